Source: an optimization exercise on an open RTL-to-GDS flow (aim: small area, a short achievable clock period and few clock cycles per item). Production flows keep margins and buffers that such runs may drop. Only simulation tests tie the RTL to the original design; equivalence was not proved. Runs are listed by start time; runs that overlapped did not see each other's results, and the first one shown may already differ from the original design. Some runs may be left out. An edit can pass the tests and still lose a function that they never use. Power and IR drop assume default switching activity.

<file path="design/flow/design.v">
package tpl_pkg;
  localparam int TxnSlotsDef    = 16;
  localparam int LockEntriesDef = 64;
  localparam int KeyBitsDef     = 32;
  localparam logic [6:0] RetryReset = 7'd100;
  localparam logic [2:0] CmdBegin  = 3'd0;
  localparam logic [2:0] CmdLockSh = 3'd1;
  localparam logic [2:0] CmdLockEx = 3'd2;
  localparam logic [2:0] CmdUnlock = 3'd3;
  localparam logic [2:0] CmdEnd    = 3'd4;
  localparam logic [2:0] StDone    = 3'd0;
  localparam logic [2:0] StBlocked = 3'd1;
  localparam logic [2:0] StRetry   = 3'd2;
  localparam logic [2:0] StNotHeld = 3'd3;
  localparam logic [2:0] StFull    = 3'd4;
  typedef struct packed {
    logic [2:0]  cmd;
    logic [3:0]  txn_id;
    logic [31:0] record_key;
  } req_t;
  typedef struct packed {
    logic       ok;
    logic [2:0] status;
    logic       deadlock_found;
    logic       victim_valid;
    logic [3:0] victim_slot;
  } rsp_t;
  typedef struct packed {
    logic set_live;
    logic clr_slot;
    logic add_edges;
    logic reach_start;
  } wfg_ctl_t;
endpackage
module tpl_ram #(
  parameter int Width = 8,
  parameter int Depth = 16
) (
  input  logic                     clk_i,
  input  logic                     we_i,
  input  logic [$clog2(Depth)-1:0] waddr_i,
  input  logic [Width-1:0]         wdata_i,
  input  logic                     re_i,
  input  logic [$clog2(Depth)-1:0] raddr_i,
  output logic [Width-1:0]         rdata_o
);
  logic [Width-1:0] mem_q [Depth];
  always_ff @(posedge clk_i) begin
    if (we_i) begin
      mem_q[waddr_i] <= wdata_i;
    end
    if (re_i) begin
      rdata_o <= mem_q[raddr_i];
    end
  end
endmodule
module tpl_wfg #(
  parameter int TxnSlots = tpl_pkg::TxnSlotsDef,
  parameter int SlotW    = $clog2(TxnSlots)
) (
  input  logic                 clk_i,
  input  logic                 rst_ni,
  input  tpl_pkg::wfg_ctl_t    ctl_i,
  input  logic [SlotW-1:0]     slot_i,
  input  logic [TxnSlots-1:0]  edges_i,
  output logic                 done_o,
  output logic                 cycle_o,
  output logic                 cand_o,
  output logic [SlotW-1:0]     victim_o
);
  logic [TxnSlots-1:0] rows_q [TxnSlots];
  logic [TxnSlots-1:0] live_q;
  logic [TxnSlots-1:0] r_q, r_d, cand;
  logic                run_q;
  logic [SlotW-1:0]    rs_q;
  always_comb begin
    r_d = r_q;
    for (int j = 0; j < TxnSlots; j++) begin
      if (r_q[j]) begin
        r_d = r_d | rows_q[j];
      end
    end
  end
  assign done_o  = run_q && (r_d == r_q);
  assign cycle_o = r_q[rs_q];
  assign cand    = (r_q | (TxnSlots'(1) << rs_q)) & live_q;
  assign cand_o  = |cand;
  always_comb begin
    victim_o = '0;
    for (int j = 0; j < TxnSlots; j++) begin
      if (cand[j]) begin
        victim_o = SlotW'(j);
      end
    end
  end
  always_ff @(posedge clk_i or negedge rst_ni) begin
    if (!rst_ni) begin
      for (int j = 0; j < TxnSlots; j++) begin
        rows_q[j] <= '0;
      end
      live_q <= '0;
      run_q  <= 1'b0;
      r_q    <= '0;
      rs_q   <= '0;
    end else begin
      if (ctl_i.add_edges) begin
        rows_q[slot_i] <= rows_q[slot_i] | edges_i;
      end
      if (ctl_i.set_live) begin
        live_q[slot_i] <= 1'b1;
      end
      if (ctl_i.clr_slot) begin
        live_q[slot_i] <= 1'b0;
        for (int j = 0; j < TxnSlots; j++) begin
          if (j == int'(slot_i)) begin
            rows_q[j] <= '0;
          end else begin
            rows_q[j][slot_i] <= 1'b0;
          end
        end
      end
      if (ctl_i.reach_start) begin
        r_q   <= rows_q[slot_i];
        rs_q  <= slot_i;
        run_q <= 1'b1;
      end else if (run_q) begin
        r_q <= r_d;
        if (r_d == r_q) begin
          run_q <= 1'b0;
        end
      end
    end
  end
endmodule
module two_phase_lock_table_with_deadlock_check_core #(
  parameter int TXN_SLOTS    = tpl_pkg::TxnSlotsDef,
  parameter int LOCK_ENTRIES = tpl_pkg::LockEntriesDef,
  parameter int KEY_BITS     = tpl_pkg::KeyBitsDef
) (
  input  logic          clk_i,
  input  logic          rst_ni,
  input  logic          start_i,
  output logic          busy_o,
  input  logic [38:0]   req_i,
  output logic          done_o,
  output logic [9:0]    rsp_o,
  input  logic          psel,
  input  logic          penable,
  input  logic          pwrite,
  input  logic [2:0]    paddr,
  input  logic [31:0]   pwdata,
  output logic [31:0]   prdata,
  output logic          pready
);
  localparam int SW = $clog2(TXN_SLOTS);
  localparam int IW = $clog2(LOCK_ENTRIES);
  localparam int CW = IW + 1;
  localparam int EW    = 2 + SW + TXN_SLOTS + KEY_BITS;
  localparam int SmLo  = KEY_BITS;
  localparam int OsLo  = KEY_BITS + TXN_SLOTS;
  localparam logic [3:0] ST_CLEAR      = 4'd0;
  localparam logic [3:0] ST_IDLE       = 4'd1;
  localparam logic [3:0] ST_FIND       = 4'd2;
  localparam logic [3:0] ST_REACH_GO   = 4'd3;
  localparam logic [3:0] ST_REACH_WAIT = 4'd4;
  localparam logic [3:0] ST_WALK       = 4'd5;
  localparam logic [3:0] ST_CHK_RD     = 4'd6;
  localparam logic [3:0] ST_CHK        = 4'd7;
  logic [3:0]          state_q, state_d;
  logic [2:0]          cmd_q, cmd_d;
  logic [SW-1:0]       slot_q, slot_d;
  logic [KEY_BITS-1:0] key_q, key_d;
  logic [7:0]          depth_q, depth_d;
  logic                dl_q, dl_d, vv_q, vv_d;
  logic [SW-1:0]       vt_q, vt_d;
  logic [CW-1:0]       cnt_q, cnt_d;
  logic                pv_q, pv_d;
  logic [IW-1:0]       paddr_q, paddr_d;
  logic                found_q, found_d, free_q, free_d;
  logic [IW-1:0]       fidx_q, fidx_d, free_idx_q, free_idx_d, cur_idx_q, cur_idx_d;
  logic [EW-1:0]       fdata_q, fdata_d;
  logic                walk_end_q, walk_end_d;
  logic [SW-1:0]       walk_slot_q, walk_slot_d;
  logic                done_q;
  tpl_pkg::rsp_t       rsp_q;
  logic [6:0]          maxr_q;
  tpl_pkg::req_t       req_s;
  assign req_s = tpl_pkg::req_t'(req_i);
  logic          ram_we, ram_re;
  logic [IW-1:0] ram_waddr, ram_raddr;
  logic [EW-1:0] ram_wdata, ram_rdata;
  tpl_ram #(.Width(EW), .Depth(LOCK_ENTRIES)) u_ram (
    .clk_i   (clk_i),
    .we_i    (ram_we),
    .waddr_i (ram_waddr),
    .wdata_i (ram_wdata),
    .re_i    (ram_re),
    .raddr_i (ram_raddr),
    .rdata_o (ram_rdata)
  );
  tpl_pkg::wfg_ctl_t  wctl;
  logic [SW-1:0]      wslot;
  logic [TXN_SLOTS-1:0] wedges;
  logic               w_done, w_cycle, w_cand;
  logic [SW-1:0]      w_victim;
  tpl_wfg #(.TxnSlots(TXN_SLOTS), .SlotW(SW)) u_wfg (
    .clk_i    (clk_i),
    .rst_ni   (rst_ni),
    .ctl_i    (wctl),
    .slot_i   (wslot),
    .edges_i  (wedges),
    .done_o   (w_done),
    .cycle_o  (w_cycle),
    .cand_o   (w_cand),
    .victim_o (w_victim)
  );
  assign pready = 1'b1;
  assign prdata = paddr[2] ? 32'd0 : {25'd0, maxr_q};
  always_ff @(posedge clk_i or negedge rst_ni) begin
    if (!rst_ni) begin
      maxr_q <= tpl_pkg::RetryReset;
    end else if (psel && penable && pwrite && pready && !paddr[2]) begin
      maxr_q <= pwdata[6:0];
    end
  end
  logic                 r_used, r_ov;
  logic [SW-1:0]        r_os;
  logic [TXN_SLOTS-1:0] r_sm;
  logic [KEY_BITS-1:0]  r_key;
  assign r_used = ram_rdata[EW-1];
  assign r_ov   = ram_rdata[EW-2];
  assign r_os   = ram_rdata[OsLo +: SW];
  assign r_sm   = ram_rdata[SmLo +: TXN_SLOTS];
  assign r_key  = ram_rdata[KEY_BITS-1:0];
  logic                 issue, scan_end, emit, e_ok, is_shared;
  logic [2:0]           e_st;
  logic [TXN_SLOTS-1:0] bit_t, bit_w, others, edges;
  logic                 d_ov, nov, grant, own, shr, w_ov;
  logic [SW-1:0]        d_os, nos;
  logic [TXN_SLOTS-1:0] d_sm, nsm, w_sm;
  logic [EW-1:0]        dsel;
  logic [IW-1:0]        idx;
  logic                 freed;
  assign issue     = cnt_q < CW'(LOCK_ENTRIES);
  assign scan_end  = !pv_q && !issue;
  assign is_shared = (cmd_q == tpl_pkg::CmdLockSh);
  assign bit_t     = TXN_SLOTS'(1) << slot_q;
  assign bit_w     = TXN_SLOTS'(1) << walk_slot_q;
  always_comb begin
    state_d     = state_q;
    cmd_d       = cmd_q;
    slot_d      = slot_q;
    key_d       = key_q;
    depth_d     = depth_q;
    dl_d        = dl_q;
    vv_d        = vv_q;
    vt_d        = vt_q;
    cnt_d       = cnt_q;
    pv_d        = pv_q;
    paddr_d     = paddr_q;
    found_d     = found_q;
    fidx_d      = fidx_q;
    fdata_d     = fdata_q;
    free_d      = free_q;
    free_idx_d  = free_idx_q;
    cur_idx_d   = cur_idx_q;
    walk_end_d  = walk_end_q;
    walk_slot_d = walk_slot_q;
    ram_we      = 1'b0;
    ram_waddr   = paddr_q;
    ram_wdata   = '0;
    ram_re      = 1'b0;
    ram_raddr   = cnt_q[IW-1:0];
    wctl        = '0;
    wslot       = slot_q;
    wedges      = '0;
    emit        = 1'b0;
    e_ok        = 1'b0;
    e_st        = tpl_pkg::StDone;
    idx    = found_q ? fidx_q : free_idx_q;
    dsel   = found_q ? fdata_q : {1'b1, 1'b0, SW'(0), TXN_SLOTS'(0), key_q};
    d_ov   = dsel[EW-2];
    d_os   = dsel[OsLo +: SW];
    d_sm   = dsel[SmLo +: TXN_SLOTS];
    others = d_sm & ~bit_t;
    grant  = 1'b0;
    nov    = d_ov;
    nos    = d_os;
    nsm    = d_sm;
    edges  = '0;
    own    = found_q && fdata_q[EW-2] && (fdata_q[OsLo +: SW] == slot_q);
    shr    = found_q && |(fdata_q[SmLo +: TXN_SLOTS] & bit_t);
    w_ov   = r_ov && (r_os != walk_slot_q);
    w_sm   = r_sm & ~bit_w;
    freed  = !r_used || (!r_ov && (is_shared || (r_sm == '0)));
    case (state_q)
      ST_CLEAR: begin
        ram_we    = 1'b1;
        ram_waddr = cnt_q[IW-1:0];
        cnt_d     = cnt_q + CW'(1);
        if (cnt_q[IW-1:0] == IW'(LOCK_ENTRIES - 1)) begin
          state_d = ST_IDLE;
        end
      end
      ST_IDLE: begin
        if (start_i) begin
          cmd_d   = req_s.cmd;
          slot_d  = SW'(req_s.txn_id);
          key_d   = KEY_BITS'(req_s.record_key);
          depth_d = '0;
          dl_d    = 1'b0;
          vv_d    = 1'b0;
          vt_d    = '0;
          cnt_d   = '0;
          pv_d    = 1'b0;
          found_d = 1'b0;
          free_d  = 1'b0;
          wslot   = SW'(req_s.txn_id);
          if (req_s.cmd > tpl_pkg::CmdEnd) begin
            emit = 1'b1;
          end else if (int'(req_s.txn_id) >= TXN_SLOTS) begin
            emit = 1'b1;
            e_st = tpl_pkg::StNotHeld;
          end else begin
            case (req_s.cmd)
              tpl_pkg::CmdBegin: begin
                wctl.set_live = 1'b1;
                emit          = 1'b1;
                e_ok          = 1'b1;
              end
              tpl_pkg::CmdEnd: begin
                wctl.clr_slot = 1'b1;
                walk_slot_d   = SW'(req_s.txn_id);
                walk_end_d    = 1'b1;
                state_d       = ST_WALK;
              end
              default: begin
                state_d = ST_FIND;
              end
            endcase
          end
        end
      end
      ST_FIND: begin
        ram_re  = issue;
        pv_d    = issue;
        paddr_d = cnt_q[IW-1:0];
        if (issue) begin
          cnt_d = cnt_q + CW'(1);
        end
        if (pv_q) begin
          if (r_used && (r_key == key_q) && !found_q) begin
            found_d = 1'b1;
            fidx_d  = paddr_q;
            fdata_d = ram_rdata;
          end
          if (!r_used && !free_q) begin
            free_d     = 1'b1;
            free_idx_d = paddr_q;
          end
        end
        if (scan_end) begin
          if (cmd_q == tpl_pkg::CmdUnlock) begin
            emit = 1'b1;
            if (own || shr) begin
              e_ok = 1'b1;
              nov  = fdata_q[EW-2] && !own;
              nsm  = own ? fdata_q[SmLo +: TXN_SLOTS] : (fdata_q[SmLo +: TXN_SLOTS] & ~bit_t);
              ram_we    = 1'b1;
              ram_waddr = fidx_q;
              ram_wdata = {nov || (nsm != '0), nov, fdata_q[OsLo +: SW], nsm,
                           fdata_q[KEY_BITS-1:0]};
            end else begin
              e_st = tpl_pkg::StNotHeld;
            end
          end else if (!found_q && !free_q) begin
            emit = 1'b1;
            e_st = tpl_pkg::StFull;
          end else begin
            if (is_shared) begin
              grant = !d_ov || (d_os == slot_q);
              if (grant) begin
                nsm = d_sm | bit_t;
              end
              edges = TXN_SLOTS'(1) << d_os;
            end else if (d_ov && (d_os == slot_q)) begin
              grant = 1'b1;
            end else if (!d_ov && (others == '0)) begin
              grant = 1'b1;
              nsm   = '0;
              nov   = 1'b1;
              nos   = slot_q;
            end else begin
              edges = (d_ov ? (TXN_SLOTS'(1) << d_os) : TXN_SLOTS'(0)) | others;
            end
            ram_we    = 1'b1;
            ram_waddr = idx;
            ram_wdata = {1'b1, nov, nos, nsm, key_q};
            cur_idx_d = idx;
            if (grant) begin
              emit = 1'b1;
              e_ok = 1'b1;
            end else begin
              wctl.add_edges = 1'b1;
              wedges         = edges;
              state_d        = ST_REACH_GO;
            end
          end
        end
      end
      ST_REACH_GO: begin
        wctl.reach_start = 1'b1;
        state_d          = ST_REACH_WAIT;
      end
      ST_REACH_WAIT: begin
        if (w_done) begin
          if (!w_cycle) begin
            emit = 1'b1;
            e_st = tpl_pkg::StBlocked;
          end else begin
            dl_d = 1'b1;
            if (w_cand) begin
              vv_d          = 1'b1;
              vt_d          = w_victim;
              wctl.clr_slot = 1'b1;
              wslot         = w_victim;
              walk_slot_d   = w_victim;
              walk_end_d    = 1'b0;
              cnt_d         = '0;
              pv_d          = 1'b0;
              state_d       = ST_WALK;
            end else begin
              state_d = ST_CHK_RD;
            end
          end
        end
      end
      ST_WALK: begin
        ram_re  = issue;
        pv_d    = issue;
        paddr_d = cnt_q[IW-1:0];
        if (issue) begin
          cnt_d = cnt_q + CW'(1);
        end
        if (pv_q && r_used) begin
          ram_we    = 1'b1;
          ram_waddr = paddr_q;
          ram_wdata = {w_ov || (w_sm != '0), w_ov, r_os, w_sm, r_key};
        end
        if (scan_end) begin
          if (walk_end_q) begin
            emit = 1'b1;
            e_ok = 1'b1;
          end else begin
            state_d = ST_CHK_RD;
          end
        end
      end
      ST_CHK_RD: begin
        ram_re    = 1'b1;
        ram_raddr = cur_idx_q;
        state_d   = ST_CHK;
      end
      ST_CHK: begin
        if (!freed) begin
          emit = 1'b1;
          e_st = tpl_pkg::StBlocked;
        end else begin
          depth_d = depth_q + 8'd1;
          if (depth_d > {1'b0, maxr_q}) begin
            emit = 1'b1;
            e_st = tpl_pkg::StRetry;
          end else begin
            cnt_d   = '0;
            pv_d    = 1'b0;
            found_d = 1'b0;
            free_d  = 1'b0;
            state_d = ST_FIND;
          end
        end
      end
      default: begin
        state_d = ST_IDLE;
      end
    endcase
    if (emit) begin
      state_d = ST_IDLE;
    end
  end
  always_ff @(posedge clk_i or negedge rst_ni) begin
    if (!rst_ni) begin
      state_q <= ST_CLEAR;
      cnt_q   <= '0;
      pv_q    <= 1'b0;
      done_q  <= 1'b0;
    end else begin
      state_q <= state_d;
      cnt_q   <= cnt_d;
      pv_q    <= pv_d;
      done_q  <= emit;
    end
  end
  always_ff @(posedge clk_i) begin
    cmd_q       <= cmd_d;
    slot_q      <= slot_d;
    key_q       <= key_d;
    depth_q     <= depth_d;
    dl_q        <= dl_d;
    vv_q        <= vv_d;
    vt_q        <= vt_d;
    paddr_q     <= paddr_d;
    found_q     <= found_d;
    fidx_q      <= fidx_d;
    fdata_q     <= fdata_d;
    free_q      <= free_d;
    free_idx_q  <= free_idx_d;
    cur_idx_q   <= cur_idx_d;
    walk_end_q  <= walk_end_d;
    walk_slot_q <= walk_slot_d;
    if (emit) begin
      rsp_q.ok             <= e_ok;
      rsp_q.status         <= e_st;
      rsp_q.deadlock_found <= dl_d;
      rsp_q.victim_valid   <= vv_d;
      rsp_q.victim_slot    <= vv_d ? 4'(vt_d) : 4'd0;
    end
  end
  assign busy_o = (state_q != ST_IDLE);
  assign done_o = done_q;
  assign rsp_o  = rsp_q;
endmodule
</file>
<file path="design/flow/run.sh">
#!/bin/bash
# synth_recipe.tcl (not shown) runs the flow's synth.tcl, then flattens the netlist and writes it again
# the make line also repeats each setting of config.mk as NAME=value (left out here)
make -C /OpenROAD-flow-scripts/flow DESIGN_CONFIG=/design/flow/config.mk WORK_HOME=/design/flow/orfs CLKGATE_MAP_FILE= SYNTH_SCRIPT=/design/flow/synth_recipe.tcl finish
</file>
<file path="design/flow/config.mk">
export PLATFORM = sky130hd
export DESIGN_NAME = two_phase_lock_table_with_deadlock_check_core
export DESIGN_NICKNAME = two_phase_lock_table_with_deadlock_check_core
export VERILOG_FILES = /design/flow/design.v
export SDC_FILE = /design/flow/constraint.sdc
export NUM_CORES = 8
export LEC_CHECK = 0
export CAP_MARGIN = 20
export CORE_MARGIN = 2
export CORE_UTILIZATION = 40
export SLEW_MARGIN = 20
</file>
<file path="design/flow/constraint.sdc">
create_clock -name core_clock -period 9.0 [get_ports {clk_i}]
set_input_delay 1.8000 -clock core_clock [delete_from_list [all_inputs] [get_ports {clk_i}]]
set_output_delay 1.8000 -clock core_clock [all_outputs]
set_load 0.01 [all_outputs]
</file>
==> notes.md, run 1 <==
run status=no timing/DRC/antenna violations; Final WS setup=0.994 ns; Setup Viol. Count Final=0; Register-to-Register Path Depth=17; gr ovfl total=0; Max-slew headroom=0.164; DRC Markers=0; clk buf depth=4; Buffers on Ports=71; kind of end point of the critical path=flop; cts hold-fix bufs=0; design area=185,000 sq um; Worst Hold Depth=1; die height=640 um; Layout Nets=9,427; initial core utilization=0.402; htree depth=5; I/O pin cnt=125; post-CTS setup buffers=0; Pwr Density=~290 nW/um^2; Horiz. Die Dim=between 600 and 700 um; antenna-violating nets left=0; Worst Clk Skew=between 0.06 and 0.07 ns; Final GP Congestion=0.945; CTS tree=done; fmax=~0.12 GHz; Num CTS Buffers=405; setup TNS=0 ns; crit share post-route=0.890; Pleak=approximately 57 nW; Layout area overhead=14.2%; Least-Margin Pin Slew=1.25 ns; share of cells above drive strength 1=0.218; max-cap viol count=0; DP Worst Slack=1.21 ns; Yosys reg bits=3,969; routed vias=~94k; Core Area=403,000 sq um; drt total wl=approximately 510,000 um; Final Instance Count excl. Fillers=15.1k; DRT Pass-1 Iters=9; Rows=around 230; CP Launch Type=flop; dpl cells=14.3k; number of unique standard cell types used by synthesis=111; dpl cell area=171,000 sq um; Fin. Hold Viols=0; Final min period=roughly 8.0 ns; worst path required time=9.79 ns; Root Buffer=clkbuf_16; post-DR vias/cell=6.22; largest net degree at the start of global routing=120; Syn Std Cell Area=162,000 sq um; post-synthesis cell count=9,100; sequential area share after synthesis=0.726; die area=410,000 sq um; CP max FO=16; Reg clk slew, reported paths=0.06 ns; clk sinks=3,969; WL/cell=34.0 um; hpwl dp=279,000 um; post-cts sizing count=0; RSZ-0062 raised after global routing=false; Yosys warning count=4; first-pass GRT wire length=713,000 um; number of global-route vias before repair=slightly above 90k; asr flop ratio synth=0.0786; worst min path class=flop to flop; clock latency on the worst-skew pair=0.99 ns; synthesized area per cell=~18 sq um; VDD IR-drop max=0.258 mV; Slew Viols, Final=0; initial antenna violation count=16; Worst EP arrival=8.80 ns; worst hold margin=0.444 ns; EDFF count, synth=3,651; All-Layer GR Usage=0.245; critical path class=flop to flop; drt first-iter violations=between 10k and 15k; Primary FF master, synth=edfxtp_1
[sequential cells by signal (all words and copies together), names as in the netlist, 3 cells and up, named ones only]
signal	flops
cmd_q	3
cnt_q	7
cur_idx_q	6
depth_q	8
fdata_q	53
fidx_q	6
free_idx_q	6
key_q	32
maxr_q	7
paddr_q	6
rsp_q	10
slot_q	4
state_q	3
u_ram.mem_q	3456
u_ram.rdata_o	54
u_wfg.r_q	16
u_wfg.rows_q	256
u_wfg.rs_q	4
vt_q	4
walk_slot_q	4
[logic make-up after synthesis]
family | Yosys count | synth area share
AO/OA/AOI/OAI | 1661 | 0.0726
XOR/XNOR | 46 | 0.00249
adder cells (fa/ha/maj) | 18 | 0.00139
buffers and inverters | 693 | 0.0183
flip-flops | 3969 | 0.726
multiplexers | 970 | 0.127
other | 2 | 0.0000464
AND/OR/NAND/NOR | 1741 | 0.0516
[layout by cell type, fill, tap and decap left out, drive strengths merged, types with 113 or more instances in the layout]
master / n
a211oi: 300
buf: 380
clkbuf: 505
a31oi: 148
a311oi: 113
a22oi: 127
o21ai: 274
nand3: 118
nand2: 702
and2: 236
clkinv: 172
nor2: 318
edfxtp: 3651
dfrtp: 309
mux4: 869
a21oi: 281
[through the flow]
step,util,power (mW)
6_report,0.459,53.1
5_1_grt,0.459,54.9
4_1_cts,0.458,53.2
3_5_place_dp,0.426,36.5
3_3_place_gp,0.425,36.4
2_1_floorplan,-,31.6
[Yosys cell counts (all sizes together) (69+ instances only)]
cell type  instances  area (sq um)
buf              246          1290
clkbuf           406          1520
dfrtp            309          7730
nand2            702          2650
nor2             318          1220
a311oi           113          1010
a21oi            281          1500
nand4             69           432
o21ai            274          1380
and2             236          1480
edfxtp          3651        110000
a31oi            148           945
mux4             869         19600
a22oi            127           953
nand3            118           613
a211oi           300          2260
nor3              94           500
[layout make-up]
class / instances / area, sq um
Sequential cell: 3969 / 118000
Fill cell: 34100 / 218000
Multi-Input combinational cell: 4462 / 42800
Clock inverter: 240 / 2510
Inverter: 41 / 154
Antenna cell: 5 / 12.5
Tap cell: 5405 / 6760
Timing Repair Buffer: 450 / 4300
Clock buffer: 505 / 10700
[power breakdown]
part / switching (mW) / internal [mW] / leakage [nW]
clock network: 7.19 / 9.68 / 6.43
logic: 8.74 / 5.31 / 15.7
registers: 0.970 / 21.2 / 34.6
total: 16.9 / 36.2 / 56.8
[worst max-delay path: stages, from the launching register on]
cell and delay, ns:
dfrtp_1 0.73, buf_4 0.36, a222oi_1 0.38, nand3_1 0.15, o31ai_1 0.49, o2111ai_1 0.31
or3_1 0.65, or4_1 0.76, nor2_1 0.39, nand3b_2 0.37, inv_2 0.24, ha_2 0.44
inv_1 0.39, nand4_1 0.54, a21oi_2 0.85, buf_12 0.25, nor2_1 0.05, a2111oi_0 0.45
[final timing paths]
check / startpoint / end / slack [ns]
max in group asynchronous: rst_ni / u_wfg.rows_q[10][5]$_DFF_PN0_ / 6.42
min in group asynchronous: rst_ni / u_wfg.rows_q[5][1]$_DFF_PN0_ / 0.75
hold / removal: vt_q[1]$_DFF_P_ / vt_q[1]$_DFF_P_ / 0.44
hold reg to reg: vt_q[1]$_DFF_P_ / vt_q[1]$_DFF_P_ / 0.44
setup / recovery: u_wfg.r_q[2]$_DFFE_PN0P_ / u_wfg.rows_q[2][11]$_DFF_PN0_ / 0.99
setup reg to reg: u_wfg.r_q[2]$_DFFE_PN0P_ / u_wfg.rows_q[2][11]$_DFF_PN0_ / 0.99
[metal layers]
layer  up-vias  wire length (um)  share of wire  GRT usage
met3      1091             49900          0.098     0.0504
met2      5063            239000           0.47      0.389
li1      37700                 -              -          -
met4         4             22400          0.044     0.0948
met1     49900            201000           0.39      0.334
met5         -                27       0.000053          0
Testbench counts, summed over its fixed seeds: cycles 709,467, items 12,000.
==> run 2: changes to the inputs <==
==> design/flow/design.v (replaced) <==
package tpl_pkg;
  localparam int TxnSlotsDef    = 16;
  localparam int LockEntriesDef = 64;
  localparam int KeyBitsDef     = 32;
  localparam logic [6:0] RetryReset = 7'd100;
  localparam logic [2:0] CmdBegin  = 3'd0;
  localparam logic [2:0] CmdLockSh = 3'd1;
  localparam logic [2:0] CmdLockEx = 3'd2;
  localparam logic [2:0] CmdUnlock = 3'd3;
  localparam logic [2:0] CmdEnd    = 3'd4;
  localparam logic [2:0] StDone    = 3'd0;
  localparam logic [2:0] StBlocked = 3'd1;
  localparam logic [2:0] StRetry   = 3'd2;
  localparam logic [2:0] StNotHeld = 3'd3;
  localparam logic [2:0] StFull    = 3'd4;
  typedef struct packed {
    logic [2:0]  cmd;
    logic [3:0]  txn_id;
    logic [31:0] record_key;
  } req_t;
  typedef struct packed {
    logic       ok;
    logic [2:0] status;
    logic       deadlock_found;
    logic       victim_valid;
    logic [3:0] victim_slot;
  } rsp_t;
  typedef struct packed {
    logic set_live;
    logic clr_slot;
    logic add_edges;
    logic reach_start;
  } wfg_ctl_t;
endpackage
module two_phase_lock_table_with_deadlock_check_core #(
  parameter int TXN_SLOTS    = tpl_pkg::TxnSlotsDef,
  parameter int LOCK_ENTRIES = tpl_pkg::LockEntriesDef,
  parameter int KEY_BITS     = tpl_pkg::KeyBitsDef
) (
  input  logic          clk_i,
  input  logic          rst_ni,
  input  logic          start_i,
  output logic          busy_o,
  input  logic [38:0]   req_i,
  output logic          done_o,
  output logic [9:0]    rsp_o,
  input  logic          psel,
  input  logic          penable,
  input  logic          pwrite,
  input  logic [2:0]    paddr,
  input  logic [31:0]   pwdata,
  output logic [31:0]   prdata,
  output logic          pready
);
  localparam int N  = LOCK_ENTRIES;
  localparam int T  = TXN_SLOTS;
  localparam int SW = $clog2(TXN_SLOTS);
  localparam int KB = KEY_BITS;
  localparam int NS = 8;          
  localparam int SP = N / NS;     
  localparam int AS = 2;          
  localparam int RS = 2;          
  logic [N-1:0][KB-1:0] key_q;
  logic [N-1:0][T-1:0]  smn_q;    
  logic [N-1:0]         ov_q;
  logic [N-1:0][SW-1:0] os_q;
  logic [T-1:0][T-1:0]  row_q;    
  logic [T-1:0]         live_q;
  logic                 init_q, x_v, s_v, done_q, pend_q, dph_q, stw_q, full_q;
  logic [2:0]           s_cmd;
  logic [SW-1:0]        x_t, s_t;
  logic [T-1:0]         x_dt;
  logic                 x_beg, x_sh, x_ex, x_unl, x_end;
  logic [KB-1:0]        x_key, s_key;
  logic [N-1:0]         x_hk;
  logic                 x_sk;
  logic [NS-1:0]        alloc_q;
  logic [SW-1:0]        dl_t, v_q;
  logic [T-1:0]         dl_dt, dv_q, reach_q;
  logic                 dl_sh;
  logic [N-1:0]         dl_e;
  logic [9:0]           rsp_q;
  logic [6:0]           maxr_q;
  assign pready = 1'b1;
  assign prdata = paddr[2] ? 32'd0 : {25'd0, maxr_q};
  always_ff @(posedge clk_i or negedge rst_ni) begin
    if (!rst_ni) begin
      maxr_q <= tpl_pkg::RetryReset;
    end else if (psel && penable && pwrite && !paddr[2]) begin
      maxr_q <= pwdata[6:0];
    end
  end
  logic [N-1:0][T-1:0] sm;
  logic [N-1:0]        used, hk_eff, hit;
  logic                x_go, dla, dlb;
  assign x_go = x_v && !pend_q;
  assign dla  = pend_q && !dph_q;
  assign dlb  = pend_q && dph_q;
  always_comb begin
    for (int i = 0; i < N; i++) begin
      sm[i]     = ~smn_q[i];
      used[i]   = ov_q[i] | ~(&smn_q[i]);
      hk_eff[i] = x_hk[i];
    end
    for (int k = 0; k < NS; k++) begin
      if (alloc_q[k]) hk_eff[k*SP] = x_sk;
    end
    for (int i = 0; i < N; i++) begin
      hit[i]  = hk_eff[i] & used[i];
    end
  end
  logic          rd_ov;
  logic [SW-1:0] rd_os;
  logic [T-1:0]  rd_sm;
  logic          found;
  always_comb begin
    rd_ov = 1'b0;
    rd_os = '0;
    rd_sm = '0;
    for (int i = 0; i < N; i++) begin
      rd_ov = rd_ov | (hk_eff[i] & ov_q[i]);
      rd_os = rd_os | ((hk_eff[i] & ov_q[i]) ? os_q[i] : SW'(0));
      rd_sm = rd_sm | (hk_eff[i] ? sm[i] : T'(0));
    end
  end
  assign found = |hit;
  logic [T-1:0] dos, others, edges;
  logic         x_lock, own, shr, oth_nz, grant_sh, upgrade, blocked;
  assign x_lock   = x_sh | x_ex;
  assign own      = rd_ov && (rd_os == x_t);
  assign shr      = |(rd_sm & x_dt);
  assign others   = rd_sm & ~x_dt;
  assign oth_nz   = |others;
  assign dos      = rd_ov ? (T'(1) << rd_os) : T'(0);
  assign grant_sh = !rd_ov || own;
  assign upgrade  = !rd_ov && !oth_nz;
  assign blocked  = x_lock && found && (x_sh ? !grant_sh : !(own || upgrade));
  assign edges    = x_sh ? dos : (dos | others);
  logic [NS-1:0] st_free, alloc_sel, alloc_do;
  logic          any_free_st, full, st_wait, lk_new;
  always_comb begin
    for (int k = 0; k < NS; k++) begin
      st_free[k] = !used[(k*SP + N - 1) % N];
    end
    alloc_sel = '0;
    for (int k = NS - 1; k >= 0; k--) begin
      if (st_free[k]) alloc_sel = NS'(1) << k;
    end
  end
  assign any_free_st = |st_free;
  assign full        = &used;
  assign st_wait     = x_lock && !any_free_st && !(stw_q && full_q);
  assign lk_new      = x_go && x_lock && !found && any_free_st;
  assign alloc_do    = lk_new ? alloc_sel : '0;
  logic [T-1:0] anc, anc_prev;
  logic         anc_conv, dlk, pend_set, x_fin;
  always_comb begin
    anc = '0;
    for (int u = 0; u < T; u++) begin
      anc[u] = |(row_q[u] & x_dt);
    end
    anc_prev = anc;
    for (int s = 0; s < AS; s++) begin
      anc_prev = anc;
      for (int u = 0; u < T; u++) begin
        anc[u] = anc[u] | (|(row_q[u] & anc_prev));
      end
    end
  end
  assign anc_conv = (anc == anc_prev);
  assign dlk      = (rd_ov && anc[rd_os]) || |(((x_ex ? rd_sm : '0) | x_dt) & anc);
  assign x_fin    = x_go && !st_wait;
  assign pend_set = x_fin && blocked && (dlk || !anc_conv);
  logic [T-1:0]  rprev, rk, cand;
  logic          r_conv, r_cyc, has;
  logic [SW-1:0] vic;
  always_comb begin
    rprev = reach_q;
    rk    = reach_q;
    for (int s = 0; s < RS; s++) begin
      rprev = rk;
      for (int j = 0; j < T; j++) begin
        if (rprev[j]) rk = rk | row_q[j];
      end
    end
    cand = (rk | dl_dt) & live_q;
    vic  = '0;
    for (int j = 0; j < T; j++) begin
      if (cand[j]) vic = SW'(j);
    end
  end
  assign r_conv = (rk == rprev);
  assign r_cyc  = rk[dl_t];
  assign has    = |cand;
  logic [N-1:0] pass_e;
  logic         pass, rg_ok;
  assign pass  = |(dl_e & pass_e);
  assign rg_ok = dlb && (maxr_q != 7'd0);
  logic dla_done, dla_go_b;
  assign dla_done = dla && r_conv && (!r_cyc || !has);
  assign dla_go_b = dla && r_conv && r_cyc && has;
  logic          col_clr, m_all, m_hit, p_hit, ov_set_hit, ov_clr_hit;
  logic [T-1:0]  dclr, dset, omask;
  logic [SW-1:0] cslot, oslot;
  assign col_clr    = (x_go && x_end) || dlb;
  assign cslot      = dlb ? v_q : x_t;
  assign oslot      = dlb ? dl_t : x_t;
  assign dclr       = init_q ? {T{1'b1}} : (dlb ? dv_q : x_dt);
  assign dset       = dlb ? dl_dt : x_dt;
  assign omask      = dlb ? dv_q : x_dt;
  assign m_all      = init_q || col_clr;
  logic sh_go, ex_go, unl_go;
  assign sh_go      = x_fin && x_sh;
  assign ex_go      = x_fin && x_ex;
  assign unl_go     = x_go && x_unl;
  logic [N-1:0][T-1:0]  nx_smn;
  logic [N-1:0]         nx_ov;
  logic [N-1:0][SW-1:0] nx_os;
  always_comb begin
    for (int i = 0; i < N; i++) begin
      logic m_i, p_i, clr_i, set_i, own_i, oth_i, up_i, rg_i;
      own_i     = ov_q[i] && (os_q[i] == cslot);
      oth_i     = |(sm[i] & ~omask);
      up_i      = !ov_q[i] && !oth_i;
      pass_e[i] = (!ov_q[i] || own_i) && (dl_sh || !oth_i);
      rg_i      = dl_e[i] && rg_ok && pass_e[i];
      m_i   = m_all || (hit[i] && ((ex_go && up_i) || (unl_go && !own_i)));
      p_i   = (hit[i] && sh_go && (!ov_q[i] || own_i)) || (rg_i && dl_sh);
      clr_i = init_q || (col_clr && own_i) || (hit[i] && unl_go && own_i);
      set_i = (hit[i] && ex_go && up_i) || (rg_i && !dl_sh);
      for (int k = 0; k < NS; k++) begin
        if (i == (k*SP + N - 1) % N) begin
          p_i   = p_i || (alloc_do[k] && x_sh);
          set_i = set_i || (alloc_do[k] && x_ex);
        end
      end
      nx_smn[i] = ~({T{p_i}} & dset) & (({T{m_i}} & dclr) | smn_q[i]);
      nx_ov[i]  = (ov_q[i] && !clr_i) || set_i;
      nx_os[i]  = set_i ? oslot : os_q[i];
    end
  end
  always_ff @(posedge clk_i) begin
    for (int j = 0; j < N; j++) begin
      key_q[j] <= key_q[(j + N - 1) % N];
      smn_q[j] <= nx_smn[(j + N - 1) % N];
      ov_q[j]  <= nx_ov[(j + N - 1) % N];
      os_q[j]  <= nx_os[(j + N - 1) % N];
    end
    for (int k = 0; k < NS; k++) begin
      if (st_free[k]) begin
        key_q[k*SP] <= x_key;
      end
    end
  end
  logic add_edges;
  assign add_edges = x_fin && blocked;
  always_ff @(posedge clk_i) begin
    for (int a = 0; a < T; a++) begin
      if (init_q) begin
        row_q[a] <= '0;
      end else if (col_clr) begin
        if (a == int'(cslot)) begin
          row_q[a] <= '0;
        end else begin
          row_q[a][cslot] <= 1'b0;
        end
      end else if (add_edges && (a == int'(x_t))) begin
        row_q[a] <= row_q[a] | edges;
      end
    end
    if (init_q) begin
      live_q <= '0;
    end else if (col_clr) begin
      live_q[cslot] <= 1'b0;
    end else if (x_go && x_beg) begin
      live_q[x_t] <= 1'b1;
    end
  end
  logic       run_ok;
  logic [2:0] run_st;
  always_comb begin
    run_ok = 1'b0;
    run_st = tpl_pkg::StDone;
    if (x_beg || x_end) begin
      run_ok = 1'b1;
    end else if (x_unl) begin
      run_ok = own || shr;
      run_st = (own || shr) ? tpl_pkg::StDone : tpl_pkg::StNotHeld;
    end else if (x_lock) begin
      if (!found) begin
        run_ok = any_free_st;
        run_st = any_free_st ? tpl_pkg::StDone : tpl_pkg::StFull;
      end else begin
        run_ok = !blocked;
        run_st = blocked ? tpl_pkg::StBlocked : tpl_pkg::StDone;
      end
    end
  end
  logic [9:0] rsp_d;
  logic       done_d;
  always_comb begin
    if (dla) begin
      rsp_d = {1'b0, tpl_pkg::StBlocked, r_cyc, 5'b0};
    end else if (dlb) begin
      rsp_d = {!pass ? 1'b0 : (maxr_q != 7'd0),
               !pass ? tpl_pkg::StBlocked : ((maxr_q != 7'd0) ? tpl_pkg::StDone : tpl_pkg::StRetry),
               1'b1, 1'b1, 4'(v_q)};
    end else begin
      rsp_d = {run_ok, run_st, 6'b0};
    end
  end
  assign done_d = (x_fin && !pend_set) || dla_done || dlb;
  logic          accept, x_free, x_load;
  logic [KB-1:0] cam_key;
  logic [2:0]    ld_cmd;
  logic [SW-1:0] ld_t;
  logic [N-1:0]  hk_in;
  logic          sk_in;
  assign busy_o  = s_v || init_q;
  assign accept  = start_i && !busy_o;
  assign x_free  = !x_v || x_fin;
  assign x_load  = x_free && (s_v || accept);
  assign cam_key = s_v ? s_key : req_i[KB-1:0];
  assign ld_cmd  = s_v ? s_cmd : req_i[38:36];
  assign ld_t    = s_v ? s_t : req_i[35:32];
  assign sk_in   = (cam_key == x_key);
  always_comb begin
    for (int i = 0; i < N; i++) begin
      hk_in[i] = (key_q[i] == cam_key);
    end
  end
  always_ff @(posedge clk_i or negedge rst_ni) begin
    if (!rst_ni) begin
      init_q  <= 1'b1;
      x_v     <= 1'b0;
      s_v     <= 1'b0;
      done_q  <= 1'b0;
      pend_q  <= 1'b0;
      dph_q   <= 1'b0;
      alloc_q <= '0;
      stw_q   <= 1'b0;
    end else begin
      stw_q   <= x_go && st_wait;
      init_q  <= 1'b0;
      x_v     <= x_load || (x_v && !x_fin);
      s_v     <= (s_v && !x_free) || (accept && !x_free);
      done_q  <= done_d;
      pend_q  <= pend_set || (pend_q && !dla_done && !dlb);
      dph_q   <= dla_go_b;
      alloc_q <= alloc_do;
    end
  end
  always_ff @(posedge clk_i) begin
    if (!s_v) begin
      s_cmd <= req_i[38:36];
      s_t   <= req_i[35:32];
      s_key <= req_i[31:0];
    end
    if (x_load) begin
      x_t   <= ld_t;
      x_dt  <= T'(1) << ld_t;
      x_beg <= (ld_cmd == tpl_pkg::CmdBegin);
      x_sh  <= (ld_cmd == tpl_pkg::CmdLockSh);
      x_ex  <= (ld_cmd == tpl_pkg::CmdLockEx);
      x_unl <= (ld_cmd == tpl_pkg::CmdUnlock);
      x_end <= (ld_cmd == tpl_pkg::CmdEnd);
      x_key <= cam_key;
      x_sk  <= sk_in;
      for (int i = 0; i < N; i++) begin
        x_hk[(i + 1) % N] <= hk_in[i];
      end
    end else begin
      for (int i = 0; i < N; i++) begin
        x_hk[(i + 1) % N] <= hk_eff[i];
      end
    end
    if (!pend_q) begin
      dl_t    <= x_t;
      dl_dt   <= x_dt;
      dl_sh   <= x_sh;
      reach_q <= row_q[x_t] | edges;
      for (int i = 0; i < N; i++) begin
        dl_e[(i + 1) % N] <= hit[i];
      end
    end else begin
      if (dla) begin
        reach_q <= rk;
      end
      for (int i = 0; i < N; i++) begin
        dl_e[(i + 1) % N] <= dl_e[i];
      end
    end
    if (dla) begin
      v_q  <= vic;
      dv_q <= T'(1) << vic;
    end
    rsp_q  <= rsp_d;
    full_q <= full;
  end
  assign done_o = done_q;
  assign rsp_o  = rsp_q;
endmodule
--- a/design/flow/config.mk
+++ b/design/flow/config.mk
@@ -7,5 +7,7 @@
 export LEC_CHECK = 0
-export CAP_MARGIN = 20
+export ABC_AREA = 1
+export CAP_MARGIN = 30
 export CORE_MARGIN = 2
 export CORE_UTILIZATION = 40
+export SETUP_SLACK_MARGIN = 4
 export SLEW_MARGIN = 20
==> run 2 against run 1 <==
First-iteration DRC count grew to 3.0 times the previous value; maximum frequency grew 47%; sequential cell count grew 10; sequential share of layout area fell by 25 points; worst setup slack improved by 2.6 ns; total power is 70% higher; critical path depth rose by 5.
==> notes.md, run 2 <==
critical path class=flop to flop; dpl cells=27.8k (+94%); largest family of logic cells by synthesized area=simple AND/OR/NAND/NOR gates; Final WS setup=3.54 ns (+2.55 ns); Pleak=86.6 nW (+52%); crit share post-route=0.606 (-0.283); Num CTS Buffers=423 (+4.4%); asr flop ratio synth=0.00553 (-0.0731); clock latency on the worst-skew pair=1.11 ns (+0.12 ns); Layout Nets=22.7k (+140%); Worst EP arrival=6.36 ns (-2.44 ns); post-synthesis cell count=22.3k (+140%); synth cell count leaders=3,842 x dfxtp_1, 3,824 x nand2_1, 2,511 x a21oi_1; drt total wl=1,370,000 um (+170%); design area=208,000 sq um (+13%); sequential area share after synthesis=0.458 (-0.268); Layout area overhead=17.7%; die area=447,000 sq um (+9.1%); Final GP Congestion=1.24 (+31%); compound-gate portion of the synthesized area=0.170 (+0.0974); adder-cell share of the synthesized area=0.000991 (-0.000400); most common cell in the netlist=dfxtp_1; Pwr Density=434 nW/um^2 (+51%); Horiz. Die Dim=669 um (+4.5%); htree depth=5 (unchanged); number of flip-flops in the largest register=2,048 (-41%); worst hold margin=0.309 ns (-0.135 ns); worst path required time=9.90 ns (+0.11 ns); Buffers on Ports=71 (unchanged); clk sinks=3,979 (+0.25%); Reg clk slew, reported paths=0.07 ns (about the same); most common cell after layout, fill and taps aside=dfxtp_1; routed vias=201k (+110%); share of cells above drive strength 1=0.122 (-0.0962); Final Instance Count excl. Fillers=29.1k (+93%); hpwl dp=1,010,000 um (+260%); Fin. Hold Viols=0 (unchanged); mux contribution to synthesized area=0 (-0.127); die height=669 um (+4.5%); cts hold-fix bufs=0 (unchanged); setup TNS=0 ns (unchanged); Yosys reg bits=3,979 (+0.25%); Root Buffer=clkbuf_16; xor/xnor share of the synthesized area=0.104 (+0.101); fmax=0.183 GHz (+47%); largest registers=key_q (2048), smn_q (1024); gr ovfl total=0 (unchanged); Rows=244 (+4.7%); first-pass GRT wire length=1,740,000 um (+140%); Core Area=441,000 sq um (+9.4%); drt first-iter violations=40.1k (+200%); CTS tree=done; post-DR vias/cell=6.91 (+11%); Worst Clk Skew=0.0997 ns (+0.0362 ns); Yosys warning count=1 (-3); commonest cells after routing, fill and taps aside=3,786 x dfxtp_1, 3,700 x nand2_1, 2,503 x a21oi_1; All-Layer GR Usage=0.585 (+0.340); dpl cell area=188,000 sq um (+9.4%); RSZ-0062 raised after global routing=true; largest area contributor in the netlist=dfxtp_1; Primary FF master, synth=dfxtp_1; run status=no timing/DRC/antenna violations; EDFF count, synth=115 (-97%); Slew Viols, Final=0 (unchanged); Least-Margin Pin Slew=1.39 ns (+0.141 ns); DRC Markers=0 (unchanged); CP max FO=23 (+7); Worst Hold Depth=0 (-1); largest net degree at the start of global routing=143 (+19%); share of the synthesized area in the top cell type=0.435 (-0.242); Simple-Gate Fraction of Synth Area=0.199 (+0.147); initial core utilization=0.401 (-0.000821); Syn Std Cell Area=177,000 sq um (+9.2%); FILL cells=43.4k (+27%); most flop-heavy register=key_q; synthesized area per cell=7.94 sq um (-55%); CP Launch Type=flop; number of global-route vias before repair=176k (+90%); max-cap viol count=0 (unchanged); I/O pin cnt=125 (unchanged); DRT Pass-1 Iters=14 (+5); Setup Viol. Count Final=0 (unchanged); Final min period=5.46 ns (-2.55 ns); kind of end point of the critical path=flop; Register-to-Register Path Depth=22 (+5); Core Util, Final=0.472 (+0.0131); largest cells by area after synthesis=dfxtp_1 44%, nand2_1 8.1%, a21oi_1 7.1%; Max-slew headroom=0.0701 (-0.0939); clk buf depth=4 (unchanged); initial antenna violation count=264 (+248); DP Worst Slack=2.29 ns (+1.08 ns); worst min path class=flop to flop; number of unique standard cell types used by synthesis=81 (-27%); antenna-violating nets left=0 (unchanged); VDD IR-drop max=0.388 mV (+50%); WL/cell=47.1 um (+39%); Power Total=90.3 mW (+70%)
[run 2: layout make-up]
cell class                 count  area [sq um]  area share
multi-input combinational  15400         86900       0.418
clock buffer                 607         12500      0.0602
clock inverter               165          2240      0.0108
antenna                      279           698     0.00336
timing repair inverter         1          8.76   0.0000421
sequential                  3979         81000       0.389
timing repair buffer        1163         11000      0.0528
tap                         5904          7390      0.0355
inverter                    1609          6310      0.0303
[run 2: worst max-delay path, stage by stage, from the launching register on]
cell and delay [ns]:
dfxtp_1 0.31, buf_4 0.29, clkinvlp_4 0.51, o22ai_1 1.20
nor4_1 0.13, nand3b_1 0.32, nor2_1 0.07, nand4_1 0.08
buf_4 0.24, nand2_1 0.09, nand2_1 0.09, nor2_1 0.04
nand2_1 0.06, o21ai_1 0.07, nand2_1 0.20, nand3_4 0.12
buf_12 0.17, inv_16 0.16, buf_6 0.32, buf_8 0.33
nand2_1 0.15, nand2_1 0.09, nand2_2 0.12
[run 2: final timing paths]
check / from / endpoint / slack [ns]
worst max register to register: x_hk[36]$_DFF_P_ / done_q$_DFF_PN0_ / 3.54
worst min-delay path: key_q[988]$_DFF_P_ / key_q[1020]$_DFF_P_ / 0.31
worst min register to register: key_q[988]$_DFF_P_ / key_q[1020]$_DFF_P_ / 0.31
worst max-delay path: x_hk[36]$_DFF_P_ / done_q$_DFF_PN0_ / 3.54
max in group asynchronous: rst_ni / dph_q$_DFF_PN0_ / 7.24
min in group asynchronous: rst_ni / maxr_q[3]$_DFFE_PN0P_ / 0.94
[run 2: timing repair]
action / 4_1_cts / 5_1_grt
cloned: 5 / 3
pin swaps: 53 / 47
setup endpoints to repair: 1768 / 825
setup buffers: 131 / 69
gates resized for setup: 405 / 261
[run 2: kinds of logic after synthesis]
group           count (synthesis)
other cells                     2
fa+ha+maj                      14
xor+xnor                     2095
buf+inv                      2907
flops                        3979
simple gates                 7921
compound gates               5341
[run 2: power breakdown]
part / internal (mW) / switching [mW]
Sequential: 22.6 / 4.97
Clock: 10.6 / 8.31
Combinational: 11.0 / 32.8
[run 2: metal layers]
layer	share of wire	track usage	routed length (um)	up-vias
met1	0.35	0.662	485000	97600
met3	0.18	0.390	241000	6167
met4	0.10	0.480	143000	214
met2	0.36	0.737	492000	20800
met5	0.0069	0.121	9490	-
li1	-	-	-	76300
Testbench counts for the RTL of run 2, summed over its fixed seeds: cycles 12,603, items 12,000.
==> run 3: changes to the inputs <==
--- a/design/flow/config.mk
+++ b/design/flow/config.mk
@@ -10,4 +10,7 @@
 export CORE_MARGIN = 2
-export CORE_UTILIZATION = 40
-export SETUP_SLACK_MARGIN = 4
+export CORE_UTILIZATION = 60
+export CTS_BUF_LIST = sky130_fd_sc_hd__clkbuf_8
+export CTS_CLUSTER_DIAMETER = 80
+export CTS_CLUSTER_SIZE = 30
+export SETUP_SLACK_MARGIN = 4.5
 export SLEW_MARGIN = 20
==> run 3 against run 2 <==
The flow now stops in global routing; synthesized cell count is the same; area after synthesis is the same.
==> notes.md, run 3 <==
cts hold-fix bufs=0 (unchanged); compound-gate portion of the synthesized area=0.170 (unchanged); gr ovfl total=8,531; All-Layer GR Usage=0.954; share of the synthesized area in the top cell type=0.435 (unchanged); Primary FF master, synth=dfxtp_1; run status=stopped before the end; hpwl dp=890,000 um (-12%); htree depth=4 (-1); Root Buffer=clkbuf_8; Simple-Gate Fraction of Synth Area=0.199 (unchanged); number of unique standard cell types used by synthesis=81 (unchanged); mux contribution to synthesized area=0 (unchanged); stop err=[ERROR GRT-0116] Global routing finished with congestion. Check the congestion regions in the DRC Viewer.; post-synthesis cell count=22.3k (unchanged); Syn Std Cell Area=177,000 sq um (unchanged); Horiz. Die Dim=547 um (-18%); initial core utilization=0.602 (+0.201); I/O pin cnt=125 (unchanged); clk buf depth=4 (unchanged); number of global-route vias before repair=roughly 220k; clk sinks=3,979 (unchanged); adder-cell share of the synthesized area=0.000991 (unchanged); Rows=199 (-18%); synthesized area per cell=7.94 sq um (unchanged); asr flop ratio synth=0.00553 (unchanged); DP Worst Slack=1.99 ns (-0.296 ns); failing step=global routing; Num CTS Buffers=191 (-55%); dpl cells=25.6k (-8.1%); synth cell count leaders=3,842 x dfxtp_1, 3,824 x nand2_1, 2,511 x a21oi_1; xor/xnor share of the synthesized area=0.104 (unchanged); first-pass GRT wire length=2,030,000 um; largest family of logic cells by synthesized area=simple AND/OR/NAND/NOR gates; EDFF count, synth=115 (unchanged); Final GP Congestion=1.37 (+11%); largest cells by area after synthesis=dfxtp_1 44%, nand2_1 8.1%, a21oi_1 7.1%; most common cell in the netlist=dfxtp_1; Yosys warning count=1 (unchanged); die height=547 um (-18%); Yosys reg bits=3,979 (unchanged); largest area contributor in the netlist=dfxtp_1; sequential area share after synthesis=0.458 (unchanged); largest net degree at the start of global routing=80; Buffers on Ports=71 (unchanged)
## run 3: cell counts after synthesis
No cell type changed its count.
## run 3: power groups by stage
| stage | logic, mW | registers [mW] | clock network (mW) |
|---|---|---|---|
| CTS | 38.7 | 27.7 | 8.58 |
| detailed placement | 34.6 | 27.9 | 0 |
| global placement | 32.6 | 27.4 | 0 |
| floorplan | 19.0 | 25.4 | 0 |
## run 3: layer usage
| metal | global-route usage | overflow |
|---|---|---|
| met5 | 0.790 | 97 |
| met4 | 0.926 | 1828 |
| met3 | 0.899 | 1244 |
| met2 | 1.03 | 4179 |
| met1 | 0.947 | 1183 |
## run 3: logic make-up after synthesis
family | count (synthesis)
AO/OA/AOI/OAI | 5341
XOR/XNOR | 2095
adder cells (fa/ha/maj) | 14
buffers and inverters | 2907
flip-flops | 3979
other | 2
AND/OR/NAND/NOR | 7921
## run 3: per-stage QoR
step	instance area [sq um]	hold slack, ns	power [mW]
2_1_floorplan	177000	0.331	44.3
3_3_place_gp	182000	0.340	60.0
3_5_place_dp	182000	0.345	62.5
4_1_cts	192000	0.223	74.9
## run 3: worst max-delay path by stage
stage / endpoint / depth (start not counted) / start / slack [ns]
after floorplan: x_beg$_DFFE_PP_ / 4 / start_i / 4.58
after global placement: x_hk[2]$_DFF_P_ / 15 / smn_q[1017]$_DFF_P_ / 2.30
after detailed placement: os_q[207]$_DFF_P_ / 16 / smn_q[1017]$_DFF_P_ / 1.99
after CTS: row_q[51]$_DFF_P_ / 25 / x_sk$_DFFE_PP_ / 4.46
## run 3: timing repair
| item | CTS |
|---|---|
| endpoints found under the setup margin | 1794 |
| resized for setup | 836 |
| pin swaps | 76 |
| gates cloned | 6 |
| setup buffers | 272 |
==> run 4: changes to the inputs <==
--- a/design/flow/design.v
+++ b/design/flow/design.v
@@ -151,3 +151,3 @@
   assign full        = &used;
-  assign st_wait     = x_lock && !any_free_st && !(stw_q && full_q);
+  assign st_wait     = x_lock && !found && !any_free_st && !(stw_q && full_q);
   assign lk_new      = x_go && x_lock && !found && any_free_st;
@@ -172,3 +172,3 @@
   assign x_fin    = x_go && !st_wait;
-  assign pend_set = x_fin && blocked && (dlk || !anc_conv);
+  assign pend_set = x_go && blocked && (dlk || !anc_conv);
   logic [T-1:0]  rprev, rk, cand;
@@ -212,4 +212,4 @@
   logic sh_go, ex_go, unl_go;
-  assign sh_go      = x_fin && x_sh;
-  assign ex_go      = x_fin && x_ex;
+  assign sh_go      = x_go && x_sh;
+  assign ex_go      = x_go && x_ex;
   assign unl_go     = x_go && x_unl;
@@ -255,3 +255,3 @@
   logic add_edges;
-  assign add_edges = x_fin && blocked;
+  assign add_edges = x_go && blocked;
   always_ff @(posedge clk_i) begin
@@ -313,3 +313,4 @@
   logic          accept, x_free, x_load;
-  logic [KB-1:0] cam_key;
+  logic [N-1:0]  s_hk;
+  logic          sk_s, sk_r;
   logic [2:0]    ld_cmd;
@@ -322,9 +323,10 @@
   assign x_load  = x_free && (s_v || accept);
-  assign cam_key = s_v ? s_key : req_i[KB-1:0];
   assign ld_cmd  = s_v ? s_cmd : req_i[38:36];
   assign ld_t    = s_v ? s_t : req_i[35:32];
-  assign sk_in   = (cam_key == x_key);
+  assign sk_r    = (req_i[KB-1:0] == x_key);
+  assign sk_s    = (s_key == x_key);
+  assign sk_in   = s_v ? sk_s : sk_r;
   always_comb begin
     for (int i = 0; i < N; i++) begin
-      hk_in[i] = (key_q[i] == cam_key);
+      hk_in[i] = (key_q[i] == req_i[KB-1:0]);
     end
@@ -357,2 +359,9 @@
       s_key <= req_i[31:0];
+      for (int i = 0; i < N; i++) begin
+        s_hk[(i + 1) % N] <= hk_in[i];
+      end
+    end else begin
+      for (int i = 0; i < N; i++) begin
+        s_hk[(i + 1) % N] <= s_hk[i];
+      end
     end
@@ -366,6 +375,6 @@
       x_end <= (ld_cmd == tpl_pkg::CmdEnd);
-      x_key <= cam_key;
+      x_key <= s_v ? s_key : req_i[KB-1:0];
       x_sk  <= sk_in;
       for (int i = 0; i < N; i++) begin
-        x_hk[(i + 1) % N] <= hk_in[i];
+        x_hk[(i + 1) % N] <= s_v ? s_hk[i] : hk_in[i];
       end
--- a/design/flow/config.mk
+++ b/design/flow/config.mk
@@ -10,6 +10,3 @@
 export CORE_MARGIN = 2
-export CORE_UTILIZATION = 60
-export CTS_BUF_LIST = sky130_fd_sc_hd__clkbuf_8
-export CTS_CLUSTER_DIAMETER = 80
-export CTS_CLUSTER_SIZE = 30
+export CORE_UTILIZATION = 40
 export SETUP_SLACK_MARGIN = 4.5
==> run 4 against run 3 <==
Synthesized cell count is 4.2% higher; the flow again stops in global routing; area after synthesis grew 1.6%.
==> notes.md, run 4 <==
hpwl dp=978,000 um (+9.9%); run status=stopped before the end; Num CTS Buffers=436 (+130%); largest area contributor in the netlist=dfxtp_1; All-Layer GR Usage=0.613; most common cell in the netlist=nand2_1; clk sinks=4,043 (+1.6%); Rows=246 (+24%); Syn Std Cell Area=180,000 sq um (+1.6%); share of the synthesized area in the top cell type=0.435 (about the same); synthesized area per cell=7.74 sq um (-2.5%); Yosys warning count=1 (unchanged); stop err=[ERROR GRT-0116] Global routing finished with congestion. Check the congestion regions in the DRC Viewer.; Horiz. Die Dim=674 um (+23%); first-pass GRT wire length=1,910,000 um; htree depth=5 (+1); Primary FF master, synth=dfxtp_1; I/O pin cnt=125 (unchanged); Final GP Congestion=1.45 (+5.3%); clk buf depth=4 (unchanged); dpl cell area=188,000 sq um (+3.3%); number of unique standard cell types used by synthesis=91 (+12%); Buffers on Ports=71 (unchanged); failing step=global routing; asr flop ratio synth=0.00544 (-0.0000875); initial core utilization=0.401 (-0.201); Root Buffer=clkbuf_16; die height=674 um (+23%); largest cells by area after synthesis=dfxtp_1 44%, nand2_1 8.3%, o21ai_0 5.9%; Yosys reg bits=4,043 (+1.6%); EDFF count, synth=115 (unchanged); synth cell count leaders=3,972 x nand2_1, 3,906 x dfxtp_1, 2,116 x o21ai_0; post-synthesis cell count=23.2k (+4.2%); gr ovfl total=31; number of global-route vias before repair=roughly 200k; sequential area share after synthesis=0.458 (about the same); largest net degree at the start of global routing=129
[run 4: cells by family after synthesis]
group / Yosys count / share of synthesized area
DFF: 4043 / 0.458
AOI/OAI and AO/OA: 6387 / 0.206
and+or+nand+nor: 8012 / 0.195
other: 2 / 0.0000418
xor gates and xnor gates: 1292 / 0.0630
adders and majority gates: 13 / 0.000906
buffers and inverters: 3450 / 0.0774
[run 4: timing repair]
action                                  4_1_cts
endpoints found under the setup margin     1780
pin swaps                                    74
hold buffers                                  0
cloned                                        6
setup buffers                               222
gates resized for setup                     605
[run 4: routing by layer]
layer  overflow  global-route usage
met5          0               0.306
met4         16               0.529
met3          2               0.481
met2         13               0.718
met1          0               0.668
[run 4: power groups by stage]
stage | logic [mW] | clock network (mW) | registers [mW]
floorplan | 14.1 | 0 | 25.5
global placement | 26.8 | 0 | 28.0
detailed placement | 26.8 | 0 | 28.0
CTS | 29.3 | 19.3 | 27.6
[run 4: through the flow]
stage	instances	util	hold WS (ns)	worst slack, ns
floorplan	23200	-	0.331	5.05
global placement	28500	0.419	0.332	2.37
detailed placement	28600	0.420	0.336	2.64
CTS	29600	0.464	0.271	4.39
[run 4: worst max path at each step]
stage                         end  slack, ns
4_1_cts         row_q[75]$_DFF_P_       4.39
3_5_place_dp     done_q$_DFF_PN0_       2.64
3_3_place_gp   smn_q[900]$_DFF_P_       2.37
2_1_floorplan           prdata[0]       5.05
Testbench counts for the RTL of run 4, summed over its fixed seeds: cycles 12,602, items 12,000.
==> run 5: changes to the inputs <==
--- a/design/flow/design.v
+++ b/design/flow/design.v
@@ -209,3 +209,3 @@
   assign dset       = dlb ? dl_dt : x_dt;
-  assign omask      = dlb ? dv_q : x_dt;
+  assign omask      = dclr;    
   assign m_all      = init_q || col_clr;
--- a/design/flow/config.mk
+++ b/design/flow/config.mk
@@ -11,2 +11,3 @@
 export CORE_UTILIZATION = 40
+export PLACE_DENSITY = 0.5
 export SETUP_SLACK_MARGIN = 4.5
==> run 5 against run 4 <==
The layout now fails its checks (antenna rules); synthesized cell count fell by 2.3%; area after synthesis fell by 1.4%.
==> notes.md, run 5 <==
clock latency on the worst-skew pair=approximately 1.1 ns; Final min period=4.94 ns; worst hold margin=0.289 ns; cts hold-fix bufs=0 (unchanged); Primary FF master, synth=dfxtp_1; crit-path max cell delay=~0.84 ns; commonest cells after routing, fill and taps aside=3,846 x nand2_1, 3,761 x dfxtp_1, 2,534 x a21oi_1; post-DR vias/cell=7.10; CP Launch Point=ov_q[12]$_DFF_P_; CP max FO=10; RSZ-0062 raised after global routing=true; clk sinks=4,043 (unchanged); Pwr Density=about 400 nW/um^2; htree depth=5 (unchanged); Multi-input gate area=87,900 sq um; hpwl dp=1,020,000 um (+4.4%); synth cell count leaders=4,028 x nand2_1, 3,906 x dfxtp_1, 2,552 x a21oi_1; clk buf depth=4 (unchanged); post-synthesis cell count=22.7k (-2.3%); fmax=0.203 GHz; initial core utilization=0.401 (+0.000505); Register-to-Register Path Depth=19; Yosys warning count=1 (unchanged); Final Instance Count excl. Fillers=29.8k; DP Worst Slack=2.38 ns (-0.266 ns); Reg clk slew, reported paths=0.07 ns; number of unique standard cell types used by synthesis=79 (-13%); Least-Margin Pin Slew=1.27 ns; largest registers=key_q (2048), smn_q (1024); adder-cell share of the synthesized area=0.000918 (+0.0000126); I/O pin cnt=125 (unchanged); Simple-Gate Fraction of Synth Area=0.194 (-0.000782); WL/cell=47.3 um; largest area contributor in the netlist=dfxtp_1; dpl cell area=187,000 sq um (-0.40%); Buffers on Ports=71 (unchanged); Crit Reg-Reg Startpoint=ov_q[12]$_DFF_P_; Max-slew headroom=0.154; initial antenna violation count=about 270; number of global-route vias before repair=182k; Setup Viol. Count Final=0; run status=finished with violations; critical path cell sequence=nand2_2 -> o22ai_2 -> nor4_1 -> and3_1 -> nand2_1 -> nor2_2 -> buf_4 -> nand2_4 -> inv_1 -> nor2_4 -> inv_1 -> nor2_1 -> nand2_1 -> nand2_1 -> buf_4 -> clkinv_2 -> nand3_4 -> o21ai_0 -> inv_1; die height=669 um (-0.68%); Layout Nets=23.3k; synthesized area per cell=7.81 sq um (+0.95%); setup TNS=0 ns; most flop-heavy register=key_q; Slew Viols, Final=0; routed vias=211k; DRC Markers=0; number of flip-flops in the largest register=2,048; Horiz. Die Dim=669 um (-0.68%); Hold Crit Start=key_q[19]$_DFF_P_; mux contribution to synthesized area=0.000954 (+0.000954); Root Buffer=clkbuf_16; asr flop ratio synth=0.00544 (unchanged); share of cells above drive strength 1=0.154; Core Area=441,000 sq um; Worst EP arrival=5.88 ns; dpl cells=28.1k (-1.6%); Pleak=87.7 nW; Slowest-stage cell, CP=dfxtp_1; All-Layer GR Usage=0.590; most common cell after layout, fill and taps aside=nand2_1; kind of end point of the critical path=flop; EDFF count, synth=115 (unchanged); Yosys reg bits=4,043 (unchanged); critical path class=flop to flop; largest net degree at the start of global routing=128; R2R Setup Slk=4.06 ns; Power Total=85.6 mW; Final WS setup=4.06 ns; r2r endpoint=reach_q[1]$_DFFE_PP_; xor/xnor share of the synthesized area=0.0606 (-0.00244); Syn Std Cell Area=177,000 sq um (-1.4%); sequential area share after synthesis=0.464 (+0.00636); Worst Clk Skew=0.162 ns; crit share post-route=0.548; compound-gate portion of the synthesized area=0.211 (+0.00538); register area=82,500 sq um; share of the synthesized area in the top cell type=0.442 (+0.00605); Rows=244 (-0.81%); Worst Hold Depth=0; Layout area overhead=21.6%; drt first-iter violations=43.4k; DRT Pass-1 Iters=13; largest cells by area after synthesis=dfxtp_1 44%, nand2_1 8.5%, a21oi_1 7.2%; antenna-violating nets left=3; VDD IR-drop max=approximately 0.33 mV; worst path required time=9.95 ns; design area=215,000 sq um; CTS tree=done; Core Util, Final=0.488; Fin. Hold Viols=0; drt total wl=approximately 1,400,000 um; layout check faults=antenna rules; FILL cells=43.0k; largest family of logic cells by synthesized area=compound AO/OA/AOI/OAI gates; gr ovfl total=0; first-pass GRT wire length=1,780,000 um; Final GP Congestion=1.20 (-17%); most common cell in the netlist=nand2_1; CP Launch Type=flop; max-cap viol count=0; worst min path class=flop to flop; die area=448,000 sq um; Hold EP=key_q[51]$_DFF_P_; Num CTS Buffers=432 (-0.92%)
## run 5: changes by cell type after synthesis, moves of 69 or more
| cell | previous run | this run |
|---|---|---|
| clkbuf_1 | 847 | 916 |
| or2_2 | 128 | 208 |
| o21ai_0 | 2116 | 1667 |
| nor2_1 | 1976 | 1809 |
| inv_1 | 1997 | 1512 |
| o21ai_1 | 119 | 50 |
| a21oi_1 | 2054 | 2552 |
## run 5: how the worst max path moves through the flow
stage / endpoint / slack (ns) / depth (start not counted)
CTS: x_hk[48]$_DFF_P_ / 4.35 / 11
detailed placement: smn_q[259]$_DFF_P_ / 2.38 / 13
floorplan: x_beg$_DFFE_PP_ / 4.57 / 4
finish: reach_q[1]$_DFFE_PP_ / 4.06 / 19
global placement: row_q[97]$_DFF_P_ / 1.79 / 22
global route: rsp_q[7]$_SDFF_PP0_ / 4.34 / 19
## run 5: routing by layer
metal  routed length [um]  global-route usage  vias up
met2               495000               0.726    23400
met3               260000               0.386     6453
met5                 7290               0.102        -
met1               497000               0.689   102000
met4               147000               0.482      184
li1                     -                   -    79600
## run 5: cells by family (layout without fill, tap and decap cells)
logic type	count (synthesis)	count (layout)
muxes	15	15
and+or+nand+nor	7910	7926
buffers and inverters	3000	3847
AOI/OAI and AO/OA	6457	6457
adders and majority gates	13	13
xor gates and xnor gates	1225	1225
other	2	329
DFF	4043	4043
## run 5: cell type report
class / instances / area share
Multi-Input combinational cell: 15700 / 0.408
Clock buffer: 610 / 0.0587
Tap cell: 5904 / 0.0343
Clock inverter: 191 / 0.0125
Timing Repair inverter: 2 / 0.0000639
Sequential cell: 4043 / 0.383
Antenna cell: 302 / 0.00351
Timing Repair Buffer: 1441 / 0.0694
Inverter: 1603 / 0.0306
## run 5: where the power goes
part           total (mW)  internal (mW)  leakage [nW]  switching [mW]
Clock                19.6           11.1          7.51            8.49
Combinational        37.7           10.0          46.4            27.7
Sequential           28.2           22.8          33.8            5.40
Total                85.6           44.0          87.7            41.6
## run 5: repair_timing
item | in CTS | in global routing
pin swaps | 123 | 162
resized for setup | 968 | 632
endpoints found under the setup margin | 1785 | 1168
setup buffers | 306 | 160
gates cloned | 24 | 22
## run 5: critical path, delay by kind of cell, from the launching register on
kind	cells	cell delay [ns]
buffers and inverters	6	1.07
AO/OA/AOI/OAI	2	0.80
flip-flops	1	0.84
AND/OR/NAND/NOR	11	2.06
Testbench counts for the RTL of run 5, summed over its fixed seeds: cycles 12,602, items 12,000.
==> run 6: changes to the inputs <==
--- a/design/flow/design.v
+++ b/design/flow/design.v
@@ -68,3 +68,3 @@
   logic [T-1:0]         live_q;
-  logic                 init_q, x_v, s_v, done_q, pend_q, dph_q, stw_q, full_q;
+  logic                 busy_q, init_q, x_v, s_v, done_q, pend_q, dph_q, stw_q, full_q;
   logic [2:0]           s_cmd;
@@ -75,4 +75,2 @@
   logic [N-1:0]         x_hk;
-  logic                 x_sk;
-  logic [NS-1:0]        alloc_q;
   logic [SW-1:0]        dl_t, v_q;
@@ -104,5 +102,2 @@
     end
-    for (int k = 0; k < NS; k++) begin
-      if (alloc_q[k]) hk_eff[k*SP] = x_sk;
-    end
     for (int i = 0; i < N; i++) begin
@@ -136,3 +131,4 @@
   assign upgrade  = !rd_ov && !oth_nz;
-  assign blocked  = x_lock && found && (x_sh ? !grant_sh : !(own || upgrade));
+  logic [N-1:0] blk_e;
+  assign blocked  = x_lock && (|blk_e);
   assign edges    = x_sh ? dos : (dos | others);
@@ -140,10 +136,12 @@
   logic          any_free_st, full, st_wait, lk_new;
+  logic [NS-1:0] st_free_q, below;
+  assign st_free = st_free_q;
   always_comb begin
     for (int k = 0; k < NS; k++) begin
-      st_free[k] = !used[(k*SP + N - 1) % N];
-    end
-    alloc_sel = '0;
-    for (int k = NS - 1; k >= 0; k--) begin
-      if (st_free[k]) alloc_sel = NS'(1) << k;
+      below[k] = 1'b0;
+      for (int j = 0; j < k; j++) begin
+        below[k] = below[k] | st_free[j];
+      end
     end
+    alloc_sel = st_free & ~below;
   end
@@ -151,3 +149,3 @@
   assign full        = &used;
-  assign st_wait     = x_lock && !found && !any_free_st && !(stw_q && full_q);
+  assign st_wait     = x_lock && !any_free_st && !(stw_q && full_q);
   assign lk_new      = x_go && x_lock && !found && any_free_st;
@@ -172,3 +170,3 @@
   assign x_fin    = x_go && !st_wait;
-  assign pend_set = x_go && blocked && (dlk || !anc_conv);
+  assign pend_set = x_fin && blocked && (dlk || !anc_conv);
   logic [T-1:0]  rprev, rk, cand;
@@ -212,4 +210,4 @@
   logic sh_go, ex_go, unl_go;
-  assign sh_go      = x_go && x_sh;
-  assign ex_go      = x_go && x_ex;
+  assign sh_go      = x_fin && x_sh;
+  assign ex_go      = x_fin && x_ex;
   assign unl_go     = x_go && x_unl;
@@ -225,2 +223,3 @@
       pass_e[i] = (!ov_q[i] || own_i) && (dl_sh || !oth_i);
+      blk_e[i]  = hit[i] && (x_sh ? (ov_q[i] && !own_i) : !(own_i || up_i));
       rg_i      = dl_e[i] && rg_ok && pass_e[i];
@@ -255,3 +254,3 @@
   logic add_edges;
-  assign add_edges = x_go && blocked;
+  assign add_edges = x_fin && blocked;
   always_ff @(posedge clk_i) begin
@@ -319,4 +318,4 @@
   logic          sk_in;
-  assign busy_o  = s_v || init_q;
-  assign accept  = start_i && !busy_o;
+  assign busy_o  = busy_q;
+  assign accept  = start_i && !busy_q;
   assign x_free  = !x_v || x_fin;
@@ -336,2 +335,3 @@
       init_q  <= 1'b1;
+      busy_q  <= 1'b1;
       x_v     <= 1'b0;
@@ -341,3 +341,2 @@
       dph_q   <= 1'b0;
-      alloc_q <= '0;
       stw_q   <= 1'b0;
@@ -348,2 +347,3 @@
       s_v     <= (s_v && !x_free) || (accept && !x_free);
+      busy_q  <= (s_v && !x_free) || (accept && !x_free);
       done_q  <= done_d;
@@ -351,3 +351,2 @@
       dph_q   <= dla_go_b;
-      alloc_q <= alloc_do;
     end
@@ -376,3 +375,2 @@
       x_key <= s_v ? s_key : req_i[KB-1:0];
-      x_sk  <= sk_in;
       for (int i = 0; i < N; i++) begin
@@ -380,2 +378,5 @@
       end
+      for (int k = 0; k < NS; k++) begin
+        if (alloc_do[k]) x_hk[k*SP] <= sk_in;
+      end
     end else begin
@@ -406,2 +407,5 @@
     rsp_q  <= rsp_d;
+    for (int k = 0; k < NS; k++) begin
+      st_free_q[k] <= !used[(k*SP + N - 2) % N];
+    end
     full_q <= full;
--- a/design/flow/config.mk
+++ b/design/flow/config.mk
@@ -11,2 +11,5 @@
 export CORE_UTILIZATION = 40
+export CTS_BUF_LIST = sky130_fd_sc_hd__clkbuf_8
+export CTS_CLUSTER_DIAMETER = 80
+export CTS_CLUSTER_SIZE = 30
 export PLACE_DENSITY = 0.5
==> run 6 against run 5 <==
The flow now stops in global routing; synthesized cell count increased by 3.4%; area after synthesis increased by 1.2%.
==> notes.md, run 6 <==
sequential area share after synthesis=0.459 (-0.00558); most common cell in the netlist=nand2_1; Horiz. Die Dim=673 um (+0.58%); share of the synthesized area in the top cell type=0.437 (-0.00418); I/O pin cnt=125 (unchanged); largest net degree at the start of global routing=97; stop err=[ERROR GRT-0116] Global routing finished with congestion. Check the congestion regions in the DRC Viewer.; number of unique standard cell types used by synthesis=74 (-6.3%); Syn Std Cell Area=179,000 sq um (+1.2%); failing step=global routing; Yosys warning count=1 (unchanged); EDFF count, synth=114 (-0.87%); initial core utilization=0.402 (+0.000510); post-synthesis cell count=23.4k (+3.4%); clk sinks=4,043 (unchanged); run status=stopped before the end; die height=673 um (+0.58%); number of global-route vias before repair=219k; asr flop ratio synth=0.00371 (-0.00173); synthesized area per cell=7.64 sq um (-2.2%); largest area contributor in the netlist=dfxtp_1; synth cell count leaders=4,456 x nand2_1, 3,914 x dfxtp_1, 2,328 x a21oi_1; Rows=245 (+0.41%); Final GP Congestion=1.23 (+2.5%); Root Buffer=clkbuf_8; All-Layer GR Usage=0.749; Buffers on Ports=71 (unchanged); htree depth=4 (-1); Yosys reg bits=4,043 (unchanged); Primary FF master, synth=dfxtp_1; Num CTS Buffers=221 (-49%); largest cells by area after synthesis=dfxtp_1 44%, nand2_1 9.3%, a21oi_1 6.5%; first-pass GRT wire length=about 2,300,000 um; clk buf depth=4 (unchanged); hpwl dp=1,080,000 um (+5.4%); gr ovfl total=1,069; dpl cell area=191,000 sq um (+2.1%)
run 6: timing repair:
item | 4_1_cts
pin swaps | 242
hold buffers | 0
gates cloned | 67
setup endpoints to repair | 1785
setup buffers | 445
resized for setup | 1469
run 6: stage by stage:
stage,hold slack (ns),total power [mW],setup slack (ns),instances
after floorplan,0.331,42.1,5.05,23500
after global placement,0.335,67.0,1.85,29000
after detailed placement,0.340,66.9,2.04,29000
after CTS,0.299,82.8,4.17,29900
run 6: worst max path at each step:
| stage | slack, ns | depth (start not counted) | endpoint | start |
|---|---|---|---|---|
| floorplan | 5.05 | 2 | prdata[0] | paddr[2] |
| global placement | 1.85 | 22 | row_q[124]$_DFF_P_ | pend_q$_DFF_PN0_ |
| detailed placement | 2.04 | 26 | done_q$_DFF_PN0_ | pend_q$_DFF_PN0_ |
| CTS | 4.17 | 34 | done_q$_DFF_PN0_ | x_dt[15]$_SDFFCE_PN0P_ |
run 6: cell families after synthesis:
logic type,Yosys count,share of synthesized area
AO/OA/AOI/OAI,6536,0.213
XOR/XNOR,1159,0.0567
adder cells (fa/ha/maj),14,0.000978
buffers and inverters,3318,0.0719
flip-flops,4043,0.459
multiplexers,35,0.00220
other,2,0.0000419
AND/OR/NAND/NOR,8334,0.197
run 6: metal layers:
metal,overflow,GRT usage
met3,16,0.606
met4,519,0.721
met1,5,0.766
met5,3,0.282
met2,526,0.899
run 6: power groups by stage:
stage / Clock (mW) / Sequential [mW] / Combinational, mW
CTS: 9.93 / 29.6 / 43.3
global placement: 0 / 30.1 / 36.9
detailed placement: 0 / 30.0 / 36.9
floorplan: 0 / 26.7 / 15.4
Testbench counts for the RTL of run 6, summed over its fixed seeds: cycles 12,603, items 12,000.
==> run 7: changes to the inputs <==
--- a/design/flow/config.mk
+++ b/design/flow/config.mk
@@ -11,6 +11,3 @@
 export CORE_UTILIZATION = 40
-export CTS_BUF_LIST = sky130_fd_sc_hd__clkbuf_8
-export CTS_CLUSTER_DIAMETER = 80
-export CTS_CLUSTER_SIZE = 30
-export PLACE_DENSITY = 0.5
+export PLACE_DENSITY = 0.45
 export SETUP_SLACK_MARGIN = 4.5
==> run 7 against run 6 <==
The run now finishes clean; synthesized cell count unchanged; area after synthesis unchanged.
==> notes.md, run 7 <==
CP Launch Type=flop; max-cap viol count=0; worst path required time=9.95 ns; most common cell after layout, fill and taps aside=nand2_1; synth cell count leaders=4,456 x nand2_1, 3,914 x dfxtp_1, 2,328 x a21oi_1; Core Area=around 450,000 sq um; cts hold-fix bufs=0 (unchanged); Horiz. Die Dim=673 um (unchanged); critical path class=flop to flop; CTS tree=done; Setup Viol. Count Final=0; Yosys reg bits=4,043 (unchanged); synthesized area per cell=7.64 sq um (unchanged); run status=no timing/DRC/antenna violations; Primary FF master, synth=dfxtp_1; WL/cell=46.3 um; first-pass GRT wire length=1,780,000 um; fmax=between 0.15 and 0.2 GHz; hpwl dp=1,000,000 um (-7.0%); Num CTS Buffers=433 (+96%); Final WS setup=3.96 ns; kind of end point of the critical path=flop; number of flip-flops in the largest register=2,048; antenna-violating nets left=0; design area=222,000 sq um; Max-slew headroom=0.131; setup TNS=0 ns; EDFF count, synth=114 (unchanged); DRC Markers=0; commonest cells after routing, fill and taps aside=4,202 x nand2_1, 3,812 x dfxtp_1, 2,304 x a21oi_1; sequential area share after synthesis=0.459 (unchanged); initial core utilization=0.402 (unchanged); worst min path class=flop to flop; share of the synthesized area in the top cell type=0.437 (unchanged); Worst EP arrival=6.00 ns; post-DR vias/cell=7.07; I/O pin cnt=125 (unchanged); share of cells above drive strength 1=0.158; gr ovfl total=0; drt total wl=1,420,000 um; largest cells by area after synthesis=dfxtp_1 44%, nand2_1 9.3%, a21oi_1 6.5%; CP max FO=8; DRT Pass-1 Iters=28; largest area contributor in the netlist=dfxtp_1; die area=453,000 sq um; Layout Nets=24.2k; clk buf depth=4 (unchanged); number of unique standard cell types used by synthesis=74 (unchanged); RSZ-0062 raised after global routing=true; initial antenna violation count=~250; Reg clk slew, reported paths=roughly 0.07 ns; Slew Viols, Final=0; crit share post-route=0.560; largest registers=key_q (2048), smn_q (1024); die height=673 um (unchanged); routed vias=217k; Root Buffer=clkbuf_16; drt first-iter violations=46.9k; Power Total=95.2 mW; Pleak=94.1 nW; VDD IR-drop max=0.342 mV; Rows=245 (unchanged); Yosys warning count=1 (unchanged); asr flop ratio synth=0.00371 (unchanged); Final min period=5.04 ns; Pwr Density=~430 nW/um^2; clk sinks=4,043 (unchanged); post-synthesis cell count=23.4k (unchanged); Fin. Hold Viols=0; largest net degree at the start of global routing=around 130; most common cell in the netlist=nand2_1; All-Layer GR Usage=0.585; Layout area overhead=24.2%; most flop-heavy register=key_q; clock latency on the worst-skew pair=around 1.1 ns; Worst Clk Skew=0.107 ns; number of global-route vias before repair=185k; Buffers on Ports=71 (unchanged); htree depth=5 (+1); Least-Margin Pin Slew=1.30 ns; DP Worst Slack=2.10 ns (+0.0577 ns); Final GP Congestion=1.18 (-4.2%); Syn Std Cell Area=179,000 sq um (unchanged); dpl cell area=190,000 sq um (-0.80%)
[run 7: cell families (layout without fill, tap and decap cells)]
logic type,count (synthesis),count (layout),synth area share
DFF,4043,4043,0.459
other,2,304,0.0000419
muxes,35,35,0.00220
buffers and inverters,3318,4315,0.0719
and+or+nand+nor,8334,8347,0.197
xor gates and xnor gates,1159,1159,0.0567
AOI/OAI and AO/OA,6536,6536,0.213
adders and majority gates,14,14,0.000978
[run 7: layer usage]
| layer | part of all wire | vias up | global-route usage |
|---|---|---|---|
| met5 | 0.0061 | - | 0.0845 |
| met4 | 0.11 | 243 | 0.492 |
| met3 | 0.18 | 7239 | 0.381 |
| met2 | 0.36 | 23300 | 0.738 |
| met1 | 0.34 | 104000 | 0.666 |
| li1 | - | 82000 | - |
[run 7: cell type report]
class / count / area [sq um]
Multi-Input combinational cell: 16100 / 90100
Clock buffer: 642 / 12900
Sequential cell: 4043 / 82300
Fill cell: 43300 / 223000
Antenna cell: 277 / 693
Tap cell: 5928 / 7420
Inverter: 1837 / 7420
Clock inverter: 163 / 2190
Timing Repair inverter: 3 / 45.0
Timing Repair Buffer: 1670 / 19300
[run 7: final timing paths]
| check | start | endpoint | slack, ns | cells after the start |
|---|---|---|---|---|
| setup / recovery | smn_q[216]$_DFF_P_ | os_q[67]$_DFF_P_ | 3.96 | 17 |
| min in group asynchronous | rst_ni | maxr_q[1]$_DFFE_PN0P_ | 1.09 | 2 |
| setup reg to reg | smn_q[216]$_DFF_P_ | os_q[67]$_DFF_P_ | 3.96 | 17 |
| max in group asynchronous | rst_ni | init_q$_DFF_PN1_ | 7.55 | 2 |
| hold reg to reg | key_q[1356]$_DFF_P_ | key_q[1388]$_DFF_P_ | 0.31 | 0 |
| hold / removal | key_q[1356]$_DFF_P_ | key_q[1388]$_DFF_P_ | 0.31 | 0 |
[run 7: power breakdown]
part           total (mW)  switching [mW]  internal, mW  leakage (nW)
Sequential           29.9            6.27          23.7          33.7
Clock                19.4            8.41          11.0          7.38
Combinational        45.9            33.5          12.4          53.0
[run 7: worst max-delay path, stage by stage (launching register included)]
cell	delay, ns
dfxtp_1	0.55
nand4_1	0.14
or3_1	0.36
nor2_4	0.26
nor2_1	0.22
inv_1	0.20
nand4_1	0.30
nor4_4	0.41
nand2_1	0.12
nor3_2	0.23
buf_6	0.27
nand2_8	0.12
clkinv_16	0.13
nand4_1	0.87
nand3_4	0.35
buf_12	0.19
nand2_2	0.06
o21ai_1	0.10
[run 7: metrics by stage]
step           instances   util  hold WS [ns]
5_1_grt            30500  0.498         0.310
3_3_place_gp       28800  0.423         0.335
2_1_floorplan      23500      -         0.331
4_1_cts            30100  0.480         0.299
3_5_place_dp       28900  0.426         0.337
6_report           30700  0.499         0.307
[run 7: what timing repair did]
item,4_1_cts,5_1_grt
setup buffers,348,245
setup endpoints to repair,1789,1084
resized for setup,1131,945
gates cloned,52,52
pin swaps,157,318
==> run 8: changes to the inputs <==
--- a/design/flow/config.mk
+++ b/design/flow/config.mk
@@ -11,4 +11,6 @@
 export CORE_UTILIZATION = 40
-export PLACE_DENSITY = 0.45
-export SETUP_SLACK_MARGIN = 4.5
+export CTS_CLUSTER_DIAMETER = 80
+export CTS_CLUSTER_SIZE = 30
+export PLACE_DENSITY = 0.5
+export SETUP_SLACK_MARGIN = 4.2
 export SLEW_MARGIN = 20
==> run 8 against run 7 <==
Synthesized cell count did not move; the run now fails in global routing; area after synthesis did not move.
==> notes.md, run 8 <==
synthesized area per cell=7.64 sq um (unchanged); adder-cell share of the synthesized area=0.000978 (unchanged); die height=673 um (unchanged); post-synthesis cell count=23.4k (unchanged); xor/xnor share of the synthesized area=0.0567 (unchanged); largest net degree at the start of global routing=152; failing step=global routing; Buffers on Ports=71 (unchanged); sequential area share after synthesis=0.459 (unchanged); largest cells by area after synthesis=dfxtp_1 44%, nand2_1 9.3%, a21oi_1 6.5%; Horiz. Die Dim=673 um (unchanged); Final GP Congestion=1.23 (+4.5%); clk sinks=4,043 (unchanged); Root Buffer=clkbuf_16; Yosys warning count=1 (unchanged); compound-gate portion of the synthesized area=0.213 (unchanged); I/O pin cnt=125 (unchanged); cts hold-fix bufs=0 (unchanged); mux contribution to synthesized area=0.00220 (unchanged); number of unique standard cell types used by synthesis=74 (unchanged); number of global-route vias before repair=between 200k and 250k; All-Layer GR Usage=0.668; initial core utilization=0.402 (unchanged); synth cell count leaders=4,456 x nand2_1, 3,914 x dfxtp_1, 2,328 x a21oi_1; Yosys reg bits=4,043 (unchanged); asr flop ratio synth=0.00371 (unchanged); clk buf depth=4 (unchanged); most common cell in the netlist=nand2_1; Syn Std Cell Area=179,000 sq um (unchanged); stop err=[ERROR GRT-0116] Global routing finished with congestion. Check the congestion regions in the DRC Viewer.; run status=stopped before the end; Rows=245 (unchanged); Num CTS Buffers=224 (-48%); DP Worst Slack=2.05 ns (-0.0552 ns); hpwl dp=1,030,000 um (+3.0%); htree depth=4 (-1); first-pass GRT wire length=2,060,000 um; Primary FF master, synth=dfxtp_1; share of the synthesized area in the top cell type=0.437 (unchanged); largest area contributor in the netlist=dfxtp_1; largest family of logic cells by synthesized area=compound AO/OA/AOI/OAI gates; Simple-Gate Fraction of Synth Area=0.197 (unchanged); EDFF count, synth=114 (unchanged); gr ovfl total=70; dpl cell area=190,000 sq um (+0.24%)
==> run 8: per-layer routing <==
layer / track usage / overflow
met2: 0.855 / 44
met4: 0.647 / 25
met3: 0.462 / 1
met1: 0.694 / 0
met5: 0.158 / 0
==> run 8: worst max path at each step <==
stage	startpoint	to	slack, ns
floorplan	start_i	x_beg$_DFFE_PP_	4.39
global placement	x_dt[5]$_SDFFCE_PP0P_	done_q$_DFF_PN0_	1.86
detailed placement	x_dt[5]$_SDFFCE_PP0P_	done_q$_DFF_PN0_	2.05
CTS	x_dt[15]$_SDFFCE_PN0P_	done_q$_DFF_PN0_	4.09
==> run 8: cells by family after synthesis <==
family                   Yosys count
flip-flops                      4043
buffers and inverters           3318
multiplexers                      35
AO/OA/AOI/OAI                   6536
other                              2
AND/OR/NAND/NOR                 8334
adder cells (fa/ha/maj)           14
XOR/XNOR                        1159
==> run 8: metrics by stage <==
step	std cells	util
after floorplan	23500	-
after CTS	29500	0.457
after global placement	28900	0.425
after detailed placement	28900	0.427
==> run 8: power by group through the flow <==
stage | logic (mW) | clock network, mW | registers [mW]
CTS | 36.3 | 12.7 | 29.6
detailed placement | 33.5 | 0 | 30.1
global placement | 33.5 | 0 | 30.1
floorplan | 15.4 | 0 | 26.7
==> run 8: repair_timing <==
action                                 in CTS
gates cloned                               28
resized for setup                         720
setup endpoints to repair                1784
setup buffers                             213
pin swaps                                 119
endpoints found under the hold margin       0
==> run 9: changes to the inputs <==
--- a/design/flow/config.mk
+++ b/design/flow/config.mk
@@ -11,6 +11,3 @@
 export CORE_UTILIZATION = 40
-export CTS_CLUSTER_DIAMETER = 80
-export CTS_CLUSTER_SIZE = 30
-export PLACE_DENSITY = 0.5
-export SETUP_SLACK_MARGIN = 4.2
+export SETUP_SLACK_MARGIN = 4
 export SLEW_MARGIN = 20
==> run 9 against run 8 <==
Now clean on timing, DRC and antenna; area after synthesis is the same; synthesized cell count is the same.
==> notes.md, run 9 <==
Yosys reg bits=4,043 (unchanged); clk buf depth=4 (unchanged); EDFF count, synth=114 (unchanged); DRC Markers=0; drt first-iter violations=48.1k; Max-slew headroom=0.128; CTS tree=done; post-DR vias/cell=7.09; clk sinks=4,043 (unchanged); Rows=245 (unchanged); hpwl dp=1,020,000 um (-0.86%); gr ovfl total=0; first-pass GRT wire length=1,800,000 um; Register-to-Register Path Depth=28; Hold Crit Start=key_q[16]$_DFF_P_; Multi-input gate area=87,700 sq um; clock share of power=0.224; antenna-violating nets left=0; synth cell count leaders=4,456 x nand2_1, 3,914 x dfxtp_1, 2,328 x a21oi_1; share of cells above drive strength 1=0.122; design area=between 200,000 and 250,000 sq um; most common cell after layout, fill and taps aside=nand2_1; asr flop ratio synth=0.00371 (unchanged); FILL cells=44.1k; most common cell in the netlist=nand2_1; critical path class=flop to flop; die height=673 um (unchanged); mux contribution to synthesized area=0.00220 (unchanged); Simple-Gate Fraction of Synth Area=0.197 (unchanged); fmax=0.181 GHz; register area=82,200 sq um; Worst EP arrival=6.42 ns; largest net degree at the start of global routing=116; adder-cell share of the synthesized area=0.000978 (unchanged); Flop pwr share=0.334; largest registers=key_q (2048), smn_q (1024); Layout Nets=23.8k; Worst Hold Depth=0; All-Layer GR Usage=0.593; max-cap viol count=0; RSZ-0062 raised after global routing=true; Horiz. Die Dim=673 um (unchanged); largest area contributor in the netlist=dfxtp_1; Comb power frac=0.442; CP max FO=28; Setup Viol. Count Final=0; die area=453,000 sq um; Hold EP=key_q[48]$_DFF_P_; Pwr Density=419 nW/um^2; Core Area=446,000 sq um; R2R Setup Slk=3.48 ns; routed vias=215k; compound-gate portion of the synthesized area=0.213 (unchanged); setup TNS=0 ns; number of flip-flops in the largest register=just over 2k; P_sw=45.2 mW; most frequent cell on the critical path=nand2_1; most flop-heavy register=key_q; Power Total=89.5 mW; dpl cells=28.9k (-0.20%); internal power=44.3 mW; crit share post-route=0.613; Final GP Congestion=1.22 (-0.75%); Final min period=between 5 and 6 ns; r2r endpoint=row_q[217]$_DFF_P_; synthesized area per cell=7.64 sq um (unchanged); worst path required time=9.90 ns; Slowest-stage cell, CP=dfrtp_4; number of global-route vias before repair=184k; htree depth=5 (+1); worst hold margin=0.280 ns; Buffers on Ports=71 (unchanged); Slew Viols, Final=0; number of unique standard cell types used by synthesis=74 (unchanged); kind of end point of the critical path=flop; xor/xnor share of the synthesized area=0.0567 (unchanged); Yosys warning count=1 (unchanged); run status=no timing/DRC/antenna violations; initial core utilization=0.402 (unchanged); VDD IR-drop max=0.276 mV; Core Util, Final=0.479; Worst Clk Skew=between 0.1 and 0.15 ns; worst min path class=flop to flop; largest cells by area after synthesis=dfxtp_1 44%, nand2_1 9.3%, a21oi_1 6.5%; Pleak=90.1 nW; Final WS setup=~3.5 ns; Root Buffer=clkbuf_16; Final Instance Count excl. Fillers=30.4k; largest family of logic cells by synthesized area=compound AO/OA/AOI/OAI gates; initial antenna violation count=between 300 and 400; DRT Pass-1 Iters=28; share of the synthesized area in the top cell type=0.437 (unchanged); post-synthesis cell count=23.4k (unchanged); CP Launch Type=flop; commonest cells after routing, fill and taps aside=4,347 x nand2_1, 3,908 x dfxtp_1, 2,325 x a21oi_1; Net Sw Frac=0.505; Layout area overhead=19.2%; Num CTS Buffers=440 (+96%); I/O pin cnt=125 (unchanged); DP Worst Slack=2.25 ns (+0.203 ns); Syn Std Cell Area=179,000 sq um (unchanged); drt total wl=roughly 1,400,000 um; Crit Reg-Reg Startpoint=pend_q$_DFF_PN0_; WL/cell=46.5 um; Primary FF master, synth=dfxtp_1; clock latency on the worst-skew pair=1.12 ns; sequential area share after synthesis=0.459 (unchanged); Least-Margin Pin Slew=between 1 and 1.5 ns; crit-path max cell delay=between 0.4 and 0.5 ns; Reg clk slew, reported paths=around 0.07 ns; Fin. Hold Viols=0; dpl cell area=190,000 sq um (-0.27%)
## run 9: kinds of logic (layout without fill, tap and decap cells)
logic type | after synthesis | after routing
other | 2 | 361
adder cells (fa/ha/maj) | 14 | 14
AND/OR/NAND/NOR | 8334 | 8348
buffers and inverters | 3318 | 3933
multiplexers | 35 | 35
flip-flops | 4043 | 4043
AO/OA/AOI/OAI | 6536 | 6536
XOR/XNOR | 1159 | 1159
## run 9: power groups by stage
| stage | Combinational (mW) | Clock (mW) | Sequential (mW) |
|---|---|---|---|
| floorplan | 15.4 | 0 | 26.7 |
| global placement | 32.3 | 0 | 29.8 |
| detailed placement | 32.2 | 0 | 29.7 |
| CTS | 34.1 | 19.8 | 29.3 |
| global route | 38.3 | 20.5 | 30.0 |
| finish | 39.6 | 20.0 | 29.9 |
## run 9: worst max-delay path, delay by kind of cell, from the launching register on
family / cells / cell delay, ns
buf+inv: 8 / 1.64
flops: 1 / 0.48
simple gates: 17 / 2.62
compound gates: 3 / 0.33
## run 9: worst max path at each step
stage	from	end	slack [ns]	depth (start not counted)
global placement	x_dt[10]$_SDFFCE_PN0P_	done_q$_DFF_PN0_	2.09	29
floorplan	start_i	x_beg$_DFFE_PP_	4.39	4
detailed placement	pend_q$_DFF_PN0_	row_q[6]$_DFF_P_	2.25	25
finish	pend_q$_DFF_PN0_	row_q[217]$_DFF_P_	3.48	28
CTS	pend_q$_DFF_PN0_	row_q[99]$_DFF_P_	3.95	27
global route	pend_q$_DFF_PN0_	row_q[217]$_DFF_P_	3.61	30
## run 9: cell type report
| cell class | instances | share of cell area |
|---|---|---|
| clock inverter | 206 | 0.0134 |
| sequential | 4043 | 0.385 |
| tap | 5928 | 0.0347 |
| clock buffer | 615 | 0.0596 |
| multi-input combinational | 16100 | 0.410 |
| inverter | 1837 | 0.0336 |
| antenna | 334 | 0.00391 |
| timing repair buffer | 1275 | 0.0595 |
## run 9: what timing repair did
action,in CTS,in global routing
setup buffers,154,100
gates cloned,18,10
hold endpoints to repair,0,0
endpoints found under the setup margin,1765,1108
hold buffers,0,0
resized for setup,453,311
pin swaps,62,58
## run 9: routing by layer
metal	wire, um	global-route usage	vias up	share of wire
met3	269000	0.404	7113	0.19
met5	7060	0.107	-	0.0050
met4	148000	0.477	178	0.10
met1	487000	0.682	103000	0.34
li1	-	-	81400	-
met2	500000	0.732	24000	0.35
==> run 10: changes to the inputs <==
--- a/design/flow/design.v
+++ b/design/flow/design.v
@@ -120,3 +120,3 @@
   end
-  assign found = |hit;
+  assign found = rd_ov || (|rd_sm);
   logic [T-1:0] dos, others, edges;
--- a/design/flow/config.mk
+++ b/design/flow/config.mk
@@ -11,3 +11,3 @@
 export CORE_UTILIZATION = 40
-export SETUP_SLACK_MARGIN = 4
+export SETUP_SLACK_MARGIN = 4.3
 export SLEW_MARGIN = 20
==> run 10 against run 9 <==
Still clean on timing, DRC and antenna; critical path depth decreased by 14; clock power decreased by 3%; clock skew rose by 0.030 ns; via count grew 1.7%; sequential cell count is the same; non-clock buffer count up 204; cell count is 1.3% higher; routed wire length rose by 2.5%; die area is 0.58% higher; combinational power rose by 4%; largest cell class unchanged; largest power group unchanged.
==> notes.md, run 10 <==
Max-slew headroom=0.0818 (-0.0464); r2r endpoint=ov_q[48]$_DFF_P_; worst min path class=flop to flop; most frequent cell on the critical path=nand4_1; Worst Hold Depth=0 (unchanged); Buf+Inv Stages, Crit Path=2 (-6); post-synthesis cell count=23.6k (+0.83%); Setup Viol. Count Final=0 (unchanged); Buffers on Ports=71 (unchanged); Final min period=5.24 ns (-0.281 ns); synth cell count leaders=4,700 x nand2_1, 3,914 x dfxtp_1, 2,433 x a21oi_1; Pleak=92.8 nW (+3.0%); EDFF count, synth=114 (unchanged); WL/cell=47.0 um (+1.2%); I/O pin cnt=125 (unchanged); adder-cell share of the synthesized area=0.000903 (-0.0000751); antenna-violating nets left=0 (unchanged); crit share post-route=0.582 (-0.0312); sequential area share after synthesis=0.456 (-0.00267); most common cell in the netlist=nand2_1; critical path class=flop to flop; hpwl dp=1,040,000 um (+1.7%); Final WS setup=3.76 ns (+0.281 ns); Worst path top cell family by delay=simple AND/OR/NAND/NOR gates; Num CTS Buffers=433 (-1.6%); commonest cells after routing, fill and taps aside=4,569 x nand2_1, 3,867 x dfxtp_1, 2,423 x a21oi_1; Fin. Hold Viols=0 (unchanged); number of flip-flops in the largest register=2,048 (unchanged); Final GP Congestion=1.23 (+0.61%); Syn Std Cell Area=180,000 sq um (+0.59%); Yosys reg bits=4,043 (unchanged); fmax=0.191 GHz (+5.4%); Least-Margin Pin Slew=1.38 ns (+0.0815 ns); number of global-route vias before repair=188k (+2.1%); most flop-heavy register=key_q; Slowest-stage cell, CP=dfxtp_1; Pwr Density=417 nW/um^2 (-0.66%); share of cells above drive strength 1=0.135 (+0.0137); DRT Pass-1 Iters=27 (-3.6%); critical path cell sequence=o22ai_1 -> nor4_1 -> and3_1 -> nand2_1 -> nor2_4 -> nand4_1 -> nor2_1 -> and3_4 -> nand2_4 -> inv_4 -> nand4_1 -> nand2_2 -> inv_1 -> o31ai_1; crit-path max cell delay=1.03 ns (+0.55 ns); htree depth=5 (unchanged); Root Buffer=clkbuf_16; clock latency on the worst-skew pair=1.15 ns (+0.03 ns); Rows=246 (+0.41%); CP Launch Type=flop; largest area contributor in the netlist=dfxtp_1; number of unique standard cell types used by synthesis=73 (-1.4%); most common cell after layout, fill and taps aside=nand2_1; largest net degree at the start of global routing=84 (-28%); initial antenna violation count=304 (-2.6%); RSZ-0062 raised after global routing=true; Reg clk slew, reported paths=0.07 ns (about the same); Yosys warning count=1 (unchanged); Core Area=449,000 sq um (+0.68%); share of the synthesized area in the top cell type=0.435 (-0.00254); Layout Nets=24.2k (+1.6%); max-cap viol count=0 (unchanged); All-Layer GR Usage=0.597 (+0.00414); crit path to=ov_q[48]$_DFF_P_; clk buf depth=4 (unchanged); die height=675 um (+0.29%); R2R Setup Slk=3.76 ns (+0.28 ns); run status=no timing/DRC/antenna violations; first-pass GRT wire length=1,820,000 um (+0.68%); Primary FF master, synth=dfxtp_1; die area=456,000 sq um (+0.58%); routed vias=219k (+1.7%); gr ovfl total=0 (unchanged); synthesized area per cell=7.62 sq um (-0.24%); drt first-iter violations=47.4k (-1.4%); Slew Viols, Final=0 (unchanged); DP Worst Slack=1.95 ns (-0.304 ns); Horiz. Die Dim=675 um (+0.29%); Worst Clk Skew=0.146 ns (+0.0302 ns); mux contribution to synthesized area=0.00194 (-0.000263); Layout area overhead=20.6%; setup TNS=0 ns (unchanged); Crit path depth=14 (-50%); compound-gate portion of the synthesized area=0.208 (-0.00527); Worst EP arrival=6.12 ns (-0.30 ns); Power Total=90.5 mW (+1.1%); CP Launch Point=smn_q[526]$_DFF_P_; Register-to-Register Path Depth=14 (-50%); largest cells by area after synthesis=dfxtp_1 43%, nand2_1 9.8%, a21oi_1 6.8%; clk sinks=4,043 (unchanged); Crit Reg-Reg Startpoint=smn_q[526]$_DFF_P_; kind of end point of the critical path=flop; CP max FO=5 (-82%); post-DR vias/cell=7.12 (+0.42%); CTS tree=done; asr flop ratio synth=0.00371 (unchanged); worst path required time=9.88 ns (-0.02 ns); VDD IR-drop max=0.295 mV (+6.6%); DRC Markers=0 (unchanged); cts hold-fix bufs=0 (unchanged); xor/xnor share of the synthesized area=0.0571 (+0.000399); largest family of logic cells by synthesized area=compound AO/OA/AOI/OAI gates; Simple-Gate Fraction of Synth Area=0.201 (+0.00486); initial core utilization=0.402 (about the same); drt total wl=1,450,000 um (+2.5%); largest registers=key_q (2048), smn_q (1024)
run 10: cell types whose count changed after synthesis, moves of 26 or more:
cell       delta
nor3_1       +26
nor2_1       +42
buf_2       +149
nand2_1     +244
o22ai_1      -58
o21ai_0     -242
o221ai_1     -31
clkbuf_1    -145
o2111ai_1    +37
inv_1        +41
nor4_1       -31
a21oi_1     +105
a22oi_1      -34
run 10: layer usage:
metal | GRT usage | routed length (um)
met5 | 0.159 | 11000
met4 | 0.476 | 153000
met3 | 0.393 | 271000
met2 | 0.734 | 505000
met1 | 0.695 | 507000
run 10: per-stage QoR:
stage / cells / cell area, sq um / hold WS, ns / util
after floorplan: 23700 / 180000 / 0.331 / -
after detailed placement: 29100 / 191000 / 0.337 / 0.425
after global placement: 29000 / 190000 / 0.334 / 0.423
after global routing: 30600 / 217000 / 0.301 / 0.483
final: 30700 / 217000 / 0.294 / 0.484
after CTS: 30200 / 212000 / 0.284 / 0.472
run 10: power breakdown:
group | internal, mW | switching (mW)
registers | 23.6 | 6.20
logic | 10.5 | 30.8
clock network | 10.9 | 8.50
total | 45.0 | 45.5
run 10: how the worst min path moves through the flow:
stage / startpoint / to
finish: key_q[1587]$_DFF_P_ / key_q[1619]$_DFF_P_
global route: key_q[1587]$_DFF_P_ / key_q[1619]$_DFF_P_
CTS: key_q[1587]$_DFF_P_ / key_q[1619]$_DFF_P_
detailed placement: key_q[1559]$_DFF_P_ / key_q[1591]$_DFF_P_
global placement: key_q[1843]$_DFF_P_ / key_q[1875]$_DFF_P_
floorplan: key_q[1029]$_DFF_P_ / key_q[1061]$_DFF_P_
run 10: worst reg2reg max path, delay by kind of cell, from the launching register on:
kind                   cells  cell delay, ns
AND/OR/NAND/NOR           10            2.79
flip-flops                 1            1.03
AO/OA/AOI/OAI              2            0.79
buffers and inverters      2            0.42
run 10: layout make-up:
type	count	area, sq um
antenna	353	883
clock buffer	595	12400
clock inverter	194	2700
fill	43700	231000
inverter	1896	7620
multi-input combinational	16200	88800
sequential	4043	82200
tap	5952	7450
timing repair buffer	1479	15300
timing repair inverter	2	22.5
run 10: cells by family after synthesis:
family,count (synthesis)
compound gates,6361
simple gates,8613
mux,31
buf+inv,3398
fa+ha+maj,13
other cells,2
flops,4043
xor+xnor,1174
run 10: what timing repair did:
action | CTS | global route
gates resized for setup | 712 | 519
setup endpoints to repair | 1683 | 674
cloned | 14 | 33
pin swaps | 100 | 132
setup buffers | 280 | 156
Testbench counts for the RTL of run 10, summed over its fixed seeds: cycles 12,603, items 12,000.
==> run 11: changes to the inputs <==
--- a/design/flow/config.mk
+++ b/design/flow/config.mk
@@ -11,3 +11,4 @@
 export CORE_UTILIZATION = 40
-export SETUP_SLACK_MARGIN = 4.3
+export PLACE_DENSITY = 0.45
+export SETUP_SLACK_MARGIN = 4.5
 export SLEW_MARGIN = 20
==> run 11 against run 10 <==
Critical path depth did not move; sequential share of layout area fell by 0.40 points; first-iteration DRC count fell by 4.8%; critical path type unchanged; still clean on timing, DRC and antenna; cell count fell by 0.30%.
==> notes.md, run 11 <==
hpwl dp=1,000,000 um (-3.7%); Pleak=94.0 nW (+1.2%); fmax=0.199 GHz (+4.2%); DRC Markers=0 (unchanged); Num CTS Buffers=439 (+1.4%); post-DR vias/cell=6.97 (-2.0%); Worst EP arrival=5.89 ns (-0.23 ns); Final min period=5.03 ns (-0.213 ns); Final GP Congestion=1.21 (-1.8%); Power Total=90.6 mW (+0.11%); clk buf depth=4 (unchanged); kind of end point of the critical path=flop; WL/cell=45.8 um (-2.6%); met2 Use GR=0.728 (-0.00571); met3 usage in global routing=0.347 (-0.0464); synthesized area per cell=7.62 sq um (unchanged); routed vias=214k (-2.3%); initial antenna violation count=224 (-26%); Layout area overhead=21.9%; Primary FF master, synth=dfxtp_1; number of flip-flops in the largest register=2,048 (unchanged); Least-Margin Pin Slew=1.35 ns (-0.0297 ns); EDFF count, synth=114 (unchanged); CTS tree=done; crit share post-route=0.558 (-0.0236); setup TNS=0 ns (unchanged); post-synthesis cell count=23.6k (unchanged); Hold Crit Start=key_q[1400]$_DFF_P_; synth cell count leaders=4,700 x nand2_1, 3,914 x dfxtp_1, 2,433 x a21oi_1; Yosys reg bits=4,043 (unchanged); die area=456,000 sq um (unchanged); Yosys warning count=1 (unchanged); Crit Reg-Reg Startpoint=smn_q[270]$_DFF_P_; asr flop ratio synth=0.00371 (unchanged); commonest cells after routing, fill and taps aside=4,569 x nand2_1, 3,887 x dfxtp_1, 2,414 x a21oi_1; Slew Viols, Final=0 (unchanged); Root Buffer=clkbuf_16; I/O pin cnt=125 (unchanged); RSZ-0062 raised after global routing=true; Setup Viol. Count Final=0 (unchanged); Rows=246 (unchanged); largest area contributor in the netlist=dfxtp_1; clk sinks=4,043 (unchanged); first-pass GRT wire length=1,760,000 um (-3.4%); htree depth=5 (unchanged); Horiz. Die Dim=675 um (unchanged); most common cell in the netlist=nand2_1; Syn Std Cell Area=180,000 sq um (unchanged); worst min path class=flop to flop; number of unique standard cell types used by synthesis=73 (unchanged); Reg clk slew, reported paths=0.07 ns (about the same); worst path required time=9.87 ns (about the same); CP Launch Point=smn_q[270]$_DFF_P_; sequential area share after synthesis=0.456 (unchanged); Core Area=449,000 sq um (unchanged); Worst Clk Skew=0.143 ns (-0.00299 ns); CP Launch Type=flop; Buffers on Ports=71 (unchanged); critical path class=flop to flop; largest cells by area after synthesis=dfxtp_1 43%, nand2_1 9.8%, a21oi_1 6.8%; share of cells above drive strength 1=0.138 (+0.00304); most flop-heavy register=key_q; All-Layer GR Usage=0.573 (-0.0241); run status=no timing/DRC/antenna violations; layer with the highest usage=met2; Layout Nets=24.2k (+0.14%); most common cell after layout, fill and taps aside=nand2_1; die height=675 um (unchanged); share of the synthesized area in the top cell type=0.435 (unchanged); Max-slew headroom=0.100 (+0.0186); max-cap viol count=0 (unchanged); R2R Setup Slk=3.97 ns (+0.21 ns); gr ovfl total=0 (unchanged); Pwr Density=413 nW/um^2 (-0.91%); VDD IR-drop max=0.320 mV (+8.6%); DRT Pass-1 Iters=13 (-52%); largest net degree at the start of global routing=136 (+62%); antenna-violating nets left=0 (unchanged); CP max FO=6 (+1); drt total wl=1,400,000 um (-2.9%); clock latency on the worst-skew pair=1.16 ns (about the same); largest registers=key_q (2048), smn_q (1024); drt first-iter violations=45.1k (-4.8%); GR Util met1=0.662 (-0.0330); initial core utilization=0.402 (unchanged); number of global-route vias before repair=183k (-2.4%); Fin. Hold Viols=0 (unchanged)
run 11: changes by cell type in the layout (fill, tap and decap cells not counted), sizes merged, moves of 6 or more:
cell           delta
bufinv            -6
diode           -134
buf              -21
clkdlybuf4s50     -6
bufbuf           +10
clkbuf           +62
dlygate4sd2       +6
run 11: final timing paths:
kind,to,cells after the start
min in group asynchronous,maxr_q[4]$_DFFE_PN0P_,2
worst max register to register,smn_q[519]$_DFF_P_,14
worst min-delay path,key_q[1432]$_DFF_P_,0
worst max-delay path,smn_q[519]$_DFF_P_,14
worst min register to register,key_q[1432]$_DFF_P_,0
max in group asynchronous,init_q$_DFF_PN1_,2
run 11: worst max-delay path, cell delays in order, from the launching register on:
cell	delay, ns
dfxtp_1	0.55
o22ai_1	0.44
a221oi_4	0.69
o2111ai_1	0.46
nor2_2	0.40
nand2_1	0.16
nor2_4	0.38
nand4_1	0.15
nor2_1	0.22
and3_4	0.33
nand4_1	0.25
o211ai_4	0.30
buf_12	0.19
buf_4	0.15
a21oi_1	0.13
run 11: power by group:
group          switching [mW]  internal (mW)
clock                    8.54           11.0
sequential               6.37           23.6
combinational            30.2           10.9
run 11: cells by family after synthesis:
group,count (synthesis),synth area share
flops,4043,0.456
fa+ha+maj,13,0.000903
xor+xnor,1174,0.0571
other cells,2,0.0000417
simple gates,8613,0.201
buf+inv,3398,0.0749
mux,31,0.00194
compound gates,6361,0.208
run 11: per-layer routing:
layer,routed length [um],up-vias
li1,-,81800
met4,157000,189
met5,9370,-
met1,485000,102000
met2,504000,22600
met3,249000,6725
run 11: repair_timing:
item                                    4_1_cts  5_1_grt
hold buffers                                  0        0
cloned                                       35       68
pin swaps                                   117      179
setup buffers                               266      197
endpoints found under the setup margin     1666     1181
resized for setup                           821      596
run 11: stage by stage:
| step | hold WS, ns | instance area, sq um | utilization | cells | setup slack (ns) |
|---|---|---|---|---|---|
| 6_report | 0.300 | 220000 | 0.489 | 30700 | 3.97 |
| 5_1_grt | 0.299 | 219000 | 0.489 | 30500 | 4.21 |
| 4_1_cts | 0.313 | 213000 | 0.474 | 30100 | 4.43 |
| 3_5_place_dp | 0.335 | 191000 | 0.425 | 29000 | 2.49 |
| 3_3_place_gp | 0.336 | 189000 | 0.422 | 29000 | 2.02 |
| 2_1_floorplan | 0.331 | 180000 | - | 23700 | 5.00 |
run 11: cell type report:
| type | count | area (sq um) |
|---|---|---|
| fillers | 44100 | 229000 |
| multi-input cells | 16200 | 89400 |
| flip-flops and latches | 4043 | 82200 |
| repair buffers | 1505 | 17200 |
| clock buffers | 621 | 12700 |
| inverters | 1896 | 7550 |
| well taps | 5952 | 7450 |
| clock inverters | 181 | 2530 |
| diodes | 219 | 548 |
| repair inverters | 1 | 16.3 |

## static timing again, ports no longer ideal
The flow's constraints put no driver on any port. The routed layouts listed below were extracted and timed again, unchanged, in two steps.
Step 1: set_driving_cell puts a clkbuf_16 on clk_i and a buf_2 on each other input, an assumption about the parent block.
Step 2, shift: input delay + t, output delay - t, t = (earliest + latest rising clock arrival at the registers) / 2. This alone moves slack from input paths to output paths.
Three values: no drivers, after step 1, after step 2; two values: the first two.
run | shift t [ns] | setup slack, ns | worst setup path at the end | worst slew at a driven data input, ns
run 1 | 1.070 | 0.994 / 0.994 / 0.994 | register to register | 0.21
run 2 | 1.198 | 3.545 / 3.545 / 2.975 | input to register | 0.08
run 5 | 1.199 | 4.064 / 4.064 / 3.034 | input to register | 0.67
run 7 | 1.178 | 3.958 / 3.958 / 3.293 | input to register | 0.25
run 9 | 1.212 | 3.481 / 3.481 / 2.821 | input to register | 0.13
run 10 | 1.218 | 3.762 / 3.762 / 2.990 | input to register | 0.10
run 11 | 1.222 | 3.975 / 3.975 / 3.232 | input to register | 0.28
The setup slack of run 5, which loses most, moves by 0.000 ns with the drivers and by -1.030 ns with both steps.
